What follows belongs to an exercise in optimizing a design on an open flow for small area; a production flow would make more cautious choices. RTL that was checked went through simulation tests only; none was proved equivalent to the original. Order is by start time. A run may have started before the one above it ended, and the first run may already hold edits. The series may have gaps, and a smaller design here may also do less where the tests do not look. The RTL of runs 5 and 6 was laid out without a check of its function. Power and IR drop assume default switching activity. The flow treats the clock pin as an ideal source, which a real chip does not have.

`design.v`:
```
package ahb_pkg;
  typedef enum logic [1:0] {
    IDLE   = 2'b00,
    BUSY   = 2'b01,
    NONSEQ = 2'b10,
    SEQ    = 2'b11
  } htrans_e;
  typedef enum logic [2:0] {
    BYTE   = 3'b000,
    HALF   = 3'b001,
    WORD   = 3'b010,
    DWORD  = 3'b011,
    LINE4  = 3'b100,
    LINE8  = 3'b101,
    LINE16 = 3'b110,
    LINE32 = 3'b111
  } hsize_e;
  typedef enum logic [2:0] {
    SINGLE = 3'b000,
    INCR   = 3'b001,
    WRAP4  = 3'b010,
    INCR4  = 3'b011,
    WRAP8  = 3'b100,
    INCR8  = 3'b101,
    WRAP16 = 3'b110,
    INCR16 = 3'b111
  } hburst_e;
endpackage
package slave_pkg;
  typedef enum logic [1:0] {
    RESP_OKAY      = 2'b00,
    RESP_ERR_FIRST = 2'b01,
    RESP_ERR_LAST  = 2'b10
  } resp_state_e;
  typedef logic [$clog2(64)-1:0] word_idx_t;
endpackage
`timescale 1ns/100ps
module ahb_addr_phase (
  input  logic                       tb_clk,
  input  logic                       rst_i,
  input  logic                       hsel_i,
  input  logic [8-1:0]     haddr_i,
  input  ahb_pkg::htrans_e           htrans_i,
  input  ahb_pkg::hsize_e            hsize_i,
  input  logic                       hwrite_i,
  input  logic                       hready_i,
  output logic [3:0]                 dp_idx_o,
  output logic                       dp_rd_hi_o,
  output logic [3:0]                 dp_lane_we_o,
  output logic                       dp_err_o
);
  logic       accept;
  logic       map_ok;
  logic       align_ok;
  logic       legal;
  logic [3:0] lanes;
  logic       store_wr;
  assign accept = hsel_i && hready_i && htrans_i[1];
  always_comb begin
    map_ok = hwrite_i ? (haddr_i[7] | haddr_i[6]) : ~haddr_i[7];
    case (hsize_i)
      3'd0: begin
        align_ok = 1'b1;
        lanes    = 4'b0001 << haddr_i[1:0];
      end
      3'd1: begin
        align_ok = ~haddr_i[0];
        lanes    = {haddr_i[1], haddr_i[1], ~haddr_i[1], ~haddr_i[1]};
      end
      3'd2: begin
        align_ok = (haddr_i[1:0] == 2'b00);
        lanes    = 4'b1111;
      end
      default: begin
        align_ok = 1'b0;
        lanes    = 4'b0000;
      end
    endcase
    legal = map_ok && align_ok;
  end
  assign dp_err_o = accept && !legal;
  assign store_wr = accept && legal && hwrite_i && (haddr_i[7:6] == 2'b01);
  always_ff @(posedge tb_clk) begin
    if (rst_i) begin
      dp_lane_we_o <= 4'b0000;
    end else begin
      dp_lane_we_o <= store_wr ? lanes : 4'b0000;
    end
  end
  always_ff @(posedge tb_clk) begin
    dp_idx_o   <= haddr_i[5:2];
    dp_rd_hi_o <= haddr_i[6];
  end
endmodule
`timescale 1ns/100ps
module ahb_resp_ctrl (
  input  logic tb_clk,
  input  logic rst_i,
  input  logic dp_err_i,
  output logic hready_o,
  output logic hresp_o
);
  logic err_first_q;
  logic err_last_q;
  always_ff @(posedge tb_clk) begin
    if (rst_i) begin
      err_first_q <= 1'b0;
      err_last_q  <= 1'b0;
    end else begin
      err_first_q <= dp_err_i;
      err_last_q  <= err_first_q;
    end
  end
  assign hready_o = ~err_first_q;
  assign hresp_o  = err_first_q | err_last_q;
endmodule
`timescale 1ns/100ps
module ws_hold_sel (
  input  logic load_i,
  input  logic d_i,
  input  logic hold_i,
  input  logic q_i,
  output logic y_o
);
  assign y_o = (load_i & d_i) | (hold_i & q_i);
endmodule
module ws_read3_n (
  input  logic [2:0] sel_i,
  input  logic [2:0] d_i,
  output logic       y_no
);
  assign y_no = ~|(sel_i & d_i);
endmodule
module ws_read1_n (
  input  logic sel_i,
  input  logic d_i,
  output logic y_no
);
  assign y_no = ~(sel_i & d_i);
endmodule
module word_store (
  input  logic                      tb_clk,
  input  logic                      rst_i,
  input  logic [3:0]                idx_i,
  input  logic                      rd_hi_i,
  input  logic [3:0]                lane_we_i,
  input  logic [32-1:0]    wdata_i,
  output logic [32-1:0]    rdata_o
);
  localparam int LANES = 32 / 8;
  localparam int WORDS = 16;
  logic [32-1:0] mem_q [WORDS];
  logic [32-1:0] mem_d [WORDS];
  logic [LANES-1:0] load [WORDS];
  logic [LANES-1:0] hold [WORDS];
  logic [WORDS-1:0] rsel;
  always_comb begin
    for (int w = 0; w < WORDS; w++) begin
      for (int b = 0; b < LANES; b++) begin
        load[w][b] = ~rst_i & lane_we_i[b] & (idx_i == 4'(w));
        hold[w][b] = ~rst_i & ~(lane_we_i[b] & (idx_i == 4'(w)));
      end
      rsel[w] = rd_hi_i & (idx_i == 4'(w));
    end
  end
  for (genvar w = 0; w < WORDS; w++) begin : g_word
    for (genvar i = 0; i < 32; i++) begin : g_bit
      ws_hold_sel u_sel (
        .load_i (load[w][i/8]),
        .d_i    (wdata_i[i]),
        .hold_i (hold[w][i/8]),
        .q_i    (mem_q[w][i]),
        .y_o    (mem_d[w][i])
      );
    end
  end
  always_ff @(posedge tb_clk) begin
    for (int w = 0; w < WORDS; w++) begin
      mem_q[w] <= mem_d[w];
    end
  end
  logic [5:0] rd_n [32];
  for (genvar i = 0; i < 32; i++) begin : g_rd
    for (genvar g = 0; g < 5; g++) begin : g_grp
      ws_read3_n u_rd3 (
        .sel_i (rsel[3*g +: 3]),
        .d_i   ({mem_q[3*g+2][i], mem_q[3*g+1][i], mem_q[3*g][i]}),
        .y_no  (rd_n[i][g])
      );
    end
    ws_read1_n u_rd1 (
      .sel_i (rsel[15]),
      .d_i   (mem_q[15][i]),
      .y_no  (rd_n[i][5])
    );
    assign rdata_o[i] = ~&rd_n[i];
  end
endmodule
`timescale 1ns/100ps
module ahb_lite_slave (
  input  logic                    tb_clk,
  input  logic                    rst_i,
  input  logic                    hsel_i,
  input  logic [8-1:0]  haddr_i,
  input  ahb_pkg::htrans_e        htrans_i,
  input  ahb_pkg::hsize_e         hsize_i,
  input  logic                    hwrite_i,
  input  logic [32-1:0]  hwdata_i,
  output logic [32-1:0]  hrdata_o,
  output logic                    hready_o,
  output logic                    hresp_o
);
  logic [3:0] dp_idx;
  logic       dp_rd_hi;
  logic [3:0] dp_lane_we;
  logic       dp_err;
  ahb_addr_phase u_addr_phase (
    .tb_clk       (tb_clk),
    .rst_i        (rst_i),
    .hsel_i       (hsel_i),
    .haddr_i      (haddr_i),
    .htrans_i     (htrans_i),
    .hsize_i      (hsize_i),
    .hwrite_i     (hwrite_i),
    .hready_i     (hready_o),
    .dp_idx_o     (dp_idx),
    .dp_rd_hi_o   (dp_rd_hi),
    .dp_lane_we_o (dp_lane_we),
    .dp_err_o     (dp_err)
  );
  ahb_resp_ctrl u_resp_ctrl (
    .tb_clk   (tb_clk),
    .rst_i    (rst_i),
    .dp_err_i (dp_err),
    .hready_o (hready_o),
    .hresp_o  (hresp_o)
  );
  word_store u_word_store (
    .tb_clk    (tb_clk),
    .rst_i     (rst_i),
    .idx_i     (dp_idx),
    .rd_hi_i   (dp_rd_hi),
    .lane_we_i (dp_lane_we),
    .wdata_i   (hwdata_i),
    .rdata_o   (hrdata_o)
  );
endmodule
```
`run.sh`:
```
#!/bin/bash
# synth_recipe.tcl (not shown) runs the flow's synth.tcl, then flattens the netlist and writes it again
# the make line also repeats each setting of config.mk as NAME=value (left out here)
make -C /OpenROAD-flow-scripts/flow DESIGN_CONFIG=/design/flow/config.mk WORK_HOME=/design/flow/orfs CLKGATE_MAP_FILE= SYNTH_SCRIPT=/design/flow/synth_recipe.tcl finish
```
`config.mk`:
```
export PLATFORM = sky130hd
export DESIGN_NAME = ahb_lite_slave
export DESIGN_NICKNAME = ahb_lite_slave
export VERILOG_FILES = /design/flow/design.v
export SDC_FILE = /design/flow/constraint.sdc
export NUM_CORES = 4
export LEC_CHECK = 0
export CAP_MARGIN = 20
export CORE_MARGIN = 2
export CORE_UTILIZATION = 40
export SLEW_MARGIN = 20
export SYNTH_HIERARCHICAL = 1
```
`constraint.sdc`:
```
create_clock -name core_clock -period 6.5 [get_ports {tb_clk}]
set_input_delay 1.3000 -clock core_clock [delete_from_list [all_inputs] [get_ports {tb_clk}]]
set_output_delay 1.3000 -clock core_clock [all_outputs]
set_load 0.01 [all_outputs]
```
==> results_dict.tcl, run 1 <==
set metrics [dict create \
    run_status "finished clean" \
    fin_setup_tns_ns 0 \
    worst_path_max_delay_cell "dfxtp_1" \
    maxSlewViolCount 0 \
    grt_overflow_total 0 \
    port_buffers 81 \
    core_area_um2 45400 \
    h-tree-depth 2 \
    grt_usage_pct 26.1 \
    worst_slew_pin_slew_ns 1.16 \
    ctsRootBufferMaster "clkbuf_16" \
    clock_sinks 523 \
    netlist_area_um2 18400 \
    synth_edf_count 0 \
    placedCellCount 2203 \
    max_stage_delay_ns 1.06 \
    critical_path_class "flip-flop to primary output" \
    die_x_um 219 \
    rr_endpoint "u_word_store.mem_q[5][29]" \
    fp.dieH_um 219 \
    synth_nets 1580 \
    rsz0062_at_grt "no" \
    r2r_setup_slack_ns 3.36 \
    detail-route-antenna-nets 0 \
    yosys.area.top_type "dfxtp_1" \
    worst_ep_required_time_ns 5.20 \
    ctsHoldBuffers 0 \
    row_count 78 \
    synth_xor_area_share_pct 0 \
    post_synth_num_cell_types 33 \
    routed_via_density 6.84 \
    grt_pass1_wl_um 95600 \
    synthTopCellsByCount "dfxtp_1, a22o_1, a222oi_1, nor2_1, a31oi_1" \
    yosysMostFrequentCell "dfxtp_1" \
    fin_crit_ns 5.74 \
    setup_violations 0 \
    die_area_um2 47800 \
    timing.fmax_mhz 174 \
    ctsResizeCount 0 \
    placed_area_um2 20100 \
    grt_max_degree 43 \
    r2r_start "u_addr_phase.dp_idx_o[0]" \
    ys_warn_count 17 \
    hp-class "flip-flop to flip-flop" \
    max-clock-path-buffers 3 \
    antenna_found_initial 0 \
    crit_fanout 27 \
    syn_to_final_growth_pct 19.2 \
    cp.arrival_ns 4.44 \
    routed_wl_um 64400 \
    startpoint_type "flip-flop" \
    reg2regPathDepth 4 \
    cts_setup_buffers 0 \
    firstDrtPassIters 9 \
    cts_tree "done" \
    ir_drop_v 0.000245 \
    endpoint_kind "primary output" \
    cap_violations 0 \
    p_total_mw 6.66 \
    synth_comb_area_leader "compound AO/OA/AOI/OAI gates" \
    path_cells "nand3b_1 -> nor2_2 -> buf_4 -> a222oi_1 -> and4_1 -> nand3_1 -> clkdlybuf4s50_1" \
    synth_mux_area_share_pct 0 \
    routedWlPerCell_um 28.1 \
    synth-simple-area-share_pct 6.84 \
    drc 0 \
    fin_crit_sh_pct 88.3 \
    synth_compound_area_share_pct 35.4 \
    finalClockSkew_ns 0.00850 \
    drive_above_1_share_pct 8.37 \
    hold_viol 0 \
    initial_core_util_pct 40.6 \
    synthTopCellsByArea "dfxtp_1, a22o_1, a222oi_1" \
    p_leak_nw 7.87 \
    diodes 0 \
    numCtsBuffers 53 \
    powerDensity_nw_per_um2 304 \
    gp_congestion 0.819 \
    netlist.area_leader.share_pct 56.8 \
    stdcell_count 2296 \
    async_flop_share_pct 0 \
    finalInstanceArea_um2 22000 \
    synth_fa_ha_area_share_pct 0 \
    synthCells 1531 \
    ys_ff_latch 523 \
    max_slew_margin_pct 22.3 \
    synthFlopType "dfxtp_1" \
    insertion_delay_ns 0.60 \
    syn_area_per_cell_um2 12.0 \
    drt-initial-drc-count 2640 \
    io_pins 83 \
    vias 15700 \
    nets 1707 \
    clk_pin_slew_ns 0.06 \
    holdPathStages 1 \
    dp_hpwl_um 39500 \
    hold_start "u_word_store.mem_q[15][24]" \
    whs_endpoint "u_word_store.mem_q[15][24]" \
    synth-seq-area-share_pct 56.8 \
    grt_pass1_vias 14900 \
]
## where the power goes
part | switching (mW) | internal (mW)
Clock | 1.28 | 1.92
Sequential | 0.00835 | 3.21
Combinational | 0.201 | 0.0513
## area by class of cell
cell class / count / area, um2
clock inverters: 13 / 215
clock buffers: 80 / 1600
repair buffers: 108 / 1050
inverters: 3 / 11.3
fillers: 4077 / 23400
well taps: 600 / 751
multi-input cells: 969 / 7860
flip-flops and latches: 523 / 10500
## flip-flops by register name, indices dropped and copies added, names as in the netlist
signal                     flops
u_addr_phase.dp_idx_o          4
u_addr_phase.dp_lane_we_o      4
u_addr_phase.dp_rd_hi_o        1
u_resp_ctrl.err_first_q        1
u_resp_ctrl.err_last_q         1
u_word_store.mem_q           512
## through the flow
stage | setup slack (ns) | utilization, % | hold WS [ns]
2_1_floorplan | 2.57 | - | 0.438
3_3_place_gp | 1.44 | 44.3 | 0.451
3_5_place_dp | 1.37 | 44.4 | 0.452
4_1_cts | 0.735 | 48.4 | 0.471
5_1_grt | 0.580 | 48.4 | 0.476
6_report | 0.763 | 48.4 | 0.468
## Yosys stat by module (local to each module, per instance), excerpt
module | cells inside | flip-flops and latches | times used | area (um2)
word_store | 791 | 512 | 1 | 11800
ahb_addr_phase | 30 | 9 | 1 | 339
ws_read1_n | 1 | 0 | 32 | 3.75
ws_read3_n | 1 | 0 | 160 | 10.0
ws_hold_sel | 1 | 0 | 512 | 8.76
ahb_resp_ctrl | 6 | 2 | 1 | 65.1
## logic make-up after synthesis
kind of cell           Yosys count
AOI/OAI and AO/OA              744
DFF                            523
and+or+nand+nor                225
buffers and inverters           39
## cell usage in the layout, fill, tap and decap left out, types with 10 or more instances in the layout
cell / synthesis / layout
a31oi_1: 48 / 48
a21oi_1: 21 / 21
nor2_2: 0 / 11
nor2_1: 82 / 65
clkbuf_8: 0 / 17
a222oi_1: 160 / 160
nand2_1: 33 / 33
clkbuf_16: 0 / 53
clkdlybuf4s50_1: 0 / 80
and4_1: 32 / 32
dfxtp_1: 523 / 522
nand3_1: 34 / 34
clkbuf_1: 19 / 10
buf_4: 0 / 25
a22o_1: 512 / 512
## worst max-delay path, delay by kind of cell (launching register included)
family / cells / cell delay, ns
buf+inv: 2 / 0.97
simple gates: 4 / 1.64
flops: 1 / 1.06
compound gates: 1 / 0.17
## per-layer routing
metal  track usage [%]  wire, um  up-vias
li1                  -         -     6826
met5                 0         0        -
met3              4.54      6360      110
met4              6.08      1390        0
met2              39.0     28100      950
met1              38.9     28600     7818
## how the worst max path moves through the flow
stage,slack (ns),end,from
2_1_floorplan,2.57,hrdata_o[0],u_addr_phase.dp_idx_o[1]
3_3_place_gp,1.44,hrdata_o[23],u_addr_phase.dp_idx_o[1]
3_5_place_dp,1.37,hrdata_o[23],u_addr_phase.dp_idx_o[1]
4_1_cts,0.73,hrdata_o[23],u_addr_phase.dp_idx_o[1]
5_1_grt,0.58,hrdata_o[23],u_addr_phase.dp_idx_o[0]
6_report,0.76,hrdata_o[22],u_addr_phase.dp_idx_o[0]
==> inputs of run 2 (changes only) <==
--- a/design.v
+++ b/design.v
@@ -138,6 +138,33 @@
 );
   assign y_no = ~(sel_i & d_i);
 endmodule
+module ws_nor2 (
+  input  logic a_i,
+  input  logic b_i,
+  output logic y_o
+);
+  assign y_o = ~(a_i | b_i);
+endmodule
+module ws_nand6 (
+  input  logic [5:0] a_i,
+  output logic       y_o
+);
+  logic lo;
+  ws_and3 u_lo (.a_i(a_i[2:0]), .y_o(lo));
+  ws_nand4 u_hi (.a_i({a_i[5:3], lo}), .y_o(y_o));
+endmodule
+module ws_and3 (
+  input  logic [2:0] a_i,
+  output logic       y_o
+);
+  assign y_o = &a_i;
+endmodule
+module ws_nand4 (
+  input  logic [3:0] a_i,
+  output logic       y_o
+);
+  assign y_o = ~&a_i;
+endmodule
 module word_store (
   input  logic                      tb_clk,
   input  logic                      rst_i,
@@ -154,13 +181,21 @@
   logic [LANES-1:0] load [WORDS];
   logic [LANES-1:0] hold [WORDS];
   logic [WORDS-1:0] rsel;
+  logic [WORDS-1:0] wdec_n;
+  logic [LANES-1:0] lane_n;
   always_comb begin
     for (int w = 0; w < WORDS; w++) begin
-      for (int b = 0; b < LANES; b++) begin
-        load[w][b] = ~rst_i & lane_we_i[b] & (idx_i == 4'(w));
-        hold[w][b] = ~rst_i & ~(lane_we_i[b] & (idx_i == 4'(w)));
-      end
-      rsel[w] = rd_hi_i & (idx_i == 4'(w));
+      wdec_n[w] = ~(idx_i == 4'(w));
+      rsel[w]   = rd_hi_i & (idx_i == 4'(w));
+    end
+    for (int b = 0; b < LANES; b++) begin
+      lane_n[b] = rst_i | ~lane_we_i[b];
+    end
+  end
+  for (genvar w = 0; w < WORDS; w++) begin : g_ctl
+    for (genvar b = 0; b < LANES; b++) begin : g_lane
+      ws_nor2 u_load (.a_i(wdec_n[w]), .b_i(lane_n[b]), .y_o(load[w][b]));
+      ws_nor2 u_hold (.a_i(load[w][b]), .b_i(rst_i), .y_o(hold[w][b]));
     end
   end
   for (genvar w = 0; w < WORDS; w++) begin : g_word
@@ -193,7 +228,7 @@
       .d_i   (mem_q[15][i]),
       .y_no  (rd_n[i][5])
     );
-    assign rdata_o[i] = ~&rd_n[i];
+    ws_nand6 u_or (.a_i(rd_n[i]), .y_o(rdata_o[i]));
   end
 endmodule
 `timescale 1ns/100ps
--- a/config.mk
+++ b/config.mk
@@ -7,6 +7,7 @@
 export LEC_CHECK = 0
 export CAP_MARGIN = 20
 export CORE_MARGIN = 2
-export CORE_UTILIZATION = 40
+export CORE_UTILIZATION = 70
+export PLACE_DENSITY = 0.8
 export SLEW_MARGIN = 20
 export SYNTH_HIERARCHICAL = 1
==> run 2 against run 1 <==
Net effect:
- largest power group unchanged
- area after synthesis fell by 2.2%
- maximum frequency rose by 10%
- critical path type unchanged
- total power fell by 7.4%
- non-clock buffer count fell by 9
==> results_dict.tcl, run 2 <==
set metrics [dict create \
    max_slew_margin_pct 24.5 \
    clk_pin_slew_ns 0.06 \
    fp.dieH_um 164 \
    final_cell_mix "dfxtp_1, a22o_1, a222oi_1" \
    ctsRootBufferMaster "clkbuf_16" \
    rsz0062_at_grt "no" \
    reg.largest.list "u_word_store.mem_q (512), u_addr_phase.dp_idx_o (4), u_addr_phase.dp_lane_we_o (4)" \
    die_area_um2 27000 \
    top_register "u_word_store.mem_q" \
    grt_pass1_vias 15000 \
    ys_ff_latch 523 \
    ys_warn_count 15 \
    routed_wl_um 56200 \
    dp_hpwl_um 34000 \
    ir_drop_v 0.000280 \
    hold_viol 0 \
    setup_violations 0 \
    finalClockSkew_ns 0.0183 \
    ctsHoldBuffers 0 \
    fin_crit_sh_pct 79.9 \
    p_leak_nw 7.59 \
    initial_core_util_pct 71.3 \
    multi_input_area_um2 7560 \
    maxSlewViolCount 0 \
    p_total_mw 6.17 \
    synthFlopType "dfxtp_1" \
    run_status "finished clean" \
    fin_setup_tns_ns 0 \
    holdPathStages 1 \
    vias 16000 \
    grt_overflow_total 0 \
    cap_violations 0 \
    crit_fanout 18 \
    syn_area_per_cell_um2 12.0 \
    core_area_um2 25300 \
    timing.fmax_mhz 192 \
    row_count 58 \
    cts_tree "done" \
    cts_setup_buffers 0 \
    grt_usage_pct 40.1 \
    netlist.area_leader.share_pct 58.1 \
    h-tree-depth 2 \
    synth_nets 1546 \
    grt_pass1_wl_um 85000 \
    powerDensity_nw_per_um2 295 \
    synthTopCellsByArea "dfxtp_1, a22o_1, a222oi_1" \
    drc 0 \
    clock_sinks 523 \
    fillCellCount 1522 \
    endpoint_kind "primary output" \
    reg2regPathDepth 5 \
    hp-class "flip-flop to flip-flop" \
    post_synth_num_cell_types 27 \
    netlist_area_um2 18000 \
    yosysMostFrequentCell "dfxtp_1" \
    yosys.area.top_type "dfxtp_1" \
    worst_slew_pin_slew_ns 1.13 \
    critical_path_class "flip-flop to primary output" \
    synthTopCellsByCount "dfxtp_1, a22o_1, a222oi_1, nor2_1, nand2_1" \
    gp_congestion 0.879 \
    max-clock-path-buffers 3 \
    async_flop_share_pct 0 \
    largest_reg_flops 512 \
    antenna_found_initial 1 \
    cp.arrival_ns 3.90 \
    nets 1691 \
    ctsResizeCount 0 \
    layout_commonest_cell "dfxtp_1" \
    post-route-util_pct 82.9 \
    firstDrtPassIters 13 \
    routed_via_density 7.95 \
    drt-initial-drc-count 3359 \
    worst_ep_required_time_ns 5.20 \
    startpoint_type "flip-flop" \
    grt_max_degree 37 \
    io_pins 83 \
    synth-seq-area-share_pct 58.1 \
    fin_crit_ns 5.20 \
    syn_to_final_growth_pct 16.2 \
    insertion_delay_ns 0.56 \
    synth_edf_count 0 \
    die_x_um 164 \
    routedWlPerCell_um 28.0 \
    drive_above_1_share_pct 6.62 \
    seqCellArea_um2 10500 \
    port_buffers 81 \
    numCtsBuffers 48 \
    detail-route-antenna-nets 0 \
    synthCells 1497 \
]
==> run 2: cell type report <==
type                    instances  area share [%]
diodes                          1          0.0120
clock buffers                  78            6.81
clock inverters                 8           0.466
inverters                       3          0.0538
multi-input cells             967            36.1
flip-flops and latches        523            50.0
well taps                     330            1.97
repair buffers                 99            4.51
==> run 2: report_power, final <==
| group | switching, mW | leakage, nW | internal (mW) |
|---|---|---|---|
| Clock | 1.17 | 0.745 | 1.57 |
| Combinational | 0.169 | 2.63 | 0.0451 |
| Sequential | 0.00619 | 4.21 | 3.21 |
| Total | 1.35 | 7.59 | 4.83 |
==> run 2: worst paths after layout <==
| check | from | endpoint | slack, ns |
|---|---|---|---|
| max | u_addr_phase.dp_idx_o[0] | hrdata_o[28] | 1.30 |
| min reg2reg | u_word_store.mem_q[9][1] | u_word_store.mem_q[9][1] | 0.47 |
| min | u_word_store.mem_q[9][1] | u_word_store.mem_q[9][1] | 0.47 |
| max reg2reg | u_addr_phase.dp_idx_o[3] | u_word_store.mem_q[11][19] | 3.47 |
==> run 2: per-module statistics from Yosys (local to each module, per instance), a selection <==
module / cells / flops+latches
ws_read3_n: 1 / 0
ws_nand4: 1 / 0
ws_and3: 1 / 0
ws_read1_n: 1 / 0
ahb_addr_phase: 30 / 9
word_store: 565 / 512
ws_nor2: 1 / 0
ws_hold_sel: 1 / 0
ahb_resp_ctrl: 6 / 2
==> run 2: worst max-delay path, stage by stage, from the launching register on <==
cell and delay [ns]:
dfxtp_1 0.72, nand2b_1 0.30, nor2_2 0.94, buf_4 0.44, a222oi_1 0.20, nand4_1 0.16
clkdlybuf4s50_1 0.58
==> run 2: kinds of logic (layout without fill, tap and decap cells) <==
group | after synthesis | in the layout | share of synthesized area (%)
AND/OR/NAND/NOR | 287 | 287 | 7.56
other | 0 | 1 | 0
buffers and inverters | 7 | 188 | 0.201
AO/OA/AOI/OAI | 680 | 680 | 34.1
flip-flops | 523 | 523 | 58.1
==> run 2: through the flow <==
step	hold WS (ns)	instance area, um2	setup WS, ns	cells
2_1_floorplan	0.438	18000	2.28	1497
3_3_place_gp	0.451	19400	2.05	1921
3_5_place_dp	0.452	19400	2.02	1922
4_1_cts	0.472	20900	1.43	2008
5_1_grt	0.478	20900	1.22	2008
6_report	0.470	20900	1.30	2009
==> run 2: layer usage <==
metal / GRT usage (%) / routed length [um] / vias to the layer above
met4: 17.7 / 2410 / 0
met5: 0 / 0 / -
met1: 54.0 / 22000 / 7840
met2: 63.2 / 25200 / 1274
met3: 7.94 / 6580 / 177
li1: - / - / 6679
==> inputs of run 3 (changes only) <==
==> flow/run.sh (new file) <==
#!/bin/bash
# Standard layout, with small port buffers and a clock tree of larger sink clusters without
# dummy loads. Each tool's output goes to a log of its own in this folder.
set -euo pipefail
export BUFFER_PORTS_ARGS="-buffer_cell sky130_fd_sc_hd__buf_1"
export CTS_ARGS="-sink_clustering_enable -repair_clock_nets -dont_use_dummy_load -sink_clustering_size 30 -sink_clustering_max_diameter 100"
bash standard.sh > standard_make.log 2>&1
==> standard.sh (new file) <==
#!/bin/bash
# synth_recipe.tcl (not shown) runs the flow's synth.tcl, then flattens the netlist and writes it again
# the make line also repeats each setting of config.mk as NAME=value (left out here)
make -C /OpenROAD-flow-scripts/flow DESIGN_CONFIG=/design/flow/config.mk WORK_HOME=/design/flow/orfs CLKGATE_MAP_FILE= SYNTH_SCRIPT=/design/flow/synth_recipe.tcl "${@:-finish}"
--- a/config.mk
+++ b/config.mk
@@ -7,7 +7,7 @@
 export LEC_CHECK = 0
 export CAP_MARGIN = 20
 export CORE_MARGIN = 2
-export CORE_UTILIZATION = 70
-export PLACE_DENSITY = 0.8
+export CORE_UTILIZATION = 60
+export PLACE_DENSITY = 0.7
 export SLEW_MARGIN = 20
 export SYNTH_HIERARCHICAL = 1
removed: run.sh
==> run 3 against run 2 <==
Net effect:
- still clean on timing, DRC and antenna
- hold slack better by 0.0061 ns
- setup slack gained 0.38 ns
- global-route usage down 6.6 points
- area after synthesis stayed put
- non-clock buffer count unchanged
- clock power is 45% lower
- combinational power fell by 9.3%
- cell count shrank 0.30%
- via count is 7.4% lower
- sequential share of layout area grew 3.6 points
- first-iteration DRC count down 34%
- total power down 20%
- critical endpoint is now hrdata_o[14]
- largest cell class unchanged
==> results_dict.tcl, run 3 <==
set metrics [dict create \
    netlist_area_um2 18000 \
    synthTopCellsByCount "dfxtp_1, a22o_1, a222oi_1, nor2_1, nand2_1" \
    grt.met1_usage_pct 48.2 \
    vias 14800 \
    top_register "u_word_store.mem_q" \
    internal_power_mw 3.82 \
    insertion_delay_ns 0.55 \
    ctsResizeCount 0 \
    maxSlewViolCount 0 \
    ys_ff_latch 523 \
    dp_hpwl_um 34000 \
    hold_viol 0 \
    swShare_pct 22.5 \
    ir_drop_v 0.000188 \
    grt_usage_pct 33.6 \
    syn_to_final_growth_pct 8.29 \
    drc 0 \
    reg.largest.list "u_word_store.mem_q (512), u_addr_phase.dp_idx_o (4), u_addr_phase.dp_lane_we_o (4)" \
    max-clock-path-buffers 3 \
    finalInstanceArea_um2 19500 \
    numCtsBuffers 21 \
    grt_pass1_wl_um 82000 \
    drt-initial-drc-count 2204 \
    drive_above_1_share_pct 4.09 \
    post-route-util_pct 65.8 \
    placed_area_um2 19000 \
    layout_commonest_cell "dfxtp_1" \
    critical_path_class "flip-flop to primary output" \
    nets 1664 \
    largest_reg_flops 512 \
    fp.dieH_um 177 \
    gp_congestion 0.843 \
    fin_crit_sh_pct 74.1 \
    yosysMostFrequentCell "dfxtp_1" \
    worst_path_max_delay_cell "nor2_2" \
    timing.fmax_mhz 208 \
    sequentialPowerShare_pct 65.2 \
    synthTopCellsByArea "dfxtp_1, a22o_1, a222oi_1" \
    ys_warn_count 15 \
    yosys.area.top_type "dfxtp_1" \
    detail-route-antenna-nets 0 \
    initial_core_util_pct 60.8 \
    worst_slew_pin_slew_ns 1.19 \
    routedWlPerCell_um 27.2 \
    use_met3_pct 4.49 \
    row_count 63 \
    syn_area_per_cell_um2 12.0 \
    fin_crit_ns 4.81 \
    path_cells "nand2b_1 -> nor2_2 -> buf_4 -> a222oi_1 -> nand4_1 -> buf_1" \
    synthCells 1497 \
    cp.arrival_ns 3.51 \
    p_sw_mw 1.11 \
    die_x_um 177 \
    startpoint_type "flip-flop" \
    crit_fanout 17 \
    setup_violations 0 \
    hp-class "flip-flop to flip-flop" \
    synthFlopType "dfxtp_1" \
    diodes 0 \
    endpoint_kind "primary output" \
    ctsHoldBuffers 0 \
    grt_pass1_vias 14000 \
    top_usage_layer "met2" \
    post_synth_num_cell_types 27 \
    netlist.area_leader.share_pct 58.1 \
    power_frac_clock_pct 30.9 \
    fin_setup_tns_ns 0 \
    port_buffers 81 \
    firstDrtPassIters 9 \
    clock_sinks 523 \
    clk_pin_slew_ns 0.11 \
    rsz0062_at_grt "no" \
    cap_violations 0 \
    routed_wl_um 54500 \
    max_slew_margin_pct 20.7 \
    cts_tree "done" \
    grt_max_degree 41 \
    grt_overflow_total 0 \
    ctsRootBufferMaster "clkbuf_16" \
    synth-seq-area-share_pct 58.1 \
    combPwrFrac_pct 3.9 \
    synth_nets 1546 \
    h-tree-depth 1 \
    synth_edf_count 0 \
    p_leak_nw 6.90 \
    final_cell_mix "dfxtp_1, a22o_1, a222oi_1" \
    async_flop_share_pct 0 \
    io_pins 83 \
    cts_setup_buffers 0 \
    powerDensity_nw_per_um2 253 \
    antenna_found_initial 0 \
    core_area_um2 29600 \
    die_area_um2 31400 \
    run_status "finished clean" \
    met2_usage_pct 51.7 \
    finalClockSkew_ns 0.0369 \
    max_stage_delay_ns 0.98 \
    worst_ep_required_time_ns 5.20 \
    routed_via_density 7.38 \
]
run 3: kinds of logic (layout without fill, tap and decap cells):
logic type	count (synthesis)	after routing	synth area share, %
AOI/OAI and AO/OA	680	680	34.1
DFF	523	523	58.1
buffers and inverters	7	123	0.201
and+or+nand+nor	287	287	7.56
run 3: power groups by stage:
stage               clock network [mW]  logic [mW]  registers [mW]
floorplan                            0      0.0706            3.28
detailed placement                   0       0.188            3.28
global placement                     0       0.187            3.28
CTS                               1.55       0.189            3.21
global route                      1.65       0.204            3.21
finish                            1.52       0.194            3.21
run 3: modules after synthesis (local to each module, per instance), a selection:
module	flops+latches	cells	cell area [um2]	copies in the design
word_store	512	565	10500	1
ahb_addr_phase	9	30	339	1
ws_hold_sel	0	1	8.76	512
ws_and3	0	1	6.26	32
ws_nand4	0	1	6.26	32
ws_read1_n	0	1	3.75	32
ws_nor2	0	1	3.75	128
run 3: per-stage QoR:
stage	setup slack, ns	hold slack (ns)	cells	total power, mW
2_1_floorplan	2.28	0.438	1497	3.35
3_3_place_gp	2.40	0.451	1982	3.47
3_5_place_dp	2.40	0.451	1982	3.47
4_1_cts	1.78	0.474	2003	4.95
5_1_grt	1.58	0.493	2003	5.06
6_report	1.69	0.476	2003	4.93
run 3: metal layers:
metal | up-vias | wire length, um
met5 | - | 0
met4 | 0 | 1960
met3 | 107 | 4600
met2 | 765 | 24700
met1 | 7336 | 23200
li1 | 6574 | -
run 3: path summary, 6_finish.rpt:
path,end,depth (start not counted),from,slack (ns)
max,hrdata_o[14],6,u_addr_phase.dp_idx_o[1],1.69
min,u_word_store.mem_q[5][31],1,u_word_store.mem_q[5][31],0.48
min reg2reg,u_word_store.mem_q[5][31],1,u_word_store.mem_q[5][31],0.48
max reg2reg,u_word_store.mem_q[14][9],5,u_addr_phase.dp_idx_o[1],3.29
run 3: final cells by class:
| class | count | area [um2] |
|---|---|---|
| well taps | 390 | 488 |
| flip-flops and latches | 523 | 10500 |
| repair buffers | 99 | 440 |
| clock buffers | 21 | 526 |
| fillers | 2373 | 10100 |
| inverters | 3 | 11.3 |
| multi-input cells | 967 | 7570 |
run 3: critical path: cells and delay by family (launching register included):
kind,cells,cell delay (ns)
AND/OR/NAND/NOR,3,1.42
flip-flops,1,0.76
buffers and inverters,2,0.60
AO/OA/AOI/OAI,1,0.16
==> inputs of run 4 (changes only) <==
--- a/config.mk
+++ b/config.mk
@@ -5,9 +5,9 @@
 export SDC_FILE = /design/flow/constraint.sdc
 export NUM_CORES = 4
 export LEC_CHECK = 0
-export CAP_MARGIN = 20
+export CAP_MARGIN = 0
 export CORE_MARGIN = 2
 export CORE_UTILIZATION = 60
 export PLACE_DENSITY = 0.7
-export SLEW_MARGIN = 20
+export SLEW_MARGIN = 0
 export SYNTH_HIERARCHICAL = 1
==> run 4 against run 3 <==
Net effect:
- combinational power is essentially flat
- critical path depth is 1 higher
- total power barely moved
- final area about the same
- wire length up 0.57%
- non-clock buffer count did not move
- critical path type unchanged
- setup slack worse by 0.018 ns
- flip-flop and latch count stayed put
- utilization barely moved
==> results_dict.tcl, run 4 <==
set metrics [dict create \
    run_status "finished clean" \
    routed_wl_um 54800 \
    routedWlPerCell_um 27.3 \
    diodes 0 \
    syn_to_final_growth_pct 8.25 \
    h-tree-depth 1 \
    synthTopCellsByArea "dfxtp_1, a22o_1, a222oi_1" \
    wl_met3_um 4620 \
    hold_viol 0 \
    p_leak_nw 6.90 \
    cts_setup_buffers 0 \
    fin_crit_sh_pct 74.4 \
    io_pins 83 \
    initial_core_util_pct 60.8 \
    ctsHoldBuffers 0 \
    fp.dieH_um 177 \
    insertion_delay_ns 0.55 \
    reg.largest.list "u_word_store.mem_q (512), u_addr_phase.dp_idx_o (4), u_addr_phase.dp_lane_we_o (4)" \
    detail-route-antenna-nets 0 \
    final_cell_mix "dfxtp_1, a22o_1, a222oi_1" \
    setup_violations 0 \
    combPwrFrac_pct 4.0 \
    topRoutingLayerUsed "met4" \
    synthCells 1497 \
    post_synth_num_cell_types 27 \
    yosys.area.top_type "dfxtp_1" \
    synth_nets 1546 \
    routed-wl-met2_um 25000 \
    ir_drop_v 0.000257 \
    worst_slew_pin_slew_ns 1.31 \
    gp_congestion 0.843 \
    firstDrtPassIters 6 \
    grt_overflow_total 0 \
    drc 0 \
    startpoint_type "flip-flop" \
    netlist_area_um2 18000 \
    syn_area_per_cell_um2 12.0 \
    finalClockSkew_ns 0.0432 \
    nets 1664 \
    synth-seq-area-share_pct 58.1 \
    async_flop_share_pct 0 \
    antenna_found_initial 0 \
    synth_edf_count 0 \
    power_frac_clock_pct 30.9 \
    swShare_pct 22.6 \
    cp.arrival_ns 3.53 \
    ys_ff_latch 523 \
    cts_tree "done" \
    clk_pin_slew_ns 0.11 \
    timing.fmax_mhz 207 \
    fin_setup_tns_ns 0 \
    ctsRootBufferMaster "clkbuf_16" \
    yosysMostFrequentCell "dfxtp_1" \
    grt_pass1_wl_um 82100 \
    dp_hpwl_um 34000 \
    ys_warn_count 15 \
    sequentialPowerShare_pct 65.1 \
    max-clock-path-buffers 3 \
    drive_above_1_share_pct 4.09 \
    die_x_um 177 \
    top_register "u_word_store.mem_q" \
    routed_via_density 7.41 \
    p_total_mw 4.93 \
    vias 14800 \
    maxSlewViolCount 0 \
    rsz0062_at_grt "no" \
    port_buffers 81 \
    powerDensity_nw_per_um2 253 \
    clock_sinks 523 \
    die_area_um2 31400 \
    hp-class "flip-flop to flip-flop" \
    critical_path_class "flip-flop to primary output" \
    netlist.area_leader.share_pct 58.1 \
    row_count 63 \
    layout_commonest_cell "dfxtp_1" \
    synthTopCellsByCount "dfxtp_1, a22o_1, a222oi_1, nor2_1, nand2_1" \
    grt_pass1_vias 13900 \
    post-route-util_pct 65.8 \
    drt-met1-wl_um 23200 \
    fin_crit_ns 4.83 \
    numCtsBuffers 21 \
    internal_power_mw 3.82 \
    p_sw_mw 1.12 \
    max_slew_margin_pct 11.9 \
    crit_fanout 17 \
    worst_ep_required_time_ns 5.20 \
    ctsResizeCount 0 \
    grt_max_degree 41 \
    drt-initial-drc-count 2113 \
    largest_reg_flops 512 \
    endpoint_kind "primary output" \
    core_area_um2 29600 \
    grt_usage_pct 33.6 \
    cap_violations 0 \
    synthFlopType "dfxtp_1" \
]
[run 4: area by class of cell]
cell class / count / area [um2]
clock buffer: 21 / 526
fill: 2360 / 10100
inverter: 3 / 11.3
multi-input combinational: 967 / 7560
sequential: 523 / 10500
tap: 390 / 488
timing repair buffer: 99 / 440
[run 4: logic make-up after synthesis]
kind of cell	Yosys count	share of synthesized area [%]
AOI/OAI and AO/OA	680	34.1
DFF	523	58.1
and+or+nand+nor	287	7.56
buffers and inverters	7	0.201
[run 4: worst max-delay path, stage by stage, from the launching register on]
cell      delay (ns)
dfxtp_1         0.51
nand3b_1        0.28
nor3_2          1.04
buf_4           0.43
a222oi_1        0.17
and3_1          0.22
nand4_1         0.12
buf_1           0.18
[run 4: Yosys stat by module (local to each module, per instance), a selection]
module          cell area (um2)  cells inside  times used  flops+latches
ahb_addr_phase              339            30           1              9
ahb_resp_ctrl              65.1             6           1              2
ws_read3_n                 10.0             1         160              0
ws_hold_sel                8.76             1         512              0
ws_and3                    6.26             1          32              0
ws_read1_n                 3.75             1          32              0
ws_nor2                    3.75             1         128              0
[run 4: power groups by stage]
stage	registers [mW]	logic (mW)	clock network (mW)
3_5_place_dp	3.28	0.188	0
6_report	3.21	0.196	1.53
2_1_floorplan	3.28	0.0706	0
4_1_cts	3.21	0.189	1.54
3_3_place_gp	3.28	0.187	0
5_1_grt	3.21	0.205	1.64
[run 4: routing by layer]
metal  vias up  track usage, %
li1       6568               -
met1      7373            49.1
met2       782            51.5
met3       112            3.67
met4         0            12.4
met5         -               0
[run 4: worst paths after layout]
check	from	end	slack, ns	cells past startpoint
worst min-delay path	u_word_store.mem_q[4][26]	u_word_store.mem_q[4][26]	0.47	1
worst max register to register	u_addr_phase.dp_idx_o[1]	u_word_store.mem_q[14][25]	3.30	5
worst max-delay path	u_addr_phase.dp_idx_o[3]	hrdata_o[25]	1.67	7
worst min register to register	u_word_store.mem_q[4][26]	u_word_store.mem_q[4][26]	0.47	1
[run 4: stage by stage]
step           cells  hold slack [ns]  instance area [um2]  setup slack [ns]
2_1_floorplan   1497            0.438                18000              2.28
3_3_place_gp    1982            0.451                19000              2.40
3_5_place_dp    1982            0.451                19000              2.36
4_1_cts         2003            0.474                19500              1.75
5_1_grt         2003            0.484                19500              1.54
6_report        2003            0.474                19500              1.67
==> inputs of run 5 (changes only) <==
--- a/design.v
+++ b/design.v
@@ -145,6 +145,19 @@
 );
   assign y_o = ~(a_i | b_i);
 endmodule
+module ws_nand2 (
+  input  logic a_i,
+  input  logic b_i,
+  output logic y_o
+);
+  assign y_o = ~(a_i & b_i);
+endmodule
+module ws_inv (
+  input  logic a_i,
+  output logic y_o
+);
+  assign y_o = ~a_i;
+endmodule
 module ws_nand6 (
   input  logic [5:0] a_i,
   output logic       y_o
@@ -182,15 +195,21 @@
   logic [LANES-1:0] hold [WORDS];
   logic [WORDS-1:0] rsel;
   logic [WORDS-1:0] wdec_n;
+  logic [3:0]       pre_lo;
+  logic [3:0]       pre_hi;
   logic [LANES-1:0] lane_n;
   always_comb begin
-    for (int w = 0; w < WORDS; w++) begin
-      wdec_n[w] = ~(idx_i == 4'(w));
-      rsel[w]   = rd_hi_i & (idx_i == 4'(w));
+    for (int j = 0; j < 4; j++) begin
+      pre_lo[j] = (idx_i[1:0] == 2'(j));
+      pre_hi[j] = rd_hi_i & (idx_i[3:2] == 2'(j));
     end
     for (int b = 0; b < LANES; b++) begin
       lane_n[b] = rst_i | ~lane_we_i[b];
     end
+  end
+  for (genvar w = 0; w < WORDS; w++) begin : g_dec
+    ws_nand2 u_dec (.a_i(pre_lo[w % 4]), .b_i(pre_hi[w / 4]), .y_o(wdec_n[w]));
+    ws_inv   u_sel (.a_i(wdec_n[w]), .y_o(rsel[w]));
   end
   for (genvar w = 0; w < WORDS; w++) begin : g_ctl
     for (genvar b = 0; b < LANES; b++) begin : g_lane
==> run 5 against run 4 <==
Net effect:
- area after synthesis decreased by 0.35%
- maximum frequency increased by 0.81%
- clock skew increased by 0.0024 ns
- synthesized cell count decreased by 0.60%
- die area decreased by 0.34%
- final area decreased by 0.56%
- hold slack about the same
==> results_dict.tcl, run 5 <==
set metrics [dict create \
    run_status "finished clean" \
    fin_setup_tns_ns 0 \
    p_total_mw 4.92 \
    cts_setup_buffers 0 \
    ctsHoldBuffers 0 \
    synth-seq-area-share_pct 58.3 \
    clk_pin_slew_ns 0.11 \
    hp-class "flip-flop to flip-flop" \
    post-route-util_pct 65.6 \
    path_cells "and2b_2 -> nand2_1 -> inv_1 -> buf_4 -> a222oi_1 -> and3_1 -> nand4_1 -> buf_1" \
    max-clock-path-buffers 3 \
    grt_pass1_vias 13500 \
    dp_hpwl_um 33100 \
    whs_endpoint "u_word_store.mem_q[3][23]" \
    drc 0 \
    h-tree-depth 1 \
    startpoint_type "flip-flop" \
    final_cell_mix "dfxtp_1, a22o_1, a222oi_1" \
    synthTopCellsByArea "dfxtp_1, a22o_1, a222oi_1" \
    antenna_found_initial 0 \
    worst_ep_required_time_ns 5.20 \
    maxSlewViolCount 0 \
    cap_violations 0 \
    async_flop_share_pct 0 \
    synth_nets 1537 \
    worst_hold_slack_ns 0.474 \
    crit_fanout 17 \
    grt_usage_pct 33.1 \
    diodes 0 \
    routedWlPerCell_um 27.0 \
    rr_endpoint "u_word_store.mem_q[3][11]" \
    critical_path_class "flip-flop to primary output" \
    syn_to_final_growth_pct 8.02 \
    p_leak_nw 7.02 \
    setup_ws_ns 1.71 \
    numCtsBuffers 21 \
    rsz0062_at_grt "no" \
    finalClockSkew_ns 0.0456 \
    ys_warn_count 15 \
    fp.dieH_um 177 \
    place_ws_ns 2.46 \
    routed_via_density 7.34 \
    r2r_setup_slack_ns 4.08 \
    routed_wl_um 53800 \
    die_x_um 177 \
    fin_crit_sh_pct 73.8 \
    initial_core_util_pct 60.7 \
    core_area_um2 29600 \
    ys_ff_latch 523 \
    synthFlopType "dfxtp_1" \
    setup_violations 0 \
    endpoint_kind "primary output" \
    top_register "u_word_store.mem_q" \
    die_area_um2 31300 \
    firstDrtPassIters 7 \
    yosysMostFrequentCell "dfxtp_1" \
    clock_sinks 523 \
    syn_area_per_cell_um2 12.1 \
    gp_congestion 0.827 \
    drive_above_1_share_pct 3.11 \
    netlist_area_um2 17900 \
    grt_max_degree 39 \
    r2r_start "u_addr_phase.dp_idx_o[3]" \
    insertion_delay_ns 0.56 \
    reg2regPathDepth 5 \
    ir_drop_v 0.000225 \
    worst_slew_pin_slew_ns 1.28 \
    worst_path_max_delay_cell "a222oi_1" \
    layout_commonest_cell "dfxtp_1" \
    io_pins 83 \
    timing.fmax_mhz 209 \
    worstSetupStartpoint "u_addr_phase.dp_idx_o[1]" \
    synthTopCellsByCount "dfxtp_1, a22o_1, a222oi_1, nor2_1, nand2_1" \
    grt_overflow_total 0 \
    vias 14600 \
    post_synth_num_cell_types 26 \
    fin_crit_ns 4.79 \
    powerDensity_nw_per_um2 254 \
    max_slew_margin_pct 14.3 \
    holdPathStages 1 \
    reg.largest.list "u_word_store.mem_q (512), u_addr_phase.dp_idx_o (4), u_addr_phase.dp_lane_we_o (4)" \
    detail-route-antenna-nets 0 \
    row_count 63 \
    netlist.area_leader.share_pct 58.3 \
    hold_viol 0 \
    synth_edf_count 0 \
    cp.arrival_ns 3.49 \
    drt-initial-drc-count 2418 \
    ctsRootBufferMaster "clkbuf_16" \
    hold_start "u_word_store.mem_q[3][23]" \
    nets 1657 \
    grt_pass1_wl_um 81000 \
    max_stage_delay_ns 0.52 \
    port_buffers 81 \
    ctsResizeCount 0 \
    yosys.area.top_type "dfxtp_1" \
    synthCells 1488 \
    largest_reg_flops 512 \
    cts_tree "done" \
]
-- run 5: cell types whose count changed after synthesis, sizes merged, moves of 4 or more --
cell   change
buf        -4
inv       +16
nand2      +6
nand3      -7
nor2      -13
nor3       -4
-- run 5: how the worst max path moves through the flow --
stage	slack [ns]	to
detailed placement	2.46	hrdata_o[19]
floorplan	3.50	hrdata_o[0]
global placement	2.48	hrdata_o[19]
CTS	1.86	hrdata_o[19]
finish	1.71	hrdata_o[17]
global route	1.65	hrdata_o[16]
-- run 5: per-module statistics from Yosys, one instance, submodules excluded, excerpt --
| module | copies in the design | cells inside | flops+latches | area [um2] |
|---|---|---|---|---|
| ahb_resp_ctrl | 1 | 6 | 2 | 65.1 |
| ws_hold_sel | 512 | 1 | 0 | 8.76 |
| ws_read1_n | 32 | 1 | 0 | 3.75 |
| ws_nand4 | 32 | 1 | 0 | 6.26 |
| ahb_addr_phase | 1 | 30 | 9 | 339 |
| word_store | 1 | 524 | 512 | 10300 |
| ws_nor2 | 128 | 1 | 0 | 3.75 |
| ws_and3 | 32 | 1 | 0 | 6.26 |
| ws_inv | 16 | 1 | 0 | 3.75 |
| ws_nand2 | 16 | 1 | 0 | 3.75 |
| ws_read3_n | 160 | 1 | 0 | 10.0 |
-- run 5: power by group --
group,switching [mW],leakage [nW],internal (mW)
clock network,0.944,0.259,0.586
logic,0.162,2.55,0.0239
registers,0.00178,4.21,3.21
-- run 5: per-layer routing --
metal / global-route usage [%] / share of wire (%) / up-vias
li1: - / - / 6512
met1: 49.7 / 44 / 7243
met2: 49.2 / 44 / 812
met3: 4.81 / 9.2 / 80
met4: 9.92 / 2.8 / 0
met5: 0 / 0 / -
-- run 5: metrics by stage --
step,std cells,cell area [um2]
floorplan,1488,17900
global placement,1975,18900
detailed placement,1975,18900
CTS,1996,19400
global route,1996,19400
finish,1996,19400
-- run 5: area by class of cell --
class	count	area (um2)
clock buffers	21	526
fillers	2382	10200
repair buffers	97	425
well taps	390	488
inverters	19	71.3
flip-flops and latches	523	10500
multi-input cells	946	7410
-- run 5: cell families (layout without fill, tap and decap cells) --
| logic type | count (synthesis) | after routing | synth area share [%] |
|---|---|---|---|
| AO/OA/AOI/OAI | 680 | 680 | 34.2 |
| flip-flops | 523 | 523 | 58.3 |
| buffers and inverters | 19 | 137 | 0.397 |
| AND/OR/NAND/NOR | 266 | 266 | 7.04 |
-- run 5: worst max-delay path: cells and delay by family (launching register included) --
kind / cells / cell delay [ns]
AND/OR/NAND/NOR: 4 / 1.05
buffers and inverters: 3 / 0.96
AO/OA/AOI/OAI: 1 / 0.52
flip-flops: 1 / 0.38
==> inputs of run 6 (changes only) <==
--- a/design.v
+++ b/design.v
@@ -49,32 +49,22 @@
   output logic [3:0]                 dp_lane_we_o,
   output logic                       dp_err_o
 );
-  logic       accept;
-  logic       map_ok;
-  logic       align_ok;
-  logic       legal;
-  logic [3:0] lanes;
-  logic       store_wr;
+  logic accept;
+  logic align_ok;
+  logic map_ok;
+  logic legal;
+  logic store_wr;
+  logic       dp_store_wr;
+  logic [1:0] dp_lo;
+  logic [1:0] dp_size;
   assign accept = hsel_i && hready_i && htrans_i[1];
   always_comb begin
     map_ok = hwrite_i ? (haddr_i[7] | haddr_i[6]) : ~haddr_i[7];
     case (hsize_i)
-      3'd0: begin
-        align_ok = 1'b1;
-        lanes    = 4'b0001 << haddr_i[1:0];
-      end
-      3'd1: begin
-        align_ok = ~haddr_i[0];
-        lanes    = {haddr_i[1], haddr_i[1], ~haddr_i[1], ~haddr_i[1]};
-      end
-      3'd2: begin
-        align_ok = (haddr_i[1:0] == 2'b00);
-        lanes    = 4'b1111;
-      end
-      default: begin
-        align_ok = 1'b0;
-        lanes    = 4'b0000;
-      end
+      3'd0:    align_ok = 1'b1;
+      3'd1:    align_ok = ~haddr_i[0];
+      3'd2:    align_ok = (haddr_i[1:0] == 2'b00);
+      default: align_ok = 1'b0;
     endcase
     legal = map_ok && align_ok;
   end
@@ -82,15 +72,23 @@
   assign store_wr = accept && legal && hwrite_i && (haddr_i[7:6] == 2'b01);
   always_ff @(posedge tb_clk) begin
     if (rst_i) begin
-      dp_lane_we_o <= 4'b0000;
+      dp_store_wr <= 1'b0;
     end else begin
-      dp_lane_we_o <= store_wr ? lanes : 4'b0000;
+      dp_store_wr <= store_wr;
     end
   end
   always_ff @(posedge tb_clk) begin
     dp_idx_o   <= haddr_i[5:2];
     dp_rd_hi_o <= haddr_i[6];
+    dp_lo      <= haddr_i[1:0];
+    dp_size    <= hsize_i[1:0];
   end
+  logic [3:0] lanes;
+  assign lanes[0] = ~dp_lo[1] & ~dp_lo[0];
+  assign lanes[1] = ~dp_lo[1] & (dp_lo[0] | dp_size[0] | dp_size[1]);
+  assign lanes[2] = (dp_lo[1] & ~dp_lo[0]) | dp_size[1];
+  assign lanes[3] = (dp_lo[1] & (dp_lo[0] | dp_size[0])) | dp_size[1];
+  assign dp_lane_we_o = dp_store_wr ? lanes : 4'b0000;
 endmodule
 `timescale 1ns/100ps
 module ahb_resp_ctrl (
==> run 6 against run 5 <==
Net effect:
- still clean on timing, DRC and antenna
- cell count fell by 0.10%
- maximum frequency grew 2.6%
- area after synthesis about the same
- combinational power about the same
- first-iteration DRC count up 6.1%
- sequential power about the same
- sequential share of layout area grew 0.13 points
- total power hardly changed
- clock-buffer cell count unchanged
- die area about the same
- clock skew grew 0.011 ns
==> results_dict.tcl, run 6 <==
set metrics [dict create \
    run_status "finished clean" \
    layout_commonest_cell "dfxtp_1" \
    cts_setup_buffers 0 \
    dp_hpwl_um 33500 \
    rr_endpoint "u_word_store.mem_q[5][14]" \
    startpoint_type "flip-flop" \
    diodes 0 \
    reg2regPathDepth 6 \
    hp-class "flip-flop to flip-flop" \
    hold_viol 0 \
    ctsRootBufferMaster "clkbuf_16" \
    routedWlPerCell_um 27.2 \
    grt_overflow_total 0 \
    rsz0062_at_grt "no" \
    port_buffers 81 \
    p_leak_nw 7.03 \
    critical_path_class "flip-flop to primary output" \
    place_ws_ns 2.51 \
    finalInstanceArea_um2 19400 \
    synth-seq-area-share_pct 58.5 \
    post_synth_num_cell_types 23 \
    fin_setup_tns_ns 0 \
    finalClockSkew_ns 0.0570 \
    internal_power_mw 3.82 \
    swShare_pct 22.4 \
    synthTopCellsByArea "dfxtp_1, a22o_1, a222oi_1" \
    detail-route-antenna-nets 0 \
    io_pins 83 \
    r2r_setup_slack_ns 3.84 \
    topRoutingLayerUsed "met4" \
    synth_edf_count 0 \
    grt_pass1_vias 13900 \
    async_flop_share_pct 0 \
    crit_fanout 17 \
    sequentialPowerShare_pct 65.3 \
    die_area_um2 31300 \
    insertion_delay_ns 0.56 \
    routed_wl_um 54200 \
    firstDrtPassIters 9 \
    max_slew_margin_pct 34.4 \
    p_sw_mw 1.10 \
    worst_ep_required_time_ns 5.20 \
    core_area_um2 29600 \
    routed_via_density 7.39 \
    max-clock-path-buffers 3 \
    hold_start "u_word_store.mem_q[12][21]" \
    grt_pass1_wl_um 81800 \
    powerDensity_nw_per_um2 254 \
    nets 1655 \
    cp.arrival_ns 3.37 \
    placed_area_um2 18900 \
    antenna_found_initial 0 \
    synth_nets 1534 \
    gp_congestion 0.821 \
    combPwrFrac_pct 3.7 \
    drc 0 \
    worst_slew_pin_slew_ns 0.985 \
    netlist.area_leader.share_pct 58.5 \
    timing.fmax_mhz 214 \
    whs_endpoint "u_word_store.mem_q[12][21]" \
    ys_warn_count 15 \
    largest_reg_flops 512 \
    syn_area_per_cell_um2 12.1 \
    row_count 63 \
    die_x_um 177 \
    yosysMostFrequentCell "dfxtp_1" \
    synthTopCellsByCount "dfxtp_1, a22o_1, a222oi_1, nor2_1, nand2_1" \
    yosys.area.top_type "dfxtp_1" \
    ctsHoldBuffers 0 \
    grt_usage_pct 33.4 \
    endpoint_kind "primary output" \
    fp.dieH_um 177 \
    netlist_area_um2 17900 \
    maxSlewViolCount 0 \
    fin_crit_ns 4.67 \
    fin_crit_sh_pct 71.9 \
    h-tree-depth 1 \
    clock_sinks 524 \
    grt_max_degree 43 \
    power_frac_clock_pct 31.0 \
    ys_ff_latch 524 \
    r2r_start "u_addr_phase.dp_lo[1]" \
    cts_tree "done" \
    ir_drop_v 0.000224 \
    drive_above_1_share_pct 2.81 \
    ctsResizeCount 0 \
    final_cell_mix "dfxtp_1, a22o_1, a222oi_1" \
    drt-met1-wl_um 23900 \
    wl_met3_um 5410 \
    cap_violations 0 \
    initial_core_util_pct 60.7 \
    routed-wl-met2_um 23800 \
    setup_ws_ns 1.83 \
    drt-initial-drc-count 2566 \
    syn_to_final_growth_pct 8.07 \
    worst_hold_slack_ns 0.478 \
    reg.largest.list "u_word_store.mem_q (512), u_addr_phase.dp_idx_o (4)" \
    top_register "u_word_store.mem_q" \
    numCtsBuffers 21 \
    synthFlopType "dfxtp_1" \
    vias 14700 \
    clk_pin_slew_ns 0.12 \
    holdPathStages 1 \
    synthCells 1485 \
    setup_violations 0 \
]
==> run 6: how the worst max path moves through the flow <==
stage | startpoint | to | slack (ns)
2_1_floorplan | u_addr_phase.dp_idx_o[1] | hrdata_o[0] | 3.50
4_1_cts | u_addr_phase.dp_idx_o[1] | hrdata_o[17] | 1.90
6_report | u_addr_phase.dp_idx_o[0] | hrdata_o[21] | 1.83
3_3_place_gp | u_addr_phase.dp_idx_o[1] | hrdata_o[21] | 2.55
3_5_place_dp | u_addr_phase.dp_idx_o[3] | hrdata_o[17] | 2.51
5_1_grt | u_addr_phase.dp_idx_o[0] | hrdata_o[17] | 1.70
==> run 6: worst max-delay path: stages (launching register included) <==
cell,delay [ns]
dfxtp_1,0.35
and2_2,0.22
nand2_1,0.34
inv_1,0.45
buf_4,0.36
a222oi_1,0.48
and3_1,0.26
nand4_1,0.16
buf_1,0.18
==> run 6: power by group through the flow <==
stage          clock (mW)  sequential (mW)  combinational [mW]
2_1_floorplan           0             3.29              0.0616
3_3_place_gp            0             3.29               0.175
4_1_cts              1.54             3.22               0.178
5_1_grt              1.65             3.22               0.192
3_5_place_dp            0             3.29               0.178
6_report             1.53             3.22               0.184
==> run 6: layout make-up <==
class | count | area, um2
Inverter | 17 | 63.8
Tap cell | 390 | 488
Fill cell | 2431 | 10200
Multi-Input combinational cell | 944 | 7380
Timing Repair Buffer | 98 | 433
Sequential cell | 524 | 10500
Clock buffer | 21 | 526
==> run 6: per-stage QoR <==
| step | power, mW | util [%] | std cells |
|---|---|---|---|
| 2_1_floorplan | 3.35 | - | 1485 |
| 3_3_place_gp | 3.46 | 63.8 | 1973 |
| 3_5_place_dp | 3.47 | 63.8 | 1973 |
| 4_1_cts | 4.94 | 65.6 | 1994 |
| 5_1_grt | 5.05 | 65.6 | 1994 |
| 6_report | 4.93 | 65.6 | 1994 |
==> run 6: cell families (layout without fill, tap and decap cells) <==
group | Yosys count | after routing | share of synthesized area [%]
flops | 524 | 524 | 58.5
simple gates | 266 | 266 | 6.98
buf+inv | 17 | 136 | 0.356
compound gates | 678 | 678 | 34.2
==> run 6: per-layer routing <==
metal	vias to the layer above	global-route usage (%)
li1	6503	-
met4	0	8.68
met5	-	0
met2	868	50.6
met3	65	4.30
met1	7292	50.4
==> run 6: per-module statistics from Yosys (local to each module, per instance), a selection <==
module          flops+latches  cells  times used
word_store                512    524           1
ahb_addr_phase             10     27           1
ahb_resp_ctrl               2      6           1
ws_read3_n                  0      1         160
ws_hold_sel                 0      1         512
ws_and3                     0      1          32
ws_nand4                    0      1          32
ws_inv                      0      1          16
ws_nand2                    0      1          16
ws_nor2                     0      1         128
ws_read1_n                  0      1          32
==> inputs of run 7 (changes only) <==
--- a/design.v
+++ b/design.v
@@ -191,7 +191,7 @@
   logic [32-1:0] mem_d [WORDS];
   logic [LANES-1:0] load [WORDS];
   logic [LANES-1:0] hold [WORDS];
-  logic [WORDS-1:0] rsel;
+  logic [WORDS-1:0] rsel [2];
   logic [WORDS-1:0] wdec_n;
   logic [3:0]       pre_lo;
   logic [3:0]       pre_hi;
@@ -207,7 +207,8 @@
   end
   for (genvar w = 0; w < WORDS; w++) begin : g_dec
     ws_nand2 u_dec (.a_i(pre_lo[w % 4]), .b_i(pre_hi[w / 4]), .y_o(wdec_n[w]));
-    ws_inv   u_sel (.a_i(wdec_n[w]), .y_o(rsel[w]));
+    ws_inv   u_sel_lo (.a_i(wdec_n[w]), .y_o(rsel[0][w]));
+    ws_inv   u_sel_hi (.a_i(wdec_n[w]), .y_o(rsel[1][w]));
   end
   for (genvar w = 0; w < WORDS; w++) begin : g_ctl
     for (genvar b = 0; b < LANES; b++) begin : g_lane
@@ -235,13 +236,13 @@
   for (genvar i = 0; i < 32; i++) begin : g_rd
     for (genvar g = 0; g < 5; g++) begin : g_grp
       ws_read3_n u_rd3 (
-        .sel_i (rsel[3*g +: 3]),
+        .sel_i (rsel[i / 16][3*g +: 3]),
         .d_i   ({mem_q[3*g+2][i], mem_q[3*g+1][i], mem_q[3*g][i]}),
         .y_no  (rd_n[i][g])
       );
     end
     ws_read1_n u_rd1 (
-      .sel_i (rsel[15]),
+      .sel_i (rsel[i / 16][15]),
       .d_i   (mem_q[15][i]),
       .y_no  (rd_n[i][5])
     );
--- a/config.mk
+++ b/config.mk
@@ -8,6 +8,7 @@
 export CAP_MARGIN = 0
 export CORE_MARGIN = 2
 export CORE_UTILIZATION = 60
+export GPL_TIMING_DRIVEN = 0
 export PLACE_DENSITY = 0.7
 export SLEW_MARGIN = 0
 export SYNTH_HIERARCHICAL = 1
==> run 7 against run 6 <==
Net effect:
- still clean on timing, DRC and antenna
- sequential share of layout area rose by 0.056 points
- clock power barely moved
- register-to-register slack improved by 0.06 ns
- hold slack got worse by 0.0065 ns
- die area rose by 0.32%
- utilization fell by 0.068 points
- clock-buffer cell count did not move
- area after synthesis rose by 0.33%
- wire length fell by 5.9%
- via count fell by 2.1%
- critical endpoint is now hrdata_o[23]
- largest cell class unchanged
- largest power group unchanged
- highest routed layer unchanged
==> results_dict.tcl, run 7 <==
set metrics [dict create \
    clock_sinks 524 \
    numCtsBuffers 21 \
    finalClockSkew_ns 0.0388 \
    ys_ff_latch 524 \
    fin_crit_sh_pct 68.9 \
    rsz0062_at_grt "no" \
    row_count 63 \
    maxSlewViolCount 0 \
    io_pins 83 \
    insertion_delay_ns 0.55 \
    antenna_found_initial 0 \
    critical_path_class "flip-flop to primary output" \
    reg2regPathDepth 6 \
    die_area_um2 31400 \
    routedWlPerCell_um 25.6 \
    endpoint_kind "primary output" \
    synthTopCellsByArea "dfxtp_1, a22o_1, a222oi_1" \
    p_leak_nw 7.13 \
    largest_reg_flops 512 \
    async_flop_share_pct 0 \
    ctsHoldBuffers 0 \
    synthFlopType "dfxtp_1" \
    rr_endpoint "u_word_store.mem_q[0][28]" \
    hold_start "u_word_store.mem_q[4][18]" \
    routed_wl_um 51000 \
    cap_violations 0 \
    run_status "finished clean" \
    yosysMostFrequentCell "dfxtp_1" \
    diodes 0 \
    worst_ep_required_time_ns 5.20 \
    routed_via_density 7.23 \
    cts_tree "done" \
    r2r_start "u_addr_phase.dp_lo[0]" \
    finalInstanceArea_um2 19400 \
    max-clock-path-buffers 3 \
    clk_pin_slew_ns 0.11 \
    cp.arrival_ns 3.18 \
    netlist.area_leader.share_pct 58.3 \
    fin_setup_tns_ns 0 \
    place_ws_ns 2.44 \
    vias 14400 \
    die_x_um 177 \
    placed_area_um2 18800 \
    startpoint_type "flip-flop" \
    timing.fmax_mhz 223 \
    synth_edf_count 0 \
    hp-class "flip-flop to flip-flop" \
    r2r_setup_slack_ns 3.90 \
    core_area_um2 29600 \
    synthTopCellsByCount "dfxtp_1, a22o_1, a222oi_1, nor2_1, nand2_1" \
    yosys.area.top_type "dfxtp_1" \
    drt-initial-drc-count 2157 \
    post_synth_num_cell_types 23 \
    drive_above_1_share_pct 1.87 \
    holdPathStages 1 \
    top_register "u_word_store.mem_q" \
    whs_endpoint "u_word_store.mem_q[4][18]" \
    final_cell_mix "dfxtp_1, a22o_1, a222oi_1" \
    hold_viol 0 \
    detail-route-antenna-nets 0 \
    port_buffers 81 \
    syn_to_final_growth_pct 7.59 \
    fin_crit_ns 4.48 \
    synth_nets 1550 \
    grt_max_degree 31 \
    fp.dieH_um 177 \
    crit_fanout 16 \
    grt_overflow_total 0 \
    ctsResizeCount 0 \
    p_total_mw 4.92 \
    max_slew_margin_pct 35.4 \
    worst_slew_pin_slew_ns 0.969 \
    grt_pass1_wl_um 77600 \
    ctsRootBufferMaster "clkbuf_16" \
    drc 0 \
    ir_drop_v 0.000186 \
    reg.largest.list "u_word_store.mem_q (512), u_addr_phase.dp_idx_o (4)" \
    synthCells 1501 \
    grt_usage_pct 31.5 \
    synth-seq-area-share_pct 58.3 \
    layout_commonest_cell "dfxtp_1" \
    grt_pass1_vias 13300 \
    nets 1656 \
    initial_core_util_pct 60.9 \
    dp_hpwl_um 32500 \
    netlist_area_um2 18000 \
    setup_violations 0 \
    ys_warn_count 16 \
    cts_setup_buffers 0 \
    h-tree-depth 1 \
    firstDrtPassIters 6 \
    powerDensity_nw_per_um2 254 \
    gp_congestion 0.831 \
    syn_area_per_cell_um2 12.0 \
    post-route-util_pct 65.5 \
    setup_ws_ns 2.02 \
]
==> run 7: cells by family (layout without fill, tap and decap cells) <==
| kind of cell | Yosys count | in the layout | synth area share [%] |
|---|---|---|---|
| flip-flops | 524 | 524 | 58.3 |
| AO/OA/AOI/OAI | 678 | 678 | 34.1 |
| AND/OR/NAND/NOR | 266 | 266 | 6.95 |
| buffers and inverters | 33 | 137 | 0.688 |
==> run 7: stage by stage <==
stage / hold WS [ns] / instances
after global routing: 0.483 / 1995
final: 0.471 / 1995
after detailed placement: 0.451 / 1974
after CTS: 0.473 / 1995
after global placement: 0.451 / 1972
after floorplan: 0.438 / 1501
==> run 7: report_power, final <==
group          internal [mW]  total [mW]  switching, mW
clock network          0.585        1.53          0.944
logic                 0.0242       0.179          0.154
registers               3.21        3.22        0.00270
==> run 7: worst max path at each step <==
stage	startpoint	to	slack [ns]	depth (start not counted)
after floorplan	u_addr_phase.dp_idx_o[3]	hrdata_o[0]	3.68	6
after global placement	rst_i	u_word_store.mem_q[10][21]	0.49	5
after detailed placement	rst_i	u_word_store.mem_q[14][14]	2.44	7
after CTS	u_addr_phase.dp_idx_o[1]	hrdata_o[20]	2.12	7
after global routing	u_addr_phase.dp_idx_o[0]	hrdata_o[20]	1.90	7
final	u_addr_phase.dp_idx_o[0]	hrdata_o[23]	2.02	7
==> run 7: cell type report <==
| cell class | instances | area [um2] |
|---|---|---|
| Clock buffer | 21 | 526 |
| Fill cell | 2348 | 10200 |
| Inverter | 33 | 124 |
| Multi-Input combinational cell | 944 | 7380 |
| Sequential cell | 524 | 10500 |
| Tap cell | 390 | 488 |
| Timing Repair Buffer | 83 | 353 |
==> run 7: Yosys stat by module (local to each module, per instance), excerpt <==
module / cell area [um2] / flip-flops and latches / cells inside / times used
ws_read3_n: 10.0 / 0 / 1 / 160
ws_nand4: 6.26 / 0 / 1 / 32
ws_nor2: 3.75 / 0 / 1 / 128
ahb_addr_phase: 323 / 10 / 27 / 1
ws_read1_n: 3.75 / 0 / 1 / 32
ahb_resp_ctrl: 65.1 / 2 / 6 / 1
ws_inv: 3.75 / 0 / 1 / 32
word_store: 10300 / 512 / 524 / 1
ws_nand2: 3.75 / 0 / 1 / 16
==> run 7: critical path, cell delays in order, from the launching register on <==
cell,delay [ns]
dfxtp_1,0.34
and2_2,0.21
nand2_1,0.42
inv_1,0.45
a222oi_1,0.58
and3_1,0.27
nand4_1,0.17
buf_1,0.18
==> run 7: per-layer routing <==
layer / share of wire, % / routed length [um] / vias to the layer above / GRT usage [%]
met5: 0 / 0 / - / 0
met3: 7.8 / 3990 / 79 / 4.36
li1: - / - / 6521 / -
met2: 45 / 23100 / 675 / 48.5
met4: 3.2 / 1640 / 0 / 9.64
met1: 44 / 22200 / 7142 / 46.1
==> inputs of run 8 (changes only) <==
--- a/config.mk
+++ b/config.mk
@@ -8,7 +8,6 @@
 export CAP_MARGIN = 0
 export CORE_MARGIN = 2
 export CORE_UTILIZATION = 60
-export GPL_TIMING_DRIVEN = 0
 export PLACE_DENSITY = 0.7
 export SLEW_MARGIN = 0
 export SYNTH_HIERARCHICAL = 1
==> run 8 against run 7 <==
Net effect:
- via count decreased by 0.26%
- maximum frequency fell by 0.27%
- register-to-register slack better by 0.02 ns
- wire length barely moved
- largest power group unchanged
==> results_dict.tcl, run 8 <==
set metrics [dict create \
    drc 0 \
    die_area_um2 31400 \
    routedWlPerCell_um 25.6 \
    crit_fanout 16 \
    yosysMostFrequentCell "dfxtp_1" \
    finalInstanceArea_um2 19300 \
    syn_area_per_cell_um2 12.0 \
    synthCells 1501 \
    max_stage_delay_ns 0.58 \
    synthTopCellsByArea "dfxtp_1, a22o_1, a222oi_1" \
    drive_above_1_share_pct 1.81 \
    ctsHoldBuffers 0 \
    clock_sinks 524 \
    fin_crit_sh_pct 69.1 \
    ir_drop_v 0.000219 \
    insertion_delay_ns 0.56 \
    routed_via_density 7.21 \
    fin_setup_tns_ns 0 \
    maxSlewViolCount 0 \
    combPwrFrac_pct 3.6 \
    placed_area_um2 18800 \
    layout_commonest_cell "dfxtp_1" \
    max_slew_margin_pct 35.1 \
    power_frac_clock_pct 30.9 \
    ctsResizeCount 0 \
    hp-class "flip-flop to flip-flop" \
    core_area_um2 29600 \
    antenna_found_initial 0 \
    synthTopCellsByCount "dfxtp_1, a22o_1, a222oi_1, nor2_1, nand2_1" \
    numCtsBuffers 21 \
    ys_ff_latch 524 \
    async_flop_share_pct 0 \
    detail-route-antenna-nets 0 \
    vias 14400 \
    critical_path_class "flip-flop to primary output" \
    worst_slew_pin_slew_ns 0.973 \
    powerDensity_nw_per_um2 254 \
    timing.fmax_mhz 223 \
    p_leak_nw 7.11 \
    grt_pass1_vias 13600 \
    netlist.area_leader.share_pct 58.3 \
    path_cells "and2_2 -> nand2_1 -> inv_1 -> a222oi_1 -> and3_1 -> nand4_1 -> buf_1" \
    diodes 0 \
    die_x_um 177 \
    cap_violations 0 \
    routed_wl_um 51000 \
    finalClockSkew_ns 0.0408 \
    io_pins 83 \
    endpoint_kind "primary output" \
    dp_hpwl_um 32500 \
    swShare_pct 22.2 \
    firstDrtPassIters 7 \
    row_count 63 \
    nets 1655 \
    top_register "u_word_store.mem_q" \
    hold_viol 0 \
    initial_core_util_pct 60.9 \
    synthFlopType "dfxtp_1" \
    place_ws_ns 2.55 \
    path_delay_family "simple AND/OR/NAND/NOR gates" \
    netlist_area_um2 18000 \
    reg.largest.list "u_word_store.mem_q (512), u_addr_phase.dp_idx_o (4)" \
    stdcell_count 1994 \
    synth_nets 1550 \
    h-tree-depth 1 \
    port_buffers 81 \
    fin_crit_ns 4.49 \
    grt_overflow_total 0 \
    ys_warn_count 16 \
    grt_max_degree 42 \
    final_cell_mix "dfxtp_1, a22o_1, a222oi_1" \
    run_status "finished clean" \
    internal_power_mw 3.82 \
    cp.arrival_ns 3.19 \
    synth_edf_count 0 \
    worst_ep_required_time_ns 5.20 \
    fp.dieH_um 177 \
    rsz0062_at_grt "no" \
    startpoint_type "flip-flop" \
    yosys.area.top_type "dfxtp_1" \
    grt_usage_pct 31.6 \
    sequentialPowerShare_pct 65.5 \
    cts_tree "done" \
    gp_congestion 0.838 \
    worst_path_max_delay_cell "a222oi_1" \
    drt-initial-drc-count 2051 \
    placedCellCount 1973 \
    cts_setup_buffers 0 \
    syn_to_final_growth_pct 7.37 \
    synth-seq-area-share_pct 58.3 \
    setup_ws_ns 2.01 \
    post_synth_num_cell_types 23 \
    grt_pass1_wl_um 78300 \
    setup_violations 0 \
    largest_reg_flops 512 \
    clk_pin_slew_ns 0.11 \
    max-clock-path-buffers 3 \
    crit_buf_inv 2 \
    ctsRootBufferMaster "clkbuf_16" \
    post-route-util_pct 65.4 \
    p_sw_mw 1.09 \
]
[run 8: cell types whose count changed in the layout (fill, tap and decap cells not counted)]
cell and change:
buf_12 -1, buf_16 -1, buf_4 +1
[run 8: Yosys stat by module (local to each module, per instance), a selection]
| module | cell area [um2] | flip-flops and latches |
|---|---|---|
| ahb_addr_phase | 323 | 10 |
| ws_nor2 | 3.75 | 0 |
| ws_inv | 3.75 | 0 |
| ws_nand2 | 3.75 | 0 |
| word_store | 10300 | 512 |
| ws_nand4 | 6.26 | 0 |
| ws_hold_sel | 8.76 | 0 |
| ws_read3_n | 10.0 | 0 |
| ws_read1_n | 3.75 | 0 |
| ahb_resp_ctrl | 65.1 | 2 |
| ws_and3 | 6.26 | 0 |
[run 8: power groups by stage]
stage	sequential (mW)	combinational [mW]	clock, mW
global placement	3.29	0.168	0
detailed placement	3.29	0.171	0
finish	3.22	0.176	1.52
CTS	3.22	0.171	1.54
floorplan	3.29	0.0621	0
global route	3.22	0.187	1.65
[run 8: worst paths after layout]
path	slack, ns	depth (start not counted)	from	endpoint
worst min register to register	0.47	1	u_word_store.mem_q[4][18]	u_word_store.mem_q[4][18]
worst max register to register	3.92	6	u_addr_phase.dp_lo[0]	u_word_store.mem_q[2][29]
worst min-delay path	0.47	1	u_word_store.mem_q[4][18]	u_word_store.mem_q[4][18]
worst max-delay path	2.01	7	u_addr_phase.dp_idx_o[0]	hrdata_o[20]
[run 8: cell families after synthesis]
group	Yosys count	share of synthesized area [%]
and+or+nand+nor	266	6.95
DFF	524	58.3
buffers and inverters	33	0.688
AOI/OAI and AO/OA	678	34.1
[run 8: worst register-to-register path: cells and delay by family (launching register included)]
kind / cells / cell delay (ns)
flip-flops: 1 / 0.40
AO/OA/AOI/OAI: 3 / 0.60
AND/OR/NAND/NOR: 3 / 1.47
[run 8: layout make-up]
type | instances | area [um2]
Clock buffer | 21 | 526
Fill cell | 2417 | 10200
Inverter | 33 | 124
Multi-Input combinational cell | 944 | 7380
Sequential cell | 524 | 10500
Tap cell | 390 | 488
Timing Repair Buffer | 82 | 313
[run 8: stage by stage]
step	power [mW]	hold slack, ns
floorplan	3.35	0.438
finish	4.91	0.473
detailed placement	3.46	0.452
global placement	3.46	0.451
CTS	4.93	0.473
global route	5.06	0.493
[run 8: per-layer routing]
layer	global-route usage, %	up-vias	share of wire [%]
met5	0	-	0
met2	49.5	692	46
met3	3.72	78	8.1
met1	46.1	7115	44
li1	-	6495	-
met4	8.61	0	2.5
==> inputs of run 9 (changes only) <==
--- a/design.v
+++ b/design.v
@@ -35,6 +35,33 @@
   typedef logic [$clog2(64)-1:0] word_idx_t;
 endpackage
 `timescale 1ns/100ps
+module ap_nor2 (input logic a_i, input logic b_i, output logic y_o);
+  assign y_o = ~(a_i | b_i);
+endmodule
+module ap_nand3 (input logic a_i, input logic b_i, input logic c_i, output logic y_o);
+  assign y_o = ~(a_i & b_i & c_i);
+endmodule
+module ap_o21ai (input logic a1_i, input logic a2_i, input logic b1_i, output logic y_o);
+  assign y_o = ~((a1_i | a2_i) & b1_i);
+endmodule
+module ap_and3b (input logic a_ni, input logic b_i, input logic c_i, output logic y_o);
+  assign y_o = ~a_ni & b_i & c_i;
+endmodule
+module ap_mux2i (input logic a0_i, input logic a1_i, input logic s_i, output logic y_o);
+  assign y_o = ~(s_i ? a1_i : a0_i);
+endmodule
+module ap_and2 (input logic a_i, input logic b_i, output logic y_o);
+  assign y_o = a_i & b_i;
+endmodule
+module ap_nand4b (input logic a_ni, input logic b_i, input logic c_i, input logic d_i, output logic y_o);
+  assign y_o = ~(~a_ni & b_i & c_i & d_i);
+endmodule
+module ap_inv (input logic a_i, output logic y_o);
+  assign y_o = ~a_i;
+endmodule
+module ap_or2 (input logic a_i, input logic b_i, output logic y_o);
+  assign y_o = a_i | b_i;
+endmodule
 module ahb_addr_phase (
   input  logic                       tb_clk,
   input  logic                       rst_i,
@@ -43,39 +70,39 @@
   input  ahb_pkg::htrans_e           htrans_i,
   input  ahb_pkg::hsize_e            hsize_i,
   input  logic                       hwrite_i,
-  input  logic                       hready_i,
+  input  logic                       err_first_i,
   output logic [3:0]                 dp_idx_o,
   output logic                       dp_rd_hi_o,
-  output logic [3:0]                 dp_lane_we_o,
+  output logic [3:0]                 dp_lane_wr_no,
   output logic                       dp_err_o
 );
-  logic accept;
+  logic run;
+  logic take_n;
+  logic odd_ok;
+  logic half_ok;
   logic align_ok;
+  logic hi_none;
   logic map_ok;
   logic legal;
+  logic store_n;
   logic store_wr;
+  ap_nor2   u_run     (.a_i(rst_i), .b_i(err_first_i), .y_o(run));
+  ap_nand3  u_take    (.a_i(hsel_i), .b_i(htrans_i[1]), .c_i(run), .y_o(take_n));
+  ap_o21ai  u_odd     (.a1_i(haddr_i[0]), .a2_i(hsize_i[1]), .b1_i(hsize_i[0]), .y_o(odd_ok));
+  ap_o21ai  u_half    (.a1_i(haddr_i[0]), .a2_i(haddr_i[1]), .b1_i(hsize_i[1]), .y_o(half_ok));
+  ap_and3b  u_align   (.a_ni(hsize_i[2]), .b_i(odd_ok), .c_i(half_ok), .y_o(align_ok));
+  ap_nor2   u_hi_none (.a_i(haddr_i[7]), .b_i(haddr_i[6]), .y_o(hi_none));
+  ap_mux2i  u_map     (.a0_i(haddr_i[7]), .a1_i(hi_none), .s_i(hwrite_i), .y_o(map_ok));
+  ap_and2   u_legal   (.a_i(align_ok), .b_i(map_ok), .y_o(legal));
+  ap_nor2   u_err     (.a_i(take_n), .b_i(legal), .y_o(dp_err_o));
+  ap_nand4b u_store_n (.a_ni(haddr_i[7]), .b_i(haddr_i[6]), .c_i(hwrite_i), .d_i(align_ok),
+                       .y_o(store_n));
+  ap_nor2   u_store   (.a_i(take_n), .b_i(store_n), .y_o(store_wr));
   logic       dp_store_wr;
   logic [1:0] dp_lo;
   logic [1:0] dp_size;
-  assign accept = hsel_i && hready_i && htrans_i[1];
-  always_comb begin
-    map_ok = hwrite_i ? (haddr_i[7] | haddr_i[6]) : ~haddr_i[7];
-    case (hsize_i)
-      3'd0:    align_ok = 1'b1;
-      3'd1:    align_ok = ~haddr_i[0];
-      3'd2:    align_ok = (haddr_i[1:0] == 2'b00);
-      default: align_ok = 1'b0;
-    endcase
-    legal = map_ok && align_ok;
-  end
-  assign dp_err_o = accept && !legal;
-  assign store_wr = accept && legal && hwrite_i && (haddr_i[7:6] == 2'b01);
   always_ff @(posedge tb_clk) begin
-    if (rst_i) begin
-      dp_store_wr <= 1'b0;
-    end else begin
-      dp_store_wr <= store_wr;
-    end
+    dp_store_wr <= store_wr;
   end
   always_ff @(posedge tb_clk) begin
     dp_idx_o   <= haddr_i[5:2];
@@ -88,29 +115,28 @@
   assign lanes[1] = ~dp_lo[1] & (dp_lo[0] | dp_size[0] | dp_size[1]);
   assign lanes[2] = (dp_lo[1] & ~dp_lo[0]) | dp_size[1];
   assign lanes[3] = (dp_lo[1] & (dp_lo[0] | dp_size[0])) | dp_size[1];
-  assign dp_lane_we_o = dp_store_wr ? lanes : 4'b0000;
+  assign dp_lane_wr_no = ~({4{dp_store_wr & ~rst_i}} & lanes);
 endmodule
 `timescale 1ns/100ps
 module ahb_resp_ctrl (
   input  logic tb_clk,
   input  logic rst_i,
   input  logic dp_err_i,
+  output logic err_first_o,
   output logic hready_o,
   output logic hresp_o
 );
   logic err_first_q;
   logic err_last_q;
+  logic err_last_d;
+  ap_nor2 u_last (.a_i(rst_i), .b_i(hready_o), .y_o(err_last_d));
   always_ff @(posedge tb_clk) begin
-    if (rst_i) begin
-      err_first_q <= 1'b0;
-      err_last_q  <= 1'b0;
-    end else begin
-      err_first_q <= dp_err_i;
-      err_last_q  <= err_first_q;
-    end
+    err_first_q <= dp_err_i;
+    err_last_q  <= err_last_d;
   end
-  assign hready_o = ~err_first_q;
-  assign hresp_o  = err_first_q | err_last_q;
+  assign err_first_o = err_first_q;
+  ap_inv u_ready (.a_i(err_first_q), .y_o(hready_o));
+  ap_or2 u_resp  (.a_i(err_first_q), .b_i(err_last_q), .y_o(hresp_o));
 endmodule
 `timescale 1ns/100ps
 module ws_hold_sel (
@@ -181,7 +207,7 @@
   input  logic                      rst_i,
   input  logic [3:0]                idx_i,
   input  logic                      rd_hi_i,
-  input  logic [3:0]                lane_we_i,
+  input  logic [3:0]                lane_wr_ni,
   input  logic [32-1:0]    wdata_i,
   output logic [32-1:0]    rdata_o
 );
@@ -195,15 +221,11 @@
   logic [WORDS-1:0] wdec_n;
   logic [3:0]       pre_lo;
   logic [3:0]       pre_hi;
-  logic [LANES-1:0] lane_n;
   always_comb begin
     for (int j = 0; j < 4; j++) begin
       pre_lo[j] = (idx_i[1:0] == 2'(j));
       pre_hi[j] = rd_hi_i & (idx_i[3:2] == 2'(j));
     end
-    for (int b = 0; b < LANES; b++) begin
-      lane_n[b] = rst_i | ~lane_we_i[b];
-    end
   end
   for (genvar w = 0; w < WORDS; w++) begin : g_dec
     ws_nand2 u_dec (.a_i(pre_lo[w % 4]), .b_i(pre_hi[w / 4]), .y_o(wdec_n[w]));
@@ -212,7 +234,7 @@
   end
   for (genvar w = 0; w < WORDS; w++) begin : g_ctl
     for (genvar b = 0; b < LANES; b++) begin : g_lane
-      ws_nor2 u_load (.a_i(wdec_n[w]), .b_i(lane_n[b]), .y_o(load[w][b]));
+      ws_nor2 u_load (.a_i(wdec_n[w]), .b_i(lane_wr_ni[b]), .y_o(load[w][b]));
       ws_nor2 u_hold (.a_i(load[w][b]), .b_i(rst_i), .y_o(hold[w][b]));
     end
   end
@@ -265,8 +287,9 @@
 );
   logic [3:0] dp_idx;
   logic       dp_rd_hi;
-  logic [3:0] dp_lane_we;
+  logic [3:0] dp_lane_wr_n;
   logic       dp_err;
+  logic       err_first;
   ahb_addr_phase u_addr_phase (
     .tb_clk       (tb_clk),
     .rst_i        (rst_i),
@@ -275,16 +298,17 @@
     .htrans_i     (htrans_i),
     .hsize_i      (hsize_i),
     .hwrite_i     (hwrite_i),
-    .hready_i     (hready_o),
+    .err_first_i  (err_first),
     .dp_idx_o     (dp_idx),
     .dp_rd_hi_o   (dp_rd_hi),
-    .dp_lane_we_o (dp_lane_we),
+    .dp_lane_wr_no(dp_lane_wr_n),
     .dp_err_o     (dp_err)
   );
   ahb_resp_ctrl u_resp_ctrl (
     .tb_clk   (tb_clk),
     .rst_i    (rst_i),
     .dp_err_i (dp_err),
+    .err_first_o (err_first),
     .hready_o (hready_o),
     .hresp_o  (hresp_o)
   );
@@ -293,7 +317,7 @@
     .rst_i     (rst_i),
     .idx_i     (dp_idx),
     .rd_hi_i   (dp_rd_hi),
-    .lane_we_i (dp_lane_we),
+    .lane_wr_ni(dp_lane_wr_n),
     .wdata_i   (hwdata_i),
     .rdata_o   (hrdata_o)
   );
==> run 9 against run 8 <==
Net effect:
- area after synthesis fell by 0.22%
- sequential power about the same
- setup slack gained 0.034 ns
- hold slack worse by 0.0023 ns
==> results_dict.tcl, run 9 <==
set metrics [dict create \
    run_status "finished clean" \
    place_ws_ns 2.77 \
    routedWlPerCell_um 27.0 \
    worst_path_max_delay_cell "a222oi_1" \
    cts_tree "done" \
    path_cells "and2_2 -> nand2_1 -> inv_1 -> a222oi_1 -> and3_1 -> nand4_1 -> buf_1" \
    netlist.area_leader.share_pct 58.4 \
    placed_area_um2 18800 \
    rsz0062_at_grt "no" \
    die_x_um 177 \
    grt_overflow_total 0 \
    top_register "u_word_store.mem_q" \
    synth-seq-area-share_pct 58.4 \
    netlist_area_um2 18000 \
    die_area_um2 31300 \
    ctsRootBufferMaster "clkbuf_16" \
    vias 14500 \
    max_stage_delay_ns 0.57 \
    ctsResizeCount 0 \
    stdcell_count 1992 \
    drt-initial-drc-count 2371 \
    antenna_found_initial 0 \
    detail-route-antenna-nets 0 \
    routed_wl_um 53800 \
    cts_setup_buffers 0 \
    path_delay_family "simple AND/OR/NAND/NOR gates" \
    p_leak_nw 7.11 \
    fin_crit_sh_pct 68.6 \
    multi_input_area_um2 7340 \
    row_count 63 \
    drc 0 \
    numCtsBuffers 21 \
    worst_ep_required_time_ns 5.20 \
    grt_max_degree 67 \
    syn_to_final_growth_pct 7.43 \
    diodes 0 \
    yosysMostFrequentCell "dfxtp_1" \
    synth_nets 1547 \
    io_pins 83 \
    syn_area_per_cell_um2 12.0 \
    ctsHoldBuffers 0 \
    hp-class "flip-flop to flip-flop" \
    core_area_um2 29600 \
    finalClockSkew_ns 0.0436 \
    fillCellCount 2425 \
    clk_pin_slew_ns 0.11 \
    drive_above_1_share_pct 1.75 \
    p_total_mw 4.93 \
    h-tree-depth 1 \
    startpoint_type "flip-flop" \
    max_slew_margin_pct 32.9 \
    gp_congestion 0.836 \
    max-clock-path-buffers 3 \
    final_cell_mix "dfxtp_1, a22o_1, a222oi_1" \
    yosys.area.top_type "dfxtp_1" \
    synthTopCellsByArea "dfxtp_1, a22o_1, a222oi_1" \
    finalInstanceArea_um2 19300 \
    reg.largest.list "u_word_store.mem_q (512), u_addr_phase.dp_idx_o (4)" \
    cp.arrival_ns 3.16 \
    fp.dieH_um 177 \
    routed_via_density 7.29 \
    cap_violations 0 \
    synth_edf_count 0 \
    powerDensity_nw_per_um2 256 \
    setup_ws_ns 2.04 \
    grt_pass1_wl_um 80800 \
    post_synth_num_cell_types 23 \
    synthTopCellsByCount "dfxtp_1, a22o_1, a222oi_1, nor2_1, nand2_1" \
    ys_ff_latch 524 \
    grt_pass1_vias 13800 \
    setup_violations 0 \
    port_buffers 81 \
    firstDrtPassIters 6 \
    placedCellCount 1971 \
    clock_sinks 524 \
    dp_hpwl_um 33400 \
    ir_drop_v 0.000232 \
    fin_setup_tns_ns 0 \
    worst_slew_pin_slew_ns 1.01 \
    nets 1653 \
    hold_viol 0 \
    endpoint_kind "primary output" \
    layout_commonest_cell "dfxtp_1" \
    critical_path_class "flip-flop to primary output" \
    synthCells 1498 \
    grt_usage_pct 33.1 \
    maxSlewViolCount 0 \
    timing.fmax_mhz 224 \
    crit_fanout 16 \
    crit_buf_inv 2 \
    largest_reg_flops 512 \
    initial_core_util_pct 60.7 \
    async_flop_share_pct 0 \
    seqCellArea_um2 10500 \
    ys_warn_count 16 \
    synthFlopType "dfxtp_1" \
    fin_crit_ns 4.46 \
    insertion_delay_ns 0.56 \
]
## run 9: per-stage QoR
step                util [%]  hold slack (ns)
floorplan                  -            0.438
global placement        63.5            0.449
CTS                     65.2            0.474
finish                  65.2            0.471
detailed placement      63.5            0.452
global route            65.2            0.483
## run 9: kinds of logic (layout without fill, tap and decap cells)
logic type      count (synthesis)  in the layout  share of synthesized area (%)
buf+inv                        33            137                          0.690
compound gates                675            675                           34.0
simple gates                  265            265                           6.82
flops                         524            524                           58.4
mux                             1              1                         0.0558
## run 9: Yosys stat by module (local to each module, per instance), a selection
module         flip-flops and latches  cells
ws_hold_sel                         0      1
ahb_resp_ctrl                       2      2
word_store                        512    520
ap_and3b                            0      1
ws_read1_n                          0      1
ws_nand4                            0      1
ap_mux2i                            0      1
ap_inv                              0      1
ap_and2                             0      1
ws_nand2                            0      1
ap_or2                              0      1
ws_read3_n                          0      1
ap_o21ai                            0      1
ws_and3                             0      1
ap_nor2                             0      1
## run 9: worst min-delay path: cells and delay by family, from the launching register on
kind / cells / cell delay (ns)
flip-flops: 1 / 0.33
buffers and inverters: 1 / 0.06
AND/OR/NAND/NOR: 1 / 0.04
## run 9: where the power goes
| part | total, mW | internal [mW] | switching, mW |
|---|---|---|---|
| Clock | 1.53 | 0.586 | 0.949 |
| Sequential | 3.22 | 3.21 | 0.00321 |
| Combinational | 0.180 | 0.0207 | 0.159 |
| Total | 4.93 | 3.82 | 1.11 |
## run 9: path summary, 6_finish.rpt
kind | slack [ns] | startpoint | depth (start not counted) | to
max | 2.04 | u_addr_phase.dp_idx_o[0] | 7 | hrdata_o[20]
min | 0.47 | u_resp_ctrl.err_first_q | 2 | u_resp_ctrl.err_last_q
max reg2reg | 3.83 | u_addr_phase.dp_idx_o[1] | 5 | u_word_store.mem_q[14][2]
min reg2reg | 0.47 | u_resp_ctrl.err_first_q | 2 | u_resp_ctrl.err_last_q
## run 9: area by class of cell
class | count | share of cell area (%)
Tap cell | 390 | 2.53
Sequential cell | 524 | 54.4
Timing Repair Buffer | 83 | 1.66
Multi-Input combinational cell | 941 | 38.0
Inverter | 33 | 0.642
Clock buffer | 21 | 2.72
## run 9: layer usage
metal | track usage (%) | routed length, um
met1 | 46.4 | 22300
met2 | 53.0 | 25500
met3 | 4.10 | 4250
met4 | 11.3 | 1770
met5 | 0 | 0
==> inputs of run 10 (changes only) <==
==> flow/run.sh (replaced) <==
#!/bin/bash
# Standard layout, with small port buffers and a clock tree of larger sink clusters without
# dummy loads. Each tool's output goes to a log of its own in this folder.
set -euo pipefail
export BUFFER_PORTS_ARGS="-buffer_cell sky130_fd_sc_hd__buf_1"
export CTS_ARGS="-sink_clustering_enable -repair_clock_nets -dont_use_dummy_load -sink_clustering_size 34 -sink_clustering_max_diameter 80"
bash standard.sh > standard_make.log 2>&1
==> run 10 against run 9 <==
Net effect:
- still clean
- non-clock buffer count unchanged
- sequential share of layout area increased by 0.14 points
- wire length decreased by 0.76%
==> results_dict.tcl, run 10 <==
set metrics [dict create \
    ctsHoldBuffers 0 \
    internal_power_mw 3.77 \
    holdPathStages 2 \
    largest_reg_flops 512 \
    ir_drop_v 0.000240 \
    fin_crit_sh_pct 68.0 \
    grt_pass1_wl_um 80400 \
    async_flop_share_pct 0 \
    yosys.area.top_type "dfxtp_1" \
    vias 14500 \
    top_register "u_word_store.mem_q" \
    synthCells 1498 \
    p_leak_nw 7.08 \
    drt-initial-drc-count 2433 \
    numCtsBuffers 19 \
    finalClockSkew_ns 0.0236 \
    crit_fanout 16 \
    swShare_pct 22.4 \
    yosysMostFrequentCell "dfxtp_1" \
    r2r_setup_slack_ns 3.86 \
    rr_endpoint "u_word_store.mem_q[14][7]" \
    p_sw_mw 1.09 \
    port_buffers 81 \
    endpoint_kind "primary output" \
    grt_overflow_total 0 \
    syn_area_per_cell_um2 12.0 \
    top_usage_layer "met2" \
    post-route-util_pct 65.1 \
    worst_hold_slack_ns 0.474 \
    cap_violations 0 \
    max_slew_margin_pct 33.5 \
    antenna_found_initial 0 \
    rsz0062_at_grt "no" \
    initial_core_util_pct 60.7 \
    grt_usage_pct 32.9 \
    hp-class "flip-flop to flip-flop" \
    dp_hpwl_um 33400 \
    ys_warn_count 16 \
    die_x_um 177 \
    grt_max_degree 67 \
    reg2regPathDepth 5 \
    ctsResizeCount 0 \
    final_cell_mix "dfxtp_1, a22o_1, a222oi_1" \
    timing.fmax_mhz 226 \
    synthFlopType "dfxtp_1" \
    synth_edf_count 0 \
    power_frac_clock_pct 30.0 \
    whs_endpoint "u_resp_ctrl.err_last_q" \
    fin_crit_ns 4.42 \
    use_met3_pct 4.15 \
    worst_slew_pin_slew_ns 0.998 \
    core_area_um2 29600 \
    synthTopCellsByCount "dfxtp_1, a22o_1, a222oi_1, nor2_1, nand2_1" \
    cts_setup_buffers 0 \
    worst_ep_required_time_ns 5.20 \
    powerDensity_nw_per_um2 252 \
    drive_above_1_share_pct 1.63 \
    routed_wl_um 53400 \
    max-clock-path-buffers 3 \
    reg.largest.list "u_word_store.mem_q (512), u_addr_phase.dp_idx_o (4)" \
    p_total_mw 4.86 \
    synth-seq-area-share_pct 58.4 \
    synth_nets 1547 \
    insertion_delay_ns 0.54 \
    clock_sinks 524 \
    syn_to_final_growth_pct 7.15 \
    cp.arrival_ns 3.12 \
    netlist_area_um2 18000 \
    diodes 0 \
    gp_congestion 0.836 \
    post_synth_num_cell_types 23 \
    row_count 63 \
    sequentialPowerShare_pct 66.3 \
    hold_start "u_resp_ctrl.err_first_q" \
    layout_commonest_cell "dfxtp_1" \
    hold_viol 0 \
    nets 1651 \
    combPwrFrac_pct 3.7 \
    r2r_start "u_addr_phase.dp_idx_o[1]" \
    maxSlewViolCount 0 \
    die_area_um2 31300 \
    routedWlPerCell_um 26.8 \
    clk_pin_slew_ns 0.12 \
    fp.dieH_um 177 \
    fin_setup_tns_ns 0 \
    io_pins 83 \
    detail-route-antenna-nets 0 \
    run_status "finished clean" \
    critical_path_class "flip-flop to primary output" \
    grt.met1_usage_pct 46.4 \
    netlist.area_leader.share_pct 58.4 \
    routed_via_density 7.27 \
    h-tree-depth 1 \
    drc 0 \
    synthTopCellsByArea "dfxtp_1, a22o_1, a222oi_1" \
    met2_usage_pct 52.5 \
    startpoint_type "flip-flop" \
    ys_ff_latch 524 \
    ctsRootBufferMaster "clkbuf_16" \
    setup_violations 0 \
    worstSetupStartpoint "u_addr_phase.dp_idx_o[0]" \
    cts_tree "done" \
    firstDrtPassIters 9 \
    grt_pass1_vias 13700 \
]
[run 10: cell types whose count changed in the layout (fill, tap and decap cells not counted)]
cell       previous run  this run
clkbuf_16            21        19
[run 10: worst max-delay path by stage]
stage          slack [ns]                   endpoint  depth (start not counted)
3_5_place_dp         2.77               hrdata_o[18]                          6
3_3_place_gp         2.78  u_word_store.mem_q[5][24]                          6
2_1_floorplan        3.62  u_word_store.mem_q[0][24]                          5
6_report             2.08               hrdata_o[20]                          7
5_1_grt              2.00               hrdata_o[18]                          6
4_1_cts              2.18               hrdata_o[18]                          6
[run 10: per-stage QoR]
step / setup slack (ns) / std cells / instance area [um2]
2_1_floorplan: 3.62 / 1498 / 18000
3_3_place_gp: 2.78 / 1971 / 18800
3_5_place_dp: 2.77 / 1971 / 18800
4_1_cts: 2.18 / 1990 / 19200
5_1_grt: 2.00 / 1990 / 19200
6_report: 2.08 / 1990 / 19200
[run 10: area by class of cell]
type	instances	area, um2
clock buffer	19	475
tap	390	488
timing repair buffer	83	320
sequential	524	10500
fill	2433	10300
inverter	33	124
multi-input combinational	941	7340
[run 10: logic make-up (layout without fill, tap and decap cells)]
family / after synthesis / after routing / share of synthesized area, %
mux: 1 / 1 / 0.0558
compound gates: 675 / 675 / 34.0
simple gates: 265 / 265 / 6.82
buf+inv: 33 / 135 / 0.690
flops: 524 / 524 / 58.4
[run 10: worst max-delay path, cell delays in order (launching register included)]
cell and delay (ns):
dfxtp_1 0.38, and2_2 0.24, nand2_1 0.36, inv_1 0.41
a222oi_1 0.57, and3_1 0.27, nand4_1 0.16, buf_1 0.18
[run 10: power by group through the flow]
stage          registers, mW  clock network [mW]  logic (mW)
6_report                3.22                1.46       0.180
5_1_grt                 3.22                1.58       0.189
3_5_place_dp            3.29                   0       0.174
4_1_cts                 3.22                1.48       0.174
3_3_place_gp            3.29                   0       0.172
2_1_floorplan           3.29                   0      0.0609
[run 10: layer usage]
| metal | wire (um) | part of all wire [%] | vias up |
|---|---|---|---|
| met2 | 25100 | 47 | 766 |
| met4 | 1780 | 3.3 | 0 |
| met1 | 22300 | 42 | 7109 |
| met3 | 4170 | 7.8 | 102 |
| li1 | - | - | 6500 |
| met5 | 0 | 0 | - |
[run 10: modules after synthesis, one instance, submodules excluded, a selection]
module / cells inside / area [um2] / times used
word_store: 520 / 10300 / 1
ahb_resp_ctrl: 2 / 40.0 / 1
ws_read3_n: 1 / 10.0 / 160
ws_hold_sel: 1 / 8.76 / 512
ws_and3: 1 / 6.26 / 32
ws_nand4: 1 / 6.26 / 32
ws_inv: 1 / 3.75 / 32
ap_nor2: 1 / 3.75 / 5
ap_inv: 1 / 3.75 / 1
ws_read1_n: 1 / 3.75 / 32
==> inputs of run 11 (changes only) <==
==> flow/run.sh (replaced) <==
#!/bin/bash
# Standard layout, with small port buffers and a clock tree of larger sink clusters without
# dummy loads. Each tool's output goes to a log of its own in this folder.
set -euo pipefail
export BUFFER_PORTS_ARGS="-buffer_cell sky130_fd_sc_hd__buf_1"
export CTS_ARGS="-sink_clustering_enable -repair_clock_nets -dont_use_dummy_load -sink_clustering_size 32 -sink_clustering_max_diameter 80"
bash standard.sh > standard_make.log 2>&1
--- a/config.mk
+++ b/config.mk
@@ -7,7 +7,7 @@
 export LEC_CHECK = 0
 export CAP_MARGIN = 0
 export CORE_MARGIN = 2
-export CORE_UTILIZATION = 60
-export PLACE_DENSITY = 0.7
+export CORE_UTILIZATION = 70
+export PLACE_DENSITY = 0.78
 export SLEW_MARGIN = 0
 export SYNTH_HIERARCHICAL = 1
==> run 11 against run 10 <==
Net effect:
- critical path depth decreased by 1
- setup slack got worse by 0.052 ns
- total power increased by 0.58%
- synthesized cell count unchanged
- via count increased by 2.1%
- sequential share of layout area increased by 0.14 points
- clock skew increased by 0.031 ns
- wire length decreased by 3.4%
- register-to-register slack improved by 0.06 ns
==> results_dict.tcl, run 11 <==
set metrics [dict create \
    port_buffers 81 \
    hold_viol 0 \
    ctsResizeCount 0 \
    synth_xor_area_share_pct 0 \
    detail-route-antenna-nets 0 \
    worst_ep_required_time_ns 5.20 \
    routed_wl_um 51600 \
    p_leak_nw 7.09 \
    ctsHoldBuffers 0 \
    grt_pass1_vias 14000 \
    path_cells "nor2_1 -> nand2_1 -> inv_1 -> a222oi_1 -> nand4_1 -> buf_1" \
    max-clock-path-buffers 3 \
    maxSlewViolCount 0 \
    core_area_um2 25200 \
    endpoint "hrdata_o[18]" \
    met2_usage_pct 58.5 \
    syn_to_final_growth_pct 6.87 \
    cts_tree "done" \
    h-tree-depth 1 \
    use_met3_pct 4.80 \
    die_x_um 164 \
    post_synth_num_cell_types 23 \
    die_area_um2 26900 \
    post-route-util_pct 76.2 \
    ir_drop_v 0.000265 \
    max_stage_delay_ns 0.65 \
    fin_crit_sh_pct 68.8 \
    layout_commonest_cell "dfxtp_1" \
    top_register "u_word_store.mem_q" \
    synthTopCellsByArea "dfxtp_1, a22o_1, a222oi_1" \
    worst_path_max_delay_cell "a222oi_1" \
    max_slew_margin_pct 35.6 \
    io_pins 83 \
    firstDrtPassIters 9 \
    powerDensity_nw_per_um2 255 \
    fillCellCount 1721 \
    yosys.area.top_type "dfxtp_1" \
    synth-simple-area-share_pct 6.82 \
    dp_hpwl_um 32200 \
    drive_above_1_share_pct 1.69 \
    reg.largest.list "u_word_store.mem_q (512), u_addr_phase.dp_idx_o (4)" \
    routed_via_density 7.66 \
    synth_edf_count 0 \
    finalClockSkew_ns 0.0548 \
    setup_violations 0 \
    cap_violations 0 \
    grt_usage_pct 37.0 \
    path_delay_family "simple AND/OR/NAND/NOR gates" \
    grt_overflow_total 0 \
    netlist_area_um2 18000 \
    synth_compound_area_share_pct 34.0 \
    initial_core_util_pct 71.3 \
    hp-class "flip-flop to flip-flop" \
    cp_num_cells 6 \
    synth_nets 1547 \
    r2r_setup_slack_ns 3.92 \
    startpoint_type "flip-flop" \
    async_flop_share_pct 0 \
    synthFlopType "dfxtp_1" \
    ys_warn_count 16 \
    timing.fmax_mhz 224 \
    clk_pin_slew_ns 0.12 \
    synth_fa_ha_area_share_pct 0 \
    r2r_start "u_addr_phase.dp_idx_o[1]" \
    critical_path_class "flip-flop to primary output" \
    rr_endpoint "u_word_store.mem_q[14][24]" \
    largest_reg_flops 512 \
    insertion_delay_ns 0.55 \
    nets 1652 \
    row_count 58 \
    gp_congestion 0.844 \
    netlist.area_leader.share_pct 58.4 \
    ctsRootBufferMaster "clkbuf_16" \
    final_cell_mix "dfxtp_1, a22o_1, a222oi_1" \
    synth_comb_area_leader "compound AO/OA/AOI/OAI gates" \
    crit_fanout 16 \
    fin_setup_tns_ns 0 \
    fin_crit_ns 4.47 \
    antenna_found_initial 2 \
    routedWlPerCell_um 26.7 \
    cp.arrival_ns 3.17 \
    grt_max_degree 68 \
    drc 0 \
    synthCells 1498 \
    rsz0062_at_grt "no" \
    numCtsBuffers 20 \
    reg2regPathDepth 5 \
    synthTopCellsByCount "dfxtp_1, a22o_1, a222oi_1, nor2_1, nand2_1" \
    syn_area_per_cell_um2 12.0 \
    synth_mux_area_share_pct 0.0558 \
    fp.dieH_um 164 \
    run_status "finished clean" \
    clock_sinks 524 \
    diodes 0 \
    grt.met1_usage_pct 51.1 \
    yosysMostFrequentCell "dfxtp_1" \
    top_usage_layer "met2" \
    cts_setup_buffers 0 \
    grt_pass1_wl_um 78300 \
    vias 14800 \
    synth-seq-area-share_pct 58.4 \
    worst_slew_pin_slew_ns 0.965 \
    worstSetupStartpoint "u_addr_phase.dp_idx_o[0]" \
    drt-initial-drc-count 3035 \
    ys_ff_latch 524 \
    crit_buf_inv 2 \
    endpoint_kind "primary output" \
]
[run 11: worst min-delay path by stage]
stage | startpoint | endpoint | slack (ns) | cells after the start
after CTS | u_word_store.mem_q[5][28] | u_word_store.mem_q[5][28] | 0.47 | 1
after detailed placement | u_word_store.mem_q[12][12] | u_word_store.mem_q[12][12] | 0.45 | 1
final | u_resp_ctrl.err_first_q | u_resp_ctrl.err_last_q | 0.47 | 2
after floorplan | u_word_store.mem_q[0][0] | u_word_store.mem_q[0][0] | 0.44 | 1
after global routing | u_word_store.mem_q[12][13] | u_word_store.mem_q[12][13] | 0.49 | 1
after global placement | u_resp_ctrl.err_first_q | u_resp_ctrl.err_last_q | 0.45 | 2
[run 11: metal layers]
metal  vias up  wire [um]
met4         4       2240
met1      7197      20500
met3       138       4720
li1       6503          -
met5         -         26
met2       942      24100
[run 11: stage by stage]
step                      cells  power, mW  area, um2  hold WS [ns]  setup WS, ns
after floorplan            1498       3.35      18000         0.438          3.62
after global placement     1911       3.45      18700         0.448          2.46
after detailed placement   1911       3.46      18700         0.452          2.38
after CTS                  1931       4.88      19200         0.472          2.20
after global routing       1931       5.00      19200         0.493          1.99
final                      1931       4.88      19200         0.467          2.03
[run 11: worst register-to-register path, stage by stage, from the launching register on]
cell	delay (ns)
dfxtp_1	0.43
nor2b_1	0.29
nand2_1	0.42
nor2_1	0.68
nor2_1	0.31
a22o_1	0.29
[run 11: modules after synthesis (local to each module, per instance), excerpt]
module	flops+latches	area, um2
ws_nand4	0	6.26
ap_inv	0	3.75
ws_and3	0	6.26
ap_nand3	0	5.00
ap_o21ai	0	5.00
ap_nand4b	0	8.76
word_store	512	10300
ws_nor2	0	3.75
ap_and3b	0	8.76
ap_mux2i	0	10.0
[run 11: power breakdown]
part / switching, mW / total, mW / internal, mW
registers: 0.00306 / 3.22 / 3.21
clock network: 0.931 / 1.49 / 0.560
logic: 0.156 / 0.176 / 0.0208
total: 1.09 / 4.88 / 3.79
[run 11: cell families (layout without fill, tap and decap cells)]
kind of cell | count (synthesis) | in the layout
and+or+nand+nor | 265 | 265
buffers and inverters | 33 | 136
muxes | 1 | 1
AOI/OAI and AO/OA | 675 | 675
DFF | 524 | 524
[run 11: layout make-up]
type / instances / area [um2] / share of cell area, %
Clock buffer: 20 / 500 / 2.61
Inverter: 33 / 124 / 0.646
Multi-Input combinational cell: 941 / 7340 / 38.2
Sequential cell: 524 / 10500 / 54.7
Tap cell: 330 / 413 / 2.15
Timing Repair Buffer: 83 / 320 / 1.67
==> inputs of run 12 (changes only) <==
--- a/design.v
+++ b/design.v
@@ -217,7 +217,7 @@
   logic [32-1:0] mem_d [WORDS];
   logic [LANES-1:0] load [WORDS];
   logic [LANES-1:0] hold [WORDS];
-  logic [WORDS-1:0] rsel [2];
+  logic [WORDS-1:0] rsel;
   logic [WORDS-1:0] wdec_n;
   logic [3:0]       pre_lo;
   logic [3:0]       pre_hi;
@@ -229,8 +229,7 @@
   end
   for (genvar w = 0; w < WORDS; w++) begin : g_dec
     ws_nand2 u_dec (.a_i(pre_lo[w % 4]), .b_i(pre_hi[w / 4]), .y_o(wdec_n[w]));
-    ws_inv   u_sel_lo (.a_i(wdec_n[w]), .y_o(rsel[0][w]));
-    ws_inv   u_sel_hi (.a_i(wdec_n[w]), .y_o(rsel[1][w]));
+    ws_inv   u_sel (.a_i(wdec_n[w]), .y_o(rsel[w]));
   end
   for (genvar w = 0; w < WORDS; w++) begin : g_ctl
     for (genvar b = 0; b < LANES; b++) begin : g_lane
@@ -258,13 +257,13 @@
   for (genvar i = 0; i < 32; i++) begin : g_rd
     for (genvar g = 0; g < 5; g++) begin : g_grp
       ws_read3_n u_rd3 (
-        .sel_i (rsel[i / 16][3*g +: 3]),
+        .sel_i (rsel[3*g +: 3]),
         .d_i   ({mem_q[3*g+2][i], mem_q[3*g+1][i], mem_q[3*g][i]}),
         .y_no  (rd_n[i][g])
       );
     end
     ws_read1_n u_rd1 (
-      .sel_i (rsel[i / 16][15]),
+      .sel_i (rsel[15]),
       .d_i   (mem_q[15][i]),
       .y_no  (rd_n[i][5])
     );
==> flow/run.sh (replaced) <==
#!/bin/bash
set -euo pipefail
export BUFFER_PORTS_ARGS="-buffer_cell sky130_fd_sc_hd__buf_1"
export CTS_ARGS="-sink_clustering_enable -repair_clock_nets -dont_use_dummy_load -sink_clustering_size 32 -sink_clustering_max_diameter 80"
export PRE_FLOORPLAN_TCL="$PWD/flow/size_rsel.tcl"
bash standard.sh > standard_make.log 2>&1
==> flow/size_rsel.tcl (new file) <==
# Each read-select inverter drives one a222oi input in every bit of the word. Give it the
# stronger inverter of the same area, so its net needs no buffers.
set n 0
foreach net [get_nets -hierarchical {u_word_store.g_dec*u_sel.y_o}] {
  set drv [get_pins -of_objects $net -filter "direction == output"]
  foreach pin $drv {
    set inst [get_cells -of_objects $pin]
    if {[get_property [get_lib_cells -of_objects $inst] name] eq "sky130_fd_sc_hd__inv_1"} {
      replace_cell $inst sky130_fd_sc_hd__inv_2
      incr n
    }
  }
}
puts "size_rsel: resized $n read-select inverters"
==> run 12 against run 11 <==
Net effect:
- still clean on timing, DRC and antenna
- final area down 0.31%
- total power hardly changed
- wire length increased by 1.7%
- clock skew shrank 0.0079 ns
- cell count shrank 0.83%
- non-clock buffer count unchanged
- sequential share of layout area grew 0.17 points
- combinational power about the same
- die area shrank 0.33%
- critical path type unchanged
- critical endpoint is now hrdata_o[25]
- largest cell class unchanged
==> results_dict.tcl, run 12 <==
set metrics [dict create \
    run_status "finished clean" \
    fin_setup_tns_ns 0 \
    insertion_delay_ns 0.56 \
    cts_tree "done" \
    powerDensity_nw_per_um2 255 \
    largest_reg_flops 512 \
    vias 14700 \
    die_x_um 164 \
    synthCells 1482 \
    finalClockSkew_ns 0.0469 \
    layout_commonest_cell "dfxtp_1" \
    sequentialPowerShare_pct 65.8 \
    cp.arrival_ns 3.23 \
    row_count 58 \
    rsz0062_at_grt "no" \
    syn_area_per_cell_um2 12.1 \
    synth_edf_count 0 \
    routed_via_density 7.69 \
    numCtsBuffers 20 \
    hold_viol 0 \
    power_frac_clock_pct 30.5 \
    diodes 0 \
    endpoint_kind "primary output" \
    fin_crit_sh_pct 69.8 \
    drc 0 \
    timing.fmax_mhz 221 \
    routedWlPerCell_um 27.4 \
    top_register "u_word_store.mem_q" \
    die_area_um2 26900 \
    firstDrtPassIters 7 \
    cts_setup_buffers 0 \
    finalInstanceArea_um2 19100 \
    worstSetupStartpoint "u_addr_phase.dp_idx_o[3]" \
    h-tree-depth 1 \
    ctsResizeCount 0 \
    netlist.area_leader.share_pct 58.6 \
    clk_pin_slew_ns 0.11 \
    grt_pass1_wl_um 78300 \
    final_cell_mix "dfxtp_1, a22o_1, a222oi_1" \
    cap_violations 0 \
    clock_sinks 524 \
    setup_violations 0 \
    max-clock-path-buffers 3 \
    synth-seq-area-share_pct 58.6 \
    ir_drop_v 0.000256 \
    combPwrFrac_pct 3.7 \
    antenna_found_initial 0 \
    async_flop_share_pct 0 \
    fin_crit_ns 4.53 \
    drive_above_1_share_pct 2.71 \
    nets 1636 \
    core_area_um2 25100 \
    port_buffers 81 \
    startpoint_type "flip-flop" \
    initial_core_util_pct 71.3 \
    detail-route-antenna-nets 0 \
    gp_congestion 0.878 \
    netlist_area_um2 17900 \
    p_leak_nw 6.89 \
    yosys.area.top_type "dfxtp_1" \
    synthTopCellsByCount "dfxtp_1, a22o_1, a222oi_1, nor2_1, nand2_1" \
    ctsHoldBuffers 0 \
    fp.dieH_um 164 \
    grt_usage_pct 37.4 \
    swShare_pct 22.4 \
    grt_pass1_vias 13500 \
    worst_slew_pin_slew_ns 0.947 \
    worst_ep_required_time_ns 5.20 \
    critical_path_class "flip-flop to primary output" \
    r2r_start "u_addr_phase.dp_lo[0]" \
    synthFlopType "dfxtp_1" \
    reg.largest.list "u_word_store.mem_q (512), u_addr_phase.dp_idx_o (4)" \
    post_synth_num_cell_types 23 \
    grt_overflow_total 0 \
    dp_hpwl_um 31300 \
    io_pins 83 \
    drt-initial-drc-count 2901 \
    ys_warn_count 15 \
    routed_wl_um 52500 \
    grt_max_degree 67 \
    maxSlewViolCount 0 \
    p_sw_mw 1.09 \
    yosysMostFrequentCell "dfxtp_1" \
    ctsRootBufferMaster "clkbuf_16" \
    worst_hold_slack_ns 0.478 \
    synthTopCellsByArea "dfxtp_1, a22o_1, a222oi_1" \
    hold_start "u_word_store.mem_q[7][30]" \
    crit_fanout 32 \
    syn_to_final_growth_pct 6.89 \
    internal_power_mw 3.79 \
    ys_ff_latch 524 \
    synth_nets 1531 \
    placed_area_um2 18600 \
    max_slew_margin_pct 36.8 \
    hp-class "flip-flop to flip-flop" \
]
==> run 12: stage by stage <==
step	worst slack (ns)	utilization, %	power, mW	std cells
after floorplan	3.62	-	3.35	1482
after global placement	2.71	74.2	3.46	1895
after detailed placement	2.67	74.2	3.46	1895
after CTS	2.07	76.2	4.88	1915
after global routing	1.88	76.2	5.01	1915
final	1.97	76.2	4.89	1915
==> run 12: cells by family (layout without fill, tap and decap cells) <==
family	Yosys count	count (layout)	share of synthesized area, %
DFF	524	524	58.6
AOI/OAI and AO/OA	675	675	34.1
buffers and inverters	17	120	0.357
muxes	1	1	0.0559
and+or+nand+nor	265	265	6.85
==> run 12: cell type report <==
class,instances,area [um2]
multi-input combinational,941,7340
timing repair buffer,83,320
inverter,17,63.8
sequential,524,10500
tap,330,413
fill,1702,5980
clock buffer,20,500
==> run 12: worst max-delay path: stages (launching register included) <==
cell	delay [ns]
dfxtp_1	0.42
and3b_1	0.24
nand2_1	0.38
inv_2	0.46
a222oi_1	0.54
and3_1	0.28
nand4_1	0.17
buf_1	0.18
==> run 12: power groups by stage <==
stage	Sequential (mW)	Clock (mW)	Combinational, mW
floorplan	3.29	0	0.0608
global placement	3.29	0	0.166
detailed placement	3.29	0	0.169
CTS	3.22	1.50	0.170
global route	3.22	1.60	0.185
finish	3.22	1.49	0.178
==> run 12: layer usage <==
metal	GRT usage (%)	part of all wire (%)	vias to the layer above
li1	-	-	6474
met1	53.9	42	7201
met2	57.1	45	952
met3	7.40	11	98
met4	11.5	3.2	0
met5	0	0	-
==> run 12: path summary, 6_finish.rpt <==
check,endpoint,slack [ns],cells past startpoint
worst max-delay path,hrdata_o[25],1.97,7
worst max register to register,u_word_store.mem_q[6][30],3.93,5
worst min-delay path,u_word_store.mem_q[7][30],0.48,1
worst min register to register,u_word_store.mem_q[7][30],0.48,1
==> run 12: Yosys stat by module, one instance, submodules excluded, excerpt <==
module	area, um2	times used	cells
ap_nand3	5.00	1	1
ap_and2	6.26	1	1
ws_hold_sel	8.76	512	1
ap_nor2	3.75	5	1
ap_o21ai	5.00	2	1
ws_nor2	3.75	128	1
ahb_resp_ctrl	40.0	1	2
ws_read3_n	10.0	160	1
ap_nand4b	8.76	1	1
ws_nand4	6.26	32	1
ws_nand2	3.75	16	1
ap_or2	6.26	1	1
ws_inv	3.75	16	1
ap_inv	3.75	1	1
ws_and3	6.26	32	1

port drivers added, routing unchanged:
How much do the figures lean on ideal ports? The routed layouts below were timed once more, with nothing changed but the port constraints. Step 1: set_driving_cell puts a clkbuf_16 on tb_clk and a buf_2 on each other input, an assumption about the parent block. Step 2 times the ports against the registers' clock, not the clock port: input delays grow and output delays shrink by t, the midpoint of the rising clock arrivals with the driver on. Three values: no drivers, after step 1, after step 2; two values: the first two.
| run | t (ns) | setup WS [ns] | worst data-port slew with drivers (ns) |
|---|---|---|---|
| run 1 | 0.645 | 0.763 / 0.709 / 1.353 | 0.04 |
| run 2 | 0.605 | 1.304 / 1.251 / 1.856 | 0.05 |
| run 3 | 0.591 | 1.685 / 1.634 / 2.225 | 0.04 |
| run 4 | 0.584 | 1.667 / 1.614 / 2.197 | 0.04 |
| run 5 | 0.593 | 1.706 / 1.651 / 2.244 | 0.06 |
| run 6 | 0.586 | 1.828 / 1.771 / 2.357 | 0.05 |
| run 7 | 0.589 | 2.019 / 1.966 / 2.349 | 0.04 |
| run 8 | 0.594 | 2.006 / 1.952 / 2.457 | 0.04 |
| run 9 | 0.592 | 2.040 / 1.987 / 2.579 | 0.05 |
| run 10 | 0.587 | 2.080 / 2.026 / 2.612 | 0.05 |
| run 11 | 0.576 | 2.028 / 1.977 / 2.323 | 0.09 |
| run 12 | 0.589 | 1.966 / 1.914 / 2.503 | 0.09 |
After both steps every run listed still meets setup and hold.
